Context: an optimization exercise on an open-source flow, tuned for small area, a short achievable clock period and few clock cycles per item. The choices shown serve that exercise and are no tape-out recipe.
RTL that was checked went through simulation tests only; none was proved equivalent to the original.
Order is by start time. A run may have started before the one above it ended, and the first run may already hold edits.
Some runs may be left out. An edit can pass the tests and still lose a function that they never use.
For runs 3 and 5, only the layout was checked, not whether the RTL still works.

==> design/flow/design.v <==
package mips_pkg;
    typedef logic [31:0] word_t;       
    typedef logic [4:0]  reg_addr_t;   
    localparam int REG_COUNT = 32;     
    localparam int OP_MSB    = 31;
    localparam int OP_LSB    = 26;
    localparam int RS_MSB    = 25;     
    localparam int RS_LSB    = 21;
    localparam int RT_MSB    = 20;
    localparam int RT_LSB    = 16;
    localparam int RD_MSB    = 15;
    localparam int RD_LSB    = 11;
    localparam int FUNCT_MSB = 5;
    localparam int FUNCT_LSB = 0;
    localparam int IMM_MSB   = 15;
    localparam int IMM_LSB   = 0;
    typedef enum logic [5:0] {
        OP_RTYPE = 6'h00,
        OP_J     = 6'h02,
        OP_BEQ   = 6'h04,
        OP_ADDI  = 6'h08,
        OP_LW    = 6'h23,
        OP_SW    = 6'h2b
    } opcode_e;
    typedef enum logic [5:0] {
        FN_ADD = 6'h20,
        FN_SUB = 6'h22,
        FN_AND = 6'h24,
        FN_OR  = 6'h25,
        FN_SLT = 6'h2a
    } funct_e;
    typedef enum logic [2:0] {ALU_ADD, ALU_SUB, ALU_AND, ALU_OR, ALU_SLT} alu_op_e;
    typedef enum logic [1:0] {
        FWD_NONE   = 2'b00,   
        FWD_MEM_WB = 2'b01,   
        FWD_EX_MEM = 2'b10    
    } fwd_sel_e;
endpackage
`timescale 1ns/1ps
import mips_pkg::*;
module reg_file
(
    input  logic      clk,
    input  logic      reset,
    input  mips_pkg::reg_addr_t rs_addr,
    input  mips_pkg::reg_addr_t rt_addr,
    input  logic      wr_en,
    input  mips_pkg::reg_addr_t wr_addr,
    input  mips_pkg::word_t     wr_data,
    output mips_pkg::word_t     rs_data,
    output mips_pkg::word_t     rt_data
);
    mips_pkg::word_t regs [REG_COUNT];
    logic  wr_live;              
    assign wr_live = wr_en && (wr_addr != '0);    
    always_ff @(posedge clk) begin
        if (reset) begin
            for (int i = 0; i < REG_COUNT; i++) begin
                regs[i] <= '0;
            end
        end else if (wr_live) begin
            regs[wr_addr] <= wr_data;
        end
    end
    assign rs_data = (wr_live && wr_addr == rs_addr) ? wr_data : regs[rs_addr];
    assign rt_data = (wr_live && wr_addr == rt_addr) ? wr_data : regs[rt_addr];
endmodule
`timescale 1ns/1ps
import mips_pkg::*;
module fetch_stage
#(
    parameter mips_pkg::word_t RESET_PC = 32'h0000_0000
) (
    input  logic  clk,
    input  logic  reset,
    input  logic  stall,        
    input  logic  pc_src,       
    input  mips_pkg::word_t pc_target,
    input  mips_pkg::word_t imem_data,    
    output mips_pkg::word_t imem_addr,    
    output mips_pkg::word_t instr_id,
    output mips_pkg::word_t pc_next_id
);
    mips_pkg::word_t pc_plus4;
    assign pc_plus4 = imem_addr + 32'd4;
    always_ff @(posedge clk) begin
        if (reset) begin
            imem_addr <= RESET_PC;
        end else if (pc_src) begin
            imem_addr <= pc_target;    
        end else if (!stall) begin
            imem_addr <= pc_plus4;
        end
    end
    always_ff @(posedge clk) begin
        if (reset || pc_src) begin
            instr_id   <= '0;
            pc_next_id <= '0;
        end else if (!stall) begin
            instr_id   <= imem_data;
            pc_next_id <= pc_plus4;
        end
    end
endmodule
`timescale 1ns/1ps
import mips_pkg::*;
module decode_stage
(
    input  logic      clk,
    input  logic      reset,
    input  mips_pkg::word_t     instr_id,
    input  mips_pkg::word_t     pc_next_id,
    input  logic      stall,
    input  mips_pkg::fwd_sel_e  fwd_c,           
    input  mips_pkg::fwd_sel_e  fwd_d,           
    input  mips_pkg::word_t     ex_mem_result,
    input  logic      wb_en,           
    input  mips_pkg::reg_addr_t wb_addr,
    input  mips_pkg::word_t     wb_data,
    output logic      pc_src,
    output mips_pkg::word_t     pc_target,
    output mips_pkg::reg_addr_t rs_id,
    output mips_pkg::reg_addr_t rt_id,
    output logic      branch_id,
    output logic      ex_reg_write,    
    output logic      ex_mem_read,
    output logic      ex_mem_write,
    output logic      ex_mem_to_reg,
    output logic      ex_reg_dst,
    output logic      ex_alu_src,
    output mips_pkg::alu_op_e   ex_alu_op,
    output mips_pkg::word_t     ex_rs_data,
    output mips_pkg::word_t     ex_rt_data,
    output mips_pkg::word_t     ex_imm,
    output mips_pkg::reg_addr_t ex_rs,
    output mips_pkg::reg_addr_t ex_rt,
    output mips_pkg::reg_addr_t ex_rd
);
    mips_pkg::opcode_e   opcode;
    mips_pkg::funct_e    funct;
    mips_pkg::reg_addr_t rd_id;
    mips_pkg::word_t     imm_id;
    mips_pkg::word_t     rs_data;
    mips_pkg::word_t     rt_data;
    mips_pkg::word_t     cmp_a;
    mips_pkg::word_t     cmp_b;
    logic      jump_id;
    logic      reg_write;
    logic      mem_read;
    logic      mem_write;
    logic      mem_to_reg;
    logic      reg_dst;
    logic      alu_src;
    mips_pkg::alu_op_e   alu_op;
    assign opcode = mips_pkg::opcode_e'(instr_id[OP_MSB:OP_LSB]);
    assign funct  = mips_pkg::funct_e'(instr_id[FUNCT_MSB:FUNCT_LSB]);
    assign rs_id  = instr_id[RS_MSB:RS_LSB];
    assign rt_id  = instr_id[RT_MSB:RT_LSB];
    assign rd_id  = instr_id[RD_MSB:RD_LSB];
    assign imm_id = {{16{instr_id[IMM_MSB]}}, instr_id[IMM_MSB:IMM_LSB]};   
    reg_file u_reg_file (
        .clk     (clk),
        .reset   (reset),
        .rs_addr (rs_id),
        .rt_addr (rt_id),
        .wr_en   (wb_en),
        .wr_addr (wb_addr),
        .wr_data (wb_data),
        .rs_data (rs_data),
        .rt_data (rt_data)
    );
    always_comb begin
        reg_write  = 1'b0;
        mem_read   = 1'b0;
        mem_write  = 1'b0;
        mem_to_reg = 1'b0;
        reg_dst    = 1'b0;
        alu_src    = 1'b0;
        alu_op     = ALU_ADD;
        branch_id  = 1'b0;
        jump_id    = 1'b0;
        case (opcode)
            OP_RTYPE: begin
                reg_dst   = 1'b1;            
                reg_write = 1'b1;
                case (funct)
                    FN_ADD:  alu_op = ALU_ADD;
                    FN_SUB:  alu_op = ALU_SUB;
                    FN_AND:  alu_op = ALU_AND;
                    FN_OR:   alu_op = ALU_OR;
                    FN_SLT:  alu_op = ALU_SLT;
                    default: reg_write = 1'b0;   
                endcase
            end
            OP_ADDI: begin
                reg_write = 1'b1;
                alu_src   = 1'b1;
            end
            OP_LW: begin
                reg_write  = 1'b1;
                mem_read   = 1'b1;
                mem_to_reg = 1'b1;
                alu_src    = 1'b1;           
            end
            OP_SW: begin
                mem_write = 1'b1;
                alu_src   = 1'b1;
            end
            OP_BEQ:  branch_id = 1'b1;
            OP_J:    jump_id   = 1'b1;
            default: ;                       
        endcase
    end
    assign cmp_a = (fwd_c == FWD_EX_MEM) ? ex_mem_result : rs_data;
    assign cmp_b = (fwd_d == FWD_EX_MEM) ? ex_mem_result : rt_data;
    assign pc_src    = !stall && (jump_id || (branch_id && (cmp_a == cmp_b)));
    assign pc_target = jump_id ? {pc_next_id[31:28], instr_id[RS_MSB:0], 2'b00}
                               : pc_next_id + {imm_id[29:0], 2'b00};
    always_ff @(posedge clk) begin
        if (reset || stall) begin
            ex_reg_write  <= 1'b0;
            ex_mem_read   <= 1'b0;
            ex_mem_write  <= 1'b0;
            ex_mem_to_reg <= 1'b0;
            ex_reg_dst    <= 1'b0;
            ex_alu_src    <= 1'b0;
            ex_alu_op     <= ALU_ADD;
            ex_rs         <= '0;
            ex_rt         <= '0;
            ex_rd         <= '0;
        end else begin
            ex_reg_write  <= reg_write;
            ex_mem_read   <= mem_read;
            ex_mem_write  <= mem_write;
            ex_mem_to_reg <= mem_to_reg;
            ex_reg_dst    <= reg_dst;
            ex_alu_src    <= alu_src;
            ex_alu_op     <= alu_op;
            ex_rs         <= rs_id;
            ex_rt         <= rt_id;
            ex_rd         <= rd_id;
        end
    end
    always_ff @(posedge clk) begin
        ex_rs_data <= rs_data;
        ex_rt_data <= rt_data;
        ex_imm     <= imm_id;
    end
endmodule
`timescale 1ns/1ps
import mips_pkg::*;
module hazard_unit
(
    input  mips_pkg::reg_addr_t rs_id,
    input  mips_pkg::reg_addr_t rt_id,
    input  logic      branch_id,
    input  logic      ex_mem_read,
    input  logic      ex_reg_write,
    input  mips_pkg::reg_addr_t ex_dest,
    input  mips_pkg::reg_addr_t ex_rs,
    input  mips_pkg::reg_addr_t ex_rt,
    input  logic      mem_reg_write,
    input  logic      mem_mem_read,
    input  mips_pkg::reg_addr_t mem_dest,
    input  logic      wb_en,
    input  mips_pkg::reg_addr_t wb_addr,
    output logic      stall,
    output mips_pkg::fwd_sel_e  fwd_a,
    output mips_pkg::fwd_sel_e  fwd_b,
    output mips_pkg::fwd_sel_e  fwd_c,
    output mips_pkg::fwd_sel_e  fwd_d
);
    logic load_use;
    logic branch_ex;      
    logic branch_load;    
    logic mem_hit_a;
    logic mem_hit_b;
    logic wb_hit_a;
    logic wb_hit_b;
    assign load_use    = ex_mem_read && (ex_rt != '0) && (ex_rt == rs_id || ex_rt == rt_id);
    assign branch_ex   = branch_id && ex_reg_write && (ex_dest != '0)
                         && (ex_dest == rs_id || ex_dest == rt_id);
    assign branch_load = branch_id && mem_mem_read && (mem_dest != '0)
                         && (mem_dest == rs_id || mem_dest == rt_id);
    assign stall       = load_use || branch_ex || branch_load;
    assign mem_hit_a = mem_reg_write && (mem_dest != '0) && (mem_dest == ex_rs);
    assign mem_hit_b = mem_reg_write && (mem_dest != '0) && (mem_dest == ex_rt);
    assign wb_hit_a  = wb_en && (wb_addr != '0) && (wb_addr == ex_rs);
    assign wb_hit_b  = wb_en && (wb_addr != '0) && (wb_addr == ex_rt);
    assign fwd_a = mem_hit_a ? FWD_EX_MEM : (wb_hit_a ? FWD_MEM_WB : FWD_NONE);
    assign fwd_b = mem_hit_b ? FWD_EX_MEM : (wb_hit_b ? FWD_MEM_WB : FWD_NONE);
    assign fwd_c = (mem_reg_write && mem_dest != '0 && mem_dest == rs_id) ? FWD_EX_MEM : FWD_NONE;
    assign fwd_d = (mem_reg_write && mem_dest != '0 && mem_dest == rt_id) ? FWD_EX_MEM : FWD_NONE;
endmodule
`timescale 1ns/1ps
import mips_pkg::*;
module execute_stage
(
    input  logic      clk,
    input  logic      reset,
    input  logic      ex_reg_write,
    input  logic      ex_mem_read,
    input  logic      ex_mem_write,
    input  logic      ex_mem_to_reg,
    input  logic      ex_reg_dst,
    input  logic      ex_alu_src,
    input  mips_pkg::alu_op_e   ex_alu_op,
    input  mips_pkg::word_t     ex_rs_data,
    input  mips_pkg::word_t     ex_rt_data,
    input  mips_pkg::word_t     ex_imm,
    input  mips_pkg::reg_addr_t ex_rt,
    input  mips_pkg::reg_addr_t ex_rd,
    input  mips_pkg::fwd_sel_e  fwd_a,
    input  mips_pkg::fwd_sel_e  fwd_b,
    input  mips_pkg::word_t     wb_data,
    output mips_pkg::reg_addr_t ex_dest,         
    output logic      mem_reg_write,   
    output logic      mem_mem_read,
    output logic      mem_mem_write,
    output logic      mem_mem_to_reg,
    output mips_pkg::word_t     mem_result,
    output mips_pkg::word_t     mem_store_data,
    output mips_pkg::reg_addr_t mem_dest
);
    mips_pkg::word_t op_a;
    mips_pkg::word_t store_data;    
    mips_pkg::word_t op_b;
    mips_pkg::word_t alu_y;
    always_comb begin
        case (fwd_a)
            FWD_EX_MEM: op_a = mem_result;
            FWD_MEM_WB: op_a = wb_data;
            default:    op_a = ex_rs_data;
        endcase
        case (fwd_b)
            FWD_EX_MEM: store_data = mem_result;
            FWD_MEM_WB: store_data = wb_data;
            default:    store_data = ex_rt_data;
        endcase
    end
    assign op_b    = ex_alu_src ? ex_imm : store_data;
    assign ex_dest = ex_reg_dst ? ex_rd : ex_rt;    
    always_comb begin
        case (ex_alu_op)
            ALU_SUB: alu_y = op_a - op_b;
            ALU_AND: alu_y = op_a & op_b;
            ALU_OR:  alu_y = op_a | op_b;
            ALU_SLT: alu_y = ($signed(op_a) < $signed(op_b)) ? 32'd1 : 32'd0;   
            default: alu_y = op_a + op_b;
        endcase
    end
    always_ff @(posedge clk) begin
        if (reset) begin
            mem_reg_write  <= 1'b0;
            mem_mem_read   <= 1'b0;
            mem_mem_write  <= 1'b0;
            mem_mem_to_reg <= 1'b0;
        end else begin
            mem_reg_write  <= ex_reg_write;
            mem_mem_read   <= ex_mem_read;
            mem_mem_write  <= ex_mem_write;
            mem_mem_to_reg <= ex_mem_to_reg;
        end
    end
    always_ff @(posedge clk) begin
        mem_result     <= alu_y;
        mem_store_data <= store_data;
        mem_dest       <= ex_dest;
    end
endmodule
`timescale 1ns/1ps
import mips_pkg::*;
module memory_writeback_stage
#(
    parameter int DMEM_WORDS = 64
) (
    input  logic      clk,
    input  logic      reset,
    input  logic      mem_reg_write,
    input  logic      mem_mem_read,
    input  logic      mem_mem_write,
    input  logic      mem_mem_to_reg,
    input  mips_pkg::word_t     mem_result,       
    input  mips_pkg::word_t     mem_store_data,
    input  mips_pkg::reg_addr_t mem_dest,
    output logic      wb_en,
    output mips_pkg::reg_addr_t wb_addr,
    output mips_pkg::word_t     wb_data
);
    localparam int ADDR_W = $clog2(DMEM_WORDS);
    mips_pkg::word_t             dmem [DMEM_WORDS];
    logic [ADDR_W-1:0] dmem_idx;
    mips_pkg::word_t             load_data;
    assign dmem_idx  = mem_result[ADDR_W+1:2];    
    assign load_data = dmem[dmem_idx];            
    always_ff @(posedge clk) begin
        if (reset) begin
            for (int i = 0; i < DMEM_WORDS; i++) begin
                dmem[i] <= '0;
            end
        end else if (mem_mem_write) begin
            dmem[dmem_idx] <= mem_store_data;
        end
    end
    always_ff @(posedge clk) begin
        if (reset) begin
            wb_en <= 1'b0;
        end else begin
            wb_en <= mem_reg_write;
        end
    end
    always_ff @(posedge clk) begin
        wb_addr <= mem_dest;
        wb_data <= mem_mem_to_reg ? load_data : mem_result;    
    end
endmodule
`timescale 1ns/1ps
import mips_pkg::*;
module mips_core
#(
    parameter mips_pkg::word_t RESET_PC   = 32'h0000_0000,
    parameter int    DMEM_WORDS = 64
) (
    input  logic      clk,
    input  logic      reset,
    output mips_pkg::word_t     imem_addr,
    input  mips_pkg::word_t     imem_data,
    output logic      wb_en,
    output mips_pkg::reg_addr_t wb_addr,
    output mips_pkg::word_t     wb_data
);
    logic      stall, pc_src, branch_id;
    mips_pkg::word_t     pc_target, instr_id, pc_next_id;
    mips_pkg::reg_addr_t rs_id, rt_id;
    mips_pkg::fwd_sel_e  fwd_a, fwd_b, fwd_c, fwd_d;
    logic      ex_reg_write, ex_mem_read, ex_mem_write, ex_mem_to_reg;    
    logic      ex_reg_dst, ex_alu_src;
    mips_pkg::alu_op_e   ex_alu_op;
    mips_pkg::word_t     ex_rs_data, ex_rt_data, ex_imm;
    mips_pkg::reg_addr_t ex_rs, ex_rt, ex_rd, ex_dest;
    logic      mem_reg_write, mem_mem_read, mem_mem_write, mem_mem_to_reg;   
    mips_pkg::word_t     mem_result, mem_store_data;
    mips_pkg::reg_addr_t mem_dest;
    fetch_stage #(.RESET_PC(RESET_PC)) u_fetch (.*);
    decode_stage u_decode (
        .*,
        .ex_mem_result (mem_result)    
    );
    hazard_unit u_hazard (.*);
    execute_stage u_execute (.*);
    memory_writeback_stage #(.DMEM_WORDS(DMEM_WORDS)) u_mem_wb (.*);
endmodule
==> design/flow/run.sh <==
#!/bin/bash
# synth_recipe.tcl (not shown) runs the flow's synth.tcl, then flattens the netlist and writes it again
# the make line also repeats each setting of config.mk as NAME=value (left out here)
make -C /OpenROAD-flow-scripts/flow DESIGN_CONFIG=/design/flow/config.mk WORK_HOME=/design/flow/orfs CLKGATE_MAP_FILE= SYNTH_SCRIPT=/design/flow/synth_recipe.tcl finish
==> design/flow/config.mk <==
export PLATFORM = sky130hd
export DESIGN_NAME = mips_core
export DESIGN_NICKNAME = mips_core
export VERILOG_FILES = /design/flow/design.v
export SDC_FILE = /design/flow/constraint.sdc
export NUM_CORES = 4
export LEC_CHECK = 0
export CAP_MARGIN = 20
export CORE_MARGIN = 2
export CORE_UTILIZATION = 40
export SLEW_MARGIN = 20
==> design/flow/constraint.sdc <==
create_clock -name core_clock -period 8.0 [get_ports {clk}]
set_input_delay 1.6000 -clock core_clock [delete_from_list [all_inputs] [get_ports {clk}]]
set_output_delay 1.6000 -clock core_clock [all_outputs]
set_load 0.01 [all_outputs]
==> results.sh, run 1 <==
export IMPL_status="finished clean"
export IMPL_yosysTopAreaCell="edfxtp_1"
export IMPL_rsz0062_at_grt="no"
export IMPL_min_period_over_period_pct=86.7
export IMPL_min_period_ns=6.93
export IMPL_tightest_slew_ns=1.27
export IMPL_ys_seq_area_share_pct=60.4
export IMPL_slew_headroom_pct=14.7
export IMPL_synthTopCellsByArea="edfxtp_1, and2_1, mux4_2"
export IMPL_fin_area_um2=184000
export IMPL_grt_overflow=0
export IMPL_fin_nets=12500
export IMPL_layout_setup_ws_ns=1.07
export IMPL_ys_ff_latch=3391
export IMPL_globalRouteTotalUtil_pct=28.5
export IMPL_fill_cells=36300
export IMPL_drive_above_1_share_pct=14.3
export IMPL_fmax_mhz=144
export IMPL_netlist_instances=12700
export IMPL_grt_pass1_wl_mm=849
export IMPL_finalClockSkew_ns=0.0998
export IMPL_multi_input_area_um2=60700
export IMPL_clock_latency_ns=1.02
export IMPL_cts_max_path_buffers=4
export IMPL_pre_cts_ws_ns=1.18
export IMPL_critical_path_arrival_ns=7.73
export IMPL_cts_made_buffers=365
export IMPL_worstPathCellList="buf_12 > mux4_2 > o22ai_1 > nor4_2 > buf_4 > mux2i_1 > a22oi_1 > o22ai_1 > a21oi_1 > or4_4 > a2111oi_4 > nand4_2 > and2_4 > o21ai_4 > buf_4 > o21ai_0"
export IMPL_synth_top_area_share_pct=56.5
export IMPL_final_setup_viol_count=0
export IMPL_hp_class="reg -> reg"
export IMPL_die_area_um2=413000
export IMPL_rows=234
export IMPL_path_max_fanout=66
export IMPL_crit_end="u_fetch.imem_addr[1]"
export IMPL_io_buffers=103
export IMPL_vias=113000
export IMPL_hold_ws_ns=0.418
export IMPL_root_buffer="clkbuf_16"
export IMPL_dr_pass1_iters=6
export IMPL_worst_ep_required_time_ns=8.80
export IMPL_cpPeakStageDelay_ns=0.87
export IMPL_htreeDepth=5
export IMPL_regToRegEndpoint="u_fetch.imem_addr[1]"
export IMPL_synthArstFlopShare_pct=0
export IMPL_r2r_cells=16
export IMPL_cts_clk_slew_worst_paths_ns=0.06
export IMPL_initialDrtViolationCount=17100
export IMPL_r2r_slack_ns=1.07
export IMPL_cts_setup_buffers=0
export IMPL_wl_per_cell_um=33.5
export IMPL_io_pins=104
export IMPL_avgSynthCellArea_um2=12.9
export IMPL_areaGrowthSynthToFinish_pct=12.6
export IMPL_fin_tns_setup_ns=0
export IMPL_grt_pass1_vias=107000
export IMPL_die_h_um=643
export IMPL_slew_violations=0
export IMPL_antenna_found_initial=44
export IMPL_final_cell_mix="edfxtp_1, and2_1, a22oi_1"
export IMPL_hpwlAfterDp_mm=362
export IMPL_yosys_warnings=5
export IMPL_cts_hold_buf=0
export IMPL_wl_mm=608
export IMPL_synth_area_um2=163000
export IMPL_grt_max_degree=89
export IMPL_cp_num_buf_inv=3
export IMPL_cts_tree="built"
export IMPL_core_um2=406000
export IMPL_crit_cells=16
export IMPL_crit_type="reg -> reg"
export IMPL_placed_area_um2=172000
export IMPL_synth_edf_count=3072
export IMPL_cts_sinks=3391
export IMPL_start_util_pct=40.2
export IMPL_start_kind="register"
export IMPL_route_detailed_drc=0
export IMPL_viasPerCell=6.24
export IMPL_antenna_left=0
export IMPL_cp_end_kind="register"
export IMPL_finalWeightedCongestion=0.938
export IMPL_cts_resized_gates=0
export IMPL_cp_top_family="simple AND/OR/NAND/NOR gates"
export IMPL_synth_cell_types=100
export IMPL_layout_commonest_cell="edfxtp_1"
export IMPL_max_cap_violations=0
export IMPL_die_w_um=643
export IMPL_slowest_stage="dfxtp_4"
export IMPL_seqCellArea_um2=98700
export IMPL_hold_violations=0
export IMPL_synth_ff_type="edfxtp_1"
## Yosys cell counts, drive strengths merged (52+ instances only)
master  count
nand4      85
a221oi    221
ha        126
o21ai     277
nor4       73
and2     2726
dfxtp     319
nand2     243
mux4      428
clkbuf   1042
edfxtp   3072
xnor2      85
a22oi     817
nor2b      52
buf       269
o22ai     101
nor3      395
a22o      202
nor2      402
a21oi     262
mux2i     397
xor2       53
nand3      84
inv       193
a31oi     211
## worst min-delay path by stage
stage | cells past startpoint | from | endpoint
floorplan | 0 | u_execute.mem_dest[0] | u_mem_wb.wb_addr[0]
global placement | 0 | u_fetch.instr_id[8] | u_decode.ex_imm[8]
detailed placement | 0 | u_fetch.instr_id[10] | u_decode.ex_imm[10]
CTS | 0 | u_fetch.instr_id[8] | u_decode.ex_imm[8]
global route | 0 | u_fetch.instr_id[8] | u_decode.ex_imm[8]
finish | 0 | u_fetch.instr_id[8] | u_decode.ex_imm[8]
## registers in the layout, indices dropped and copies added (netlist names), 3 cells and up, named ones only
register	count
u_decode.u_reg_file.regs	1024
u_mem_wb.wb_addr	5
u_execute.mem_dest	5
u_execute.mem_result	32
u_decode.ex_rt_data	32
u_execute.mem_store_data	32
u_decode.ex_rs_data	32
u_mem_wb.wb_data	32
u_decode.ex_rs	5
u_decode.ex_alu_op	3
u_fetch.imem_addr	32
u_fetch.pc_next_id	32
u_decode.ex_rd	5
u_decode.ex_rt	5
u_mem_wb.dmem	2048
u_decode.ex_imm	16
u_fetch.instr_id	32
## worst register-to-register path, stage by stage, from the launching register on
cell and delay (ns):
dfxtp_4 0.87, buf_12 0.44, mux4_2 0.70, o22ai_1 0.61, nor4_2 0.18, buf_4 0.20
mux2i_1 0.30, a22oi_1 0.16, o22ai_1 0.15, a21oi_1 0.12, or4_4 0.60, a2111oi_4 0.36
nand4_2 0.54, and2_4 0.54, o21ai_4 0.14, buf_4 0.65, o21ai_0 0.21
## kinds of logic after synthesis
logic type | share of synthesized area, %
adder cells (fa/ha/maj) | 1.01
buffers and inverters | 3.64
other | 0.00230
AO/OA/AOI/OAI | 10.6
AND/OR/NAND/NOR | 15.1
XOR/XNOR | 0.740
flip-flops | 60.4
multiplexers | 8.56
## metal layers
metal  wire, um  global-route usage [%]
met1     234000                    38.6
met2     271000                    43.6
met3      68700                    6.26
met4      33500                    13.7
met5        133                       0
## through the flow
stage,util [%],std cells
finish,45.2,18100
global route,45.2,18100
CTS,45.2,18100
detailed placement,42.3,17400
global placement,42.3,17400
floorplan,-,12700
## area by class of cell
class | count | area share (%)
repair buffers | 592 | 2.82
well taps | 5428 | 3.69
diodes | 20 | 0.0272
multi-input cells | 7838 | 33.0
clock inverters | 195 | 1.03
clock buffers | 463 | 5.32
flip-flops and latches | 3391 | 53.7
inverters | 196 | 0.404
Testbench counts, summed over its fixed seeds: cycles 66,595, instrs 57,031.
Power of run 1 is not shown: the default activity estimate is doubtful for this run.
==> inputs of run 2 (changes only) <==
==> design/flow/design.v (replaced) <==
package mips_pkg;
    typedef logic [31:0] word_t;       
    typedef logic [4:0]  reg_addr_t;   
    localparam int REG_COUNT = 32;     
    localparam logic [5:0] OP_RTYPE = 6'h00;
    localparam logic [5:0] OP_J     = 6'h02;
    localparam logic [5:0] OP_BEQ   = 6'h04;
    localparam logic [5:0] OP_ADDI  = 6'h08;
    localparam logic [5:0] OP_LW    = 6'h23;
    localparam logic [5:0] OP_SW    = 6'h2b;
    localparam logic [5:0] FN_ADD = 6'h20;
    localparam logic [5:0] FN_SUB = 6'h22;
    localparam logic [5:0] FN_AND = 6'h24;
    localparam logic [5:0] FN_OR  = 6'h25;
    localparam logic [5:0] FN_SLT = 6'h2a;
endpackage
`timescale 1ns/1ps
module reg_file
(
    input  logic        clk,
    input  logic        reset,
    input  logic [4:0]  rs_addr,
    input  logic [4:0]  rt_addr,
    input  logic        wr_en,       
    input  logic [4:0]  wr_addr,
    input  logic [31:0] wr_data,
    output logic [31:0] rs_data,
    output logic [31:0] rt_data
);
    logic [31:1][31:0] regs;
    logic [31:1]       valid;
    logic [31:1]       we;
    logic [31:1]       sel_s, sel_t;
    always_comb begin
        for (int i = 1; i < 32; i++) begin
            we[i]    = wr_en && (wr_addr == 5'(i));
            sel_s[i] = valid[i] && (rs_addr == 5'(i));
            sel_t[i] = valid[i] && (rt_addr == 5'(i));
        end
    end
    always_ff @(posedge clk) begin
        for (int i = 1; i < 32; i++) begin
            if (we[i]) regs[i] <= wr_data;
        end
    end
    always_ff @(posedge clk) begin
        if (reset) valid <= '0;
        else       valid <= valid | we;
    end
    always_comb begin
        rs_data = '0;
        rt_data = '0;
        for (int i = 1; i < 32; i++) begin
            rs_data = rs_data | ({32{sel_s[i]}} & regs[i]);
            rt_data = rt_data | ({32{sel_t[i]}} & regs[i]);
        end
    end
endmodule
`timescale 1ns/1ps
module data_mem
#(
    parameter int WORDS = 64,
    parameter int AW    = $clog2(WORDS)
) (
    input  logic          clk,
    input  logic          reset,
    input  logic [AW-1:0] addr,
    input  logic          wr_en,
    input  logic [31:0]   wr_data,
    output logic [31:0]   rd_data
);
    logic [WORDS-1:0][31:0] mem;
    logic [WORDS-1:0]       valid;
    logic [WORDS-1:0]       hit;
    logic [WORDS-1:0]       we;
    always_comb begin
        for (int i = 0; i < WORDS; i++) begin
            hit[i] = (addr == AW'(i));
            we[i]  = wr_en && hit[i];
        end
    end
    always_ff @(posedge clk) begin
        for (int i = 0; i < WORDS; i++) begin
            if (we[i]) mem[i] <= wr_data;
        end
    end
    always_ff @(posedge clk) begin
        if (reset) valid <= '0;
        else       valid <= valid | we;
    end
    always_comb begin
        rd_data = '0;
        for (int i = 0; i < WORDS; i++) begin
            rd_data = rd_data | ({32{hit[i] && valid[i]}} & mem[i]);
        end
    end
endmodule
`timescale 1ns/1ps
import mips_pkg::*;
module mips_core
#(
    parameter logic [31:0] RESET_PC   = 32'h0000_0000,
    parameter int          DMEM_WORDS = 64
) (
    input  logic        clk,
    input  logic        reset,
    output logic [31:0] imem_addr,
    input  logic [31:0] imem_data,
    output logic        wb_en,
    output logic [4:0]  wb_addr,
    output logic [31:0] wb_data
);
    localparam int DAW = $clog2(DMEM_WORDS);
    logic [31:2] pc;
    logic [31:2] pc4;
    logic [31:2] f_btarget;
    logic        f_is_j;
    logic        e_taken;
    logic [31:2] e_btarget;
    assign imem_addr = {pc, 2'b00};
    assign pc4       = pc + 30'd1;
    assign f_is_j    = (imem_data[31:26] == OP_J);
    assign f_btarget = pc4 + {{14{imem_data[15]}}, imem_data[15:0]};
    always_ff @(posedge clk) begin
        if (reset)        pc <= RESET_PC[31:2];
        else if (e_taken) pc <= e_btarget;
        else if (f_is_j)  pc <= {pc4[31:28], imem_data[25:0]};
        else              pc <= pc4;
    end
    logic        d_valid;
    logic [31:0] d_ir;
    logic [31:2] d_btarget;
    always_ff @(posedge clk) begin
        d_valid   <= !reset && !e_taken;
        d_ir      <= imem_data;
        d_btarget <= f_btarget;
    end
    logic [5:0]  d_op, d_fn;
    logic [4:0]  d_rs, d_rt, d_rd, d_dest;
    logic        d_rtype_ok, d_addi, d_lw, d_sw, d_beq, d_write;
    logic [31:0] rf_rs, rf_rt, d_a, d_b;
    assign d_op = d_ir[31:26];
    assign d_fn = d_ir[5:0];
    assign d_rs = d_ir[25:21];
    assign d_rt = d_ir[20:16];
    assign d_rd = d_ir[15:11];
    assign d_rtype_ok = (d_op == OP_RTYPE) &&
                        (d_fn == FN_ADD || d_fn == FN_SUB || d_fn == FN_AND ||
                         d_fn == FN_OR  || d_fn == FN_SLT);
    assign d_addi  = (d_op == OP_ADDI);
    assign d_lw    = (d_op == OP_LW);
    assign d_sw    = (d_op == OP_SW);
    assign d_beq   = (d_op == OP_BEQ);
    assign d_write = d_rtype_ok || d_addi || d_lw;
    assign d_dest  = d_rtype_ok ? d_rd : d_rt;
    logic        w_live;         
    reg_file u_rf (
        .clk     (clk),
        .reset   (reset),
        .rs_addr (d_rs),
        .rt_addr (d_rt),
        .wr_en   (w_live),
        .wr_addr (wb_addr),
        .wr_data (wb_data),
        .rs_data (rf_rs),
        .rt_data (rf_rt)
    );
    assign d_a = (w_live && wb_addr == d_rs) ? wb_data : rf_rs;
    assign d_b = (w_live && wb_addr == d_rt) ? wb_data : rf_rt;
    logic        e_valid, e_write, e_lw, e_sw, e_beq, e_live;
    logic        e_sub, e_and, e_or, e_slt, e_imm_src;
    logic        e_fwd_a, e_fwd_b;
    logic [4:0]  e_dest;
    logic [31:0] e_a, e_b, e_imm;
    always_ff @(posedge clk) begin
        if (reset || e_taken || !d_valid) begin
            e_write <= 1'b0;
            e_live  <= 1'b0;
            e_sw    <= 1'b0;
            e_beq   <= 1'b0;
        end else begin
            e_write <= d_write;
            e_live  <= d_write && (d_dest != 5'd0);
            e_sw    <= d_sw;
            e_beq   <= d_beq;
        end
    end
    always_ff @(posedge clk) begin
        e_lw      <= d_lw;
        e_sub     <= d_rtype_ok && (d_fn == FN_SUB);
        e_and     <= d_rtype_ok && (d_fn == FN_AND);
        e_or      <= d_rtype_ok && (d_fn == FN_OR);
        e_slt     <= d_rtype_ok && (d_fn == FN_SLT);
        e_imm_src <= !(d_op == OP_RTYPE);
        e_fwd_a   <= e_live && (e_dest == d_rs);
        e_fwd_b   <= e_live && (e_dest == d_rt);
        e_dest    <= d_dest;
        e_a       <= d_a;
        e_b       <= d_b;
        e_imm     <= {{16{d_ir[15]}}, d_ir[15:0]};
        e_btarget <= d_btarget;
    end
    logic [31:0] a, rt_v, b, sum, diff, alu, ld, res;
    logic        slt;
    logic [7:0]  maddr;
    assign a    = e_fwd_a ? wb_data : e_a;
    assign rt_v = e_fwd_b ? wb_data : e_b;
    assign b    = e_imm_src ? e_imm : rt_v;
    assign sum  = a + b;
    assign diff = a - b;
    assign slt  = (a[31] != b[31]) ? a[31] : diff[31];
    always_comb begin
        if (e_sub)      alu = diff;
        else if (e_and) alu = a & b;
        else if (e_or)  alu = a | b;
        else if (e_slt) alu = {31'd0, slt};
        else            alu = sum;
    end
    assign e_taken = e_beq && (a == rt_v);
    assign maddr = a[7:0] + e_imm[7:0];
    data_mem #(.WORDS(DMEM_WORDS)) u_dmem (
        .clk     (clk),
        .reset   (reset),
        .addr    (maddr[DAW+1:2]),
        .wr_en   (e_sw),
        .wr_data (rt_v),
        .rd_data (ld)
    );
    assign res = e_lw ? ld : alu;
    always_ff @(posedge clk) begin
        if (reset) begin
            wb_en  <= 1'b0;
            w_live <= 1'b0;
        end else begin
            wb_en  <= e_write;
            w_live <= e_live;
        end
    end
    always_ff @(posedge clk) begin
        wb_addr <= e_dest;
        wb_data <= res;
    end
endmodule
==> run 2 against run 1 <==
Still clean on timing, DRC and antenna. Core utilization grew 0.83 points. Non-clock buffer count is 90 lower. Setup slack got worse by 0.52 ns. Cell area is 17% lower. Critical path depth shrank 3. Synthesized cell count is 32% lower. Final cell count shrank 25%. Clock skew rose by 0.0023 ns. Global-route usage grew 6.7 points. Critical path type unchanged. Critical endpoint is now wb_data[2].
==> results.sh, run 2 <==
export IMPL_crit_cells=13
export IMPL_htreeDepth=5
export IMPL_pre_cts_ws_ns=1.11
export IMPL_vias=99500
export IMPL_synth_cell_types=90
export IMPL_finalClockSkew_ns=0.102
export IMPL_hold_ws_ns=0.323
export IMPL_yosys_warnings=3
export IMPL_layout_commonest_cell="edfxtp_1"
export IMPL_grt_overflow=0
export IMPL_synthTopCellsByArea="edfxtp_1, dfxtp_1, a22oi_1"
export IMPL_start_util_pct=40.2
export IMPL_critical_path_arrival_ns=8.10
export IMPL_cp_num_buf_inv=2
export IMPL_r2r_cells=13
export IMPL_ys_seq_area_share_pct=73.5
export IMPL_final_cell_mix="edfxtp_1, a22oi_1, a221oi_1"
export IMPL_fmax_mhz=134
export IMPL_cts_setup_buffers=0
export IMPL_synth_area_um2=134000
export IMPL_grt_max_degree=67
export IMPL_multi_input_area_um2=33700
export IMPL_tightest_slew_ns=1.33
export IMPL_root_buffer="clkbuf_16"
export IMPL_synth_edf_count=3040
export IMPL_min_period_ns=7.45
export IMPL_hpwlAfterDp_mm=353
export IMPL_max_cap_violations=0
export IMPL_avgSynthCellArea_um2=15.4
export IMPL_top_register="u_dmem.mem"
export IMPL_final_setup_viol_count=0
export IMPL_synthArstFlopShare_pct=0
export IMPL_dr_pass1_iters=10
export IMPL_io_pins=104
export IMPL_layout_setup_ws_ns=0.552
export IMPL_top_regs="u_dmem.mem x2048, u_rf.regs x992, u_dmem.valid x64"
export IMPL_cts_clk_slew_worst_paths_ns=0.06
export IMPL_cts_hold_buf=0
export IMPL_path_max_fanout=17
export IMPL_hp_class="reg -> reg"
export IMPL_slew_headroom_pct=10.3
export IMPL_core_um2=333000
export IMPL_fin_nets=9084
export IMPL_cts_tree="built"
export IMPL_fin_tns_setup_ns=0
export IMPL_slowest_stage="a211oi_1"
export IMPL_hold_violations=0
export IMPL_die_w_um=582
export IMPL_holdPathStages=0
export IMPL_die_h_um=582
export IMPL_wl_per_cell_um=45.5
export IMPL_synth_top_cells_by_count="edfxtp_1, a22oi_1, nor2_1"
export IMPL_viasPerCell=7.32
export IMPL_synth_ff_type="edfxtp_1"
export IMPL_worst_ep_required_time_ns=8.65
export IMPL_rsz0062_at_grt="no"
export IMPL_route_detailed_drc=0
export IMPL_netlist_instances=8674
export IMPL_drive_above_1_share_pct=13.4
export IMPL_ys_ff_latch=3394
export IMPL_min_period_over_period_pct=93.1
export IMPL_wl_mm=619
export IMPL_largest_reg_flops=2048
export IMPL_initialDrtViolationCount=21300
export IMPL_io_buffers=101
export IMPL_cts_sinks=3394
export IMPL_globalRouteTotalUtil_pct=35.2
export IMPL_grt_pass1_vias=92100
export IMPL_cpPeakStageDelay_ns=1.12
export IMPL_cp_end_kind="register"
export IMPL_start_kind="register"
export IMPL_crit_type="reg -> reg"
export IMPL_antenna_left=0
export IMPL_die_area_um2=339000
export IMPL_cp_top_family="compound AO/OA/AOI/OAI gates"
export IMPL_slew_violations=0
export IMPL_status="finished clean"
export IMPL_rows=212
export IMPL_seqCellArea_um2=98400
export IMPL_fill_cells=28700
export IMPL_yosysTopAreaCell="edfxtp_1"
export IMPL_antenna_found_initial=33
export IMPL_cts_max_path_buffers=4
export IMPL_clock_latency_ns=0.94
export IMPL_cts_made_buffers=339
export IMPL_synth_top_area_share_pct=68.2
export IMPL_cts_resized_gates=0
export IMPL_finalWeightedCongestion=0.962
export IMPL_synthMostInstantiatedCell="edfxtp_1"
export IMPL_cp_common_cell="nand3_1"
export IMPL_areaGrowthSynthToFinish_pct=14.7
export IMPL_grt_pass1_wl_mm=815
export IMPL_worstPathCellList="mux2i_1 > inv_1 > ha_1 > nand4_1 > o221ai_2 > nand3_1 > a211oi_1 > and3_2 > buf_4 > a221oi_1 > nand3_1 > nor3_1 > a32oi_1"
run 2: cell types whose count changed in the layout (fill, tap and decap cells not counted), sizes merged, moves of 87 or more:
cell	before	now
and2	2726	31
a221oi	221	490
nand4	85	219
nand3	84	255
nand2	243	142
o21ai	277	82
mux2i	397	100
a31oi	211	24
a22o	202	485
nor3	395	127
mux4	428	0
nor2	402	502
a222oi	1	98
buf	489	402
run 2: worst reg2reg max path: cells and delay by family (launching register included):
kind | cells | cell delay (ns)
buf+inv | 2 | 0.75
simple gates | 5 | 2.13
mux | 1 | 0.42
compound gates | 4 | 2.69
fa+ha+maj | 1 | 0.55
flops | 1 | 0.69
run 2: metrics by stage:
stage	utilization (%)	cell area, um2	cells
2_1_floorplan	-	134000	8675
3_3_place_gp	42.7	142000	12900
3_5_place_dp	42.8	143000	13000
4_1_cts	46.0	153000	13600
5_1_grt	46.0	153000	13600
6_report	46.1	153000	13600
run 2: cell families after synthesis:
kind of cell | after synthesis | share of synthesized area, %
muxes | 155 | 1.22
adders and majority gates | 135 | 1.28
and+or+nand+nor | 1598 | 6.06
xor gates and xnor gates | 157 | 1.04
other | 1 | 0.00280
AOI/OAI and AO/OA | 2470 | 14.7
buffers and inverters | 764 | 2.23
DFF | 3394 | 73.5
run 2: per-layer routing:
metal | up-vias | global-route usage, % | routed length (um)
met1 | 49500 | 43.4 | 203000
met5 | - | 0 | 667
met2 | 10800 | 51.1 | 258000
li1 | 36200 | - | -
met3 | 2969 | 13.6 | 104000
met4 | 61 | 23.9 | 54000
run 2: layout make-up:
type	instances	share of cell area (%)
Sequential cell	3394	64.1
Multi-Input combinational cell	4517	21.9
Clock buffer	451	6.07
Tap cell	4387	3.58
Timing Repair Buffer	502	2.88
Clock inverter	154	0.994
Inverter	161	0.394
Antenna cell	25	0.0408
run 2: final timing paths:
check                startpoint  slack, ns            end
hold reg to reg   d_btarget[28]       0.32  e_btarget[28]
setup / recovery        e_fwd_a       0.55     wb_data[2]
setup reg to reg        e_fwd_a       0.55     wb_data[2]
hold / removal    d_btarget[28]       0.32  e_btarget[28]
Testbench counts for the RTL of run 2, summed over its fixed seeds: cycles 61,945, instrs 57,031.
Power of run 2 is not shown: the default activity estimate is doubtful for this run.
==> inputs of run 3 (changes only) <==
--- a/design/flow/design.v
+++ b/design/flow/design.v
@@ -111,29 +111,39 @@
     output logic [31:0] wb_data
 );
     localparam int DAW = $clog2(DMEM_WORDS);
+    localparam int PW = 5;           
     logic [31:2] pc;
     logic [31:2] pc4;
     logic [31:2] f_btarget;
-    logic        f_is_j;
-    logic        e_taken;
-    logic [31:2] e_btarget;
+    logic        f_is_j, f_beq, f_pt;
+    logic [PW-1:0] f_idx;
+    logic [(1<<PW)-1:0] bp;
+    logic        e_redirect;
+    logic [31:2] e_alt;
     assign imem_addr = {pc, 2'b00};
     assign pc4       = pc + 30'd1;
     assign f_is_j    = (imem_data[31:26] == OP_J);
+    assign f_beq     = (imem_data[31:26] == OP_BEQ);
+    assign f_idx     = pc[PW+1:2];
+    assign f_pt      = f_beq && (imem_data[25:21] == imem_data[20:16] || bp[f_idx]);
     assign f_btarget = pc4 + {{14{imem_data[15]}}, imem_data[15:0]};
     always_ff @(posedge clk) begin
-        if (reset)        pc <= RESET_PC[31:2];
-        else if (e_taken) pc <= e_btarget;
-        else if (f_is_j)  pc <= {pc4[31:28], imem_data[25:0]};
-        else              pc <= pc4;
-    end
-    logic        d_valid;
+        if (reset)           pc <= RESET_PC[31:2];
+        else if (e_redirect) pc <= e_alt;
+        else if (f_is_j)     pc <= {pc4[31:28], imem_data[25:0]};
+        else if (f_pt)       pc <= f_btarget;
+        else                 pc <= pc4;
+    end
+    logic        d_valid, d_pt;
     logic [31:0] d_ir;
-    logic [31:2] d_btarget;
-    always_ff @(posedge clk) begin
-        d_valid   <= !reset && !e_taken;
-        d_ir      <= imem_data;
-        d_btarget <= f_btarget;
+    logic [31:2] d_alt;
+    logic [PW-1:0] d_idx;
+    always_ff @(posedge clk) begin
+        d_valid <= !reset && !e_redirect;
+        d_ir    <= imem_data;
+        d_alt   <= f_pt ? pc4 : f_btarget;
+        d_pt    <= f_pt;
+        d_idx   <= f_idx;
     end
     logic [5:0]  d_op, d_fn;
     logic [4:0]  d_rs, d_rt, d_rd, d_dest;
@@ -172,8 +182,10 @@
     logic        e_fwd_a, e_fwd_b;
     logic [4:0]  e_dest;
     logic [31:0] e_a, e_b, e_imm;
-    always_ff @(posedge clk) begin
-        if (reset || e_taken || !d_valid) begin
+    logic        e_pt;
+    logic [PW-1:0] e_idx;
+    always_ff @(posedge clk) begin
+        if (reset || e_redirect || !d_valid) begin
             e_write <= 1'b0;
             e_live  <= 1'b0;
             e_sw    <= 1'b0;
@@ -198,7 +210,9 @@
         e_a       <= d_a;
         e_b       <= d_b;
         e_imm     <= {{16{d_ir[15]}}, d_ir[15:0]};
-        e_btarget <= d_btarget;
+        e_alt     <= d_alt;
+        e_pt      <= d_pt;
+        e_idx     <= d_idx;
     end
     logic [31:0] a, rt_v, b, sum, diff, alu, ld, res;
     logic        slt;
@@ -216,7 +230,16 @@
         else if (e_slt) alu = {31'd0, slt};
         else            alu = sum;
     end
-    assign e_taken = e_beq && (a == rt_v);
+    logic e_eq;
+    assign e_eq       = (a == rt_v);
+    assign e_redirect = e_beq && (e_eq != e_pt);
+    always_ff @(posedge clk) begin
+        if (reset) begin
+            bp <= '0;
+        end else if (e_beq) begin
+            bp[e_idx] <= e_eq;
+        end
+    end
     assign maddr = a[7:0] + e_imm[7:0];
     data_mem #(.WORDS(DMEM_WORDS)) u_dmem (
         .clk     (clk),
--- a/design/flow/config.mk
+++ b/design/flow/config.mk
@@ -8,4 +8,5 @@
 export CAP_MARGIN = 20
 export CORE_MARGIN = 2
 export CORE_UTILIZATION = 40
+export SETUP_SLACK_MARGIN = 4.6
 export SLEW_MARGIN = 20
==> run 3 against run 2 <==
The run now fails in global routing. Synthesized cell count is 5.6% higher. Area after synthesis grew 2.5%.
==> results.sh, run 3 <==
export IMPL_netlist_instances=9164
export IMPL_cts_sinks=3438
export IMPL_globalRouteTotalUtil_pct=46.8
export IMPL_htreeDepth=5
export IMPL_first_error="[ERROR GRT-0232] Routing congestion too high. Check the congestion heatmap in the GUI."
export IMPL_ys_ff_latch=3438
export IMPL_synth_top_area_share_pct=66.5
export IMPL_grt_overflow=1
export IMPL_status="stopped before the end"
export IMPL_die_w_um=590
export IMPL_io_pins=104
export IMPL_synthArstFlopShare_pct=0
export IMPL_cts_max_path_buffers=4
export IMPL_avgSynthCellArea_um2=15.0
export IMPL_io_buffers=101
export IMPL_ys_seq_area_share_pct=72.3
export IMPL_cts_made_buffers=355
export IMPL_root_buffer="clkbuf_16"
export IMPL_synth_edf_count=3040
export IMPL_synth_cell_types=98
export IMPL_die_h_um=590
export IMPL_yosysTopAreaCell="edfxtp_1"
export IMPL_synthTopCellsByArea="edfxtp_1, dfxtp_1, a22oi_1"
export IMPL_synth_ff_type="edfxtp_1"
export IMPL_synthMostInstantiatedCell="edfxtp_1"
export IMPL_finalWeightedCongestion=1.03
export IMPL_yosys_warnings=3
export IMPL_start_util_pct=40.1
export IMPL_hpwlAfterDp_mm=393
export IMPL_grt_max_degree=122
export IMPL_rows=215
export IMPL_synth_area_um2=137000
export IMPL_synth_top_cells_by_count="edfxtp_1, a22oi_1, clkbuf_1"
export IMPL_cts_hold_buf=0
export IMPL_lastStage="global routing"
==> run 3: cell count changes after synthesis, sizes merged, moves of 21 or more <==
cell | before | now
dfxtp | 354 | 398
a21oi | 189 | 294
xnor2 | 72 | 123
o21ai | 82 | 170
mux2i | 100 | 76
o211ai | 9 | 37
nand2 | 142 | 251
o22ai | 20 | 41
clkbuf | 464 | 509
==> run 3: per-layer routing <==
metal	track usage, %	overflow
met2	59.2	0
met1	49.5	1
met4	40.4	0
met3	34.3	0
met5	19.0	0
==> run 3: worst max path at each step <==
stage                             end  slack (ns)  depth (start not counted)
after floorplan           wb_data[31]        3.23                         21
after global placement    wb_data[17]        1.12                         15
after detailed placement  wb_data[17]        1.12                         15
after CTS                 wb_data[20]        3.07                         18
==> run 3: kinds of logic after synthesis <==
family                   after synthesis  share of synthesized area [%]
AO/OA/AOI/OAI                       2761                           15.5
XOR/XNOR                             207                           1.34
adder cells (fa/ha/maj)              138                           1.28
buffers and inverters                786                           2.24
flip-flops                          3438                           72.3
multiplexers                         124                           1.05
other                                  1                        0.00273
AND/OR/NAND/NOR                     1709                           6.21
==> run 3: timing repair <==
item,4_1_cts
pin swaps,271
setup endpoints to repair,2324
setup buffers,748
cloned,200
gates resized for setup,2007
==> run 3: metrics by stage <==
step	worst slack, ns	instance area (um2)	instances	hold slack [ns]	util (%)
floorplan	3.23	139000	9165	0.310	-
global placement	1.12	147000	13600	0.310	42.9
detailed placement	1.12	147000	13600	0.312	43.0
CTS	3.07	179000	15200	0.308	52.2
==> inputs of run 4 (changes only) <==
==> design/flow/design.v (replaced) <==
package mips_pkg;
    typedef logic [31:0] word_t;       
    typedef logic [4:0]  reg_addr_t;   
    localparam int REG_COUNT = 32;     
    localparam logic [5:0] OP_RTYPE = 6'h00;
    localparam logic [5:0] OP_J     = 6'h02;
    localparam logic [5:0] OP_BEQ   = 6'h04;
    localparam logic [5:0] OP_ADDI  = 6'h08;
    localparam logic [5:0] OP_LW    = 6'h23;
    localparam logic [5:0] OP_SW    = 6'h2b;
    localparam logic [5:0] FN_ADD = 6'h20;
    localparam logic [5:0] FN_SUB = 6'h22;
    localparam logic [5:0] FN_AND = 6'h24;
    localparam logic [5:0] FN_OR  = 6'h25;
    localparam logic [5:0] FN_SLT = 6'h2a;
endpackage
`timescale 1ns/1ps
module reg_file
(
    input  logic        clk,
    input  logic        reset,
    input  logic [4:0]  rs_addr,
    input  logic [4:0]  rt_addr,
    input  logic        wr_en,       
    input  logic [4:0]  wr_addr,
    input  logic [31:0] wr_data,
    output logic [31:0] rs_data,
    output logic [31:0] rt_data
);
    logic [31:1][31:0] regs;
    logic [31:1]       valid;
    logic [31:1]       we;
    logic [31:1]       sel_s, sel_t;
    always_comb begin
        for (int i = 1; i < 32; i++) begin
            we[i]    = wr_en && (wr_addr == 5'(i));
            sel_s[i] = valid[i] && (rs_addr == 5'(i));
            sel_t[i] = valid[i] && (rt_addr == 5'(i));
        end
    end
    always_ff @(posedge clk) begin
        for (int i = 1; i < 32; i++) begin
            if (we[i]) regs[i] <= wr_data;
        end
    end
    always_ff @(posedge clk) begin
        if (reset) valid <= '0;
        else       valid <= valid | we;
    end
    always_comb begin
        rs_data = '0;
        rt_data = '0;
        for (int i = 1; i < 32; i++) begin
            rs_data = rs_data | ({32{sel_s[i]}} & regs[i]);
            rt_data = rt_data | ({32{sel_t[i]}} & regs[i]);
        end
    end
endmodule
`timescale 1ns/1ps
module data_mem
#(
    parameter int WORDS = 64,
    parameter int AW    = $clog2(WORDS)
) (
    input  logic          clk,
    input  logic          reset,
    input  logic [AW-1:0] addr,
    input  logic          wr_en,
    input  logic [31:0]   wr_data,
    output logic [31:0]   rd_data
);
    logic [WORDS-1:0][31:0] mem;
    logic [WORDS-1:0]       valid;
    logic [WORDS-1:0]       hit;
    logic [WORDS-1:0]       we;
    always_comb begin
        for (int i = 0; i < WORDS; i++) begin
            hit[i] = (addr == AW'(i));
            we[i]  = wr_en && hit[i];
        end
    end
    always_ff @(posedge clk) begin
        for (int i = 0; i < WORDS; i++) begin
            if (we[i]) mem[i] <= wr_data;
        end
    end
    always_ff @(posedge clk) begin
        if (reset) valid <= '0;
        else       valid <= valid | we;
    end
    always_comb begin
        rd_data = '0;
        for (int i = 0; i < WORDS; i++) begin
            rd_data = rd_data | ({32{hit[i] && valid[i]}} & mem[i]);
        end
    end
endmodule
`timescale 1ns/1ps
import mips_pkg::*;
module mips_core
#(
    parameter logic [31:0] RESET_PC   = 32'h0000_0000,
    parameter int          DMEM_WORDS = 64
) (
    input  logic        clk,
    input  logic        reset,
    output logic [31:0] imem_addr,
    input  logic [31:0] imem_data,
    output logic        wb_en,
    output logic [4:0]  wb_addr,
    output logic [31:0] wb_data
);
    localparam int DAW = $clog2(DMEM_WORDS);
    localparam int PW  = 5;          
    logic [31:2] pc;
    logic [31:2] pc4;
    logic [31:2] f_btarget;
    logic        f_is_j, f_beq, f_pt;
    logic [PW-1:0] f_idx;
    logic [(1<<PW)-1:0] bp;
    logic        stall;
    logic        e_redirect;
    logic [31:2] e_alt;
    assign imem_addr = {pc, 2'b00};
    assign pc4       = pc + 30'd1;
    assign f_is_j    = (imem_data[31:26] == OP_J);
    assign f_beq     = (imem_data[31:26] == OP_BEQ);
    assign f_idx     = pc[PW+1:2];
    assign f_pt      = f_beq && (imem_data[25:21] == imem_data[20:16] || bp[f_idx]);
    logic [16:0] bt_lo;
    logic [31:18] hi_p1, hi_m1;
    assign bt_lo  = {1'b0, pc4[17:2]} + {1'b0, imem_data[15:0]};
    assign hi_p1  = pc4[31:18] + 14'd1;
    assign hi_m1  = pc4[31:18] - 14'd1;
    logic s_p1, s_m1, s_0;
    assign s_p1 = !imem_data[15] &&  bt_lo[16];
    assign s_m1 =  imem_data[15] && !bt_lo[16];
    assign s_0  = !(s_p1 || s_m1);
    assign f_btarget[17:2]  = bt_lo[15:0];
    assign f_btarget[31:18] = ({14{s_p1}} & hi_p1) | ({14{s_m1}} & hi_m1) | ({14{s_0}} & pc4[31:18]);
    logic [31:2] seq_pc, f_tgt, pc_next;
    logic        f_take;
    assign seq_pc  = stall ? pc : pc4;
    assign f_take  = !stall && (f_is_j || f_pt);
    assign f_tgt   = f_is_j ? {pc4[31:28], imem_data[25:0]} : f_btarget;
    assign pc_next = e_redirect ? e_alt : (f_take ? f_tgt : seq_pc);
    always_ff @(posedge clk) begin
        if (reset) pc <= RESET_PC[31:2];
        else       pc <= pc_next;
    end
    logic        d_valid, d_pt;
    logic [31:0] d_ir;
    logic [31:2] d_alt;
    logic [PW-1:0] d_idx;
    always_ff @(posedge clk) begin
        if (reset || e_redirect) d_valid <= 1'b0;
        else if (!stall)         d_valid <= 1'b1;
    end
    always_ff @(posedge clk) begin
        if (!stall) begin
            d_ir  <= imem_data;
            d_alt <= f_pt ? pc4 : f_btarget;
            d_pt  <= f_pt;
            d_idx <= f_idx;
        end
    end
    logic [5:0]  d_op, d_fn;
    logic [4:0]  d_rs, d_rt, d_rd, d_dest;
    logic        d_rtype, d_rtype_ok, d_addi, d_lw, d_sw, d_beq, d_write;
    logic        d_use_rs, d_use_rt;
    logic [31:0] rf_rs, rf_rt, d_a, d_b;
    assign d_op = d_ir[31:26];
    assign d_fn = d_ir[5:0];
    assign d_rs = d_ir[25:21];
    assign d_rt = d_ir[20:16];
    assign d_rd = d_ir[15:11];
    assign d_rtype    = (d_op == OP_RTYPE);
    assign d_rtype_ok = d_rtype &&
                        (d_fn == FN_ADD || d_fn == FN_SUB || d_fn == FN_AND ||
                         d_fn == FN_OR  || d_fn == FN_SLT);
    assign d_addi   = (d_op == OP_ADDI);
    assign d_lw     = (d_op == OP_LW);
    assign d_sw     = (d_op == OP_SW);
    assign d_beq    = (d_op == OP_BEQ);
    assign d_write  = d_rtype_ok || d_addi || d_lw;
    assign d_dest   = d_rtype_ok ? d_rd : d_rt;
    assign d_use_rs = d_rtype_ok || d_addi || d_lw || d_sw || d_beq;
    assign d_use_rt = d_rtype_ok || d_sw || d_beq;
    logic        e_lw, e_live, m_live;
    logic [4:0]  e_dest, m_dest;
    logic [4:0]  wi_addr;
    logic [31:0] wi_data;
    logic        w_live;
    assign w_live = (wi_addr != 5'd0);
    assign stall = d_valid && e_lw && e_live &&
                   ((d_use_rs && e_dest == d_rs) || (d_use_rt && e_dest == d_rt));
    reg_file u_rf (
        .clk     (clk),
        .reset   (reset),
        .rs_addr (d_rs),
        .rt_addr (d_rt),
        .wr_en   (w_live),
        .wr_addr (wi_addr),
        .wr_data (wi_data),
        .rs_data (rf_rs),
        .rt_data (rf_rt)
    );
    assign d_a = (wi_addr == d_rs) ? wi_data : rf_rs;
    assign d_b = (wi_addr == d_rt) ? wi_data : rf_rt;
    logic        e_write, e_sw, e_beq;
    logic        e_add, e_sub, e_and, e_or, e_slt;
    logic        e_sa_m, e_sa_w, e_sa_r;
    logic        e_sb_mp, e_sb_mn, e_sb_wp, e_sb_wn, e_sb_r;
    logic        e_st_m, e_st_w, e_st_r;
    logic [31:0] e_a, e_b, e_bx;
    logic        e_pt;
    logic [PW-1:0] e_idx;
    logic        d_sub, d_imm_src, d_fm_s, d_fm_t, d_fw_s, d_fw_t;
    logic [31:0] d_imm;
    assign d_sub     = d_rtype_ok && (d_fn == FN_SUB);
    assign d_imm_src = !d_rtype;
    assign d_imm     = {{16{d_ir[15]}}, d_ir[15:0]};
    assign d_fm_s    = e_live && !e_lw && (e_dest == d_rs);
    assign d_fm_t    = e_live && !e_lw && (e_dest == d_rt);
    assign d_fw_s    = m_live && (m_dest == d_rs);
    assign d_fw_t    = m_live && (m_dest == d_rt);
    always_ff @(posedge clk) begin
        if (reset || e_redirect || !d_valid || stall) begin
            e_write <= 1'b0;
            e_live  <= 1'b0;
            e_lw    <= 1'b0;
            e_sw    <= 1'b0;
            e_beq   <= 1'b0;
        end else begin
            e_write <= d_write;
            e_live  <= d_write && (d_dest != 5'd0);
            e_lw    <= d_lw;
            e_sw    <= d_sw;
            e_beq   <= d_beq;
        end
    end
    always_ff @(posedge clk) begin
        e_add   <= !(d_rtype_ok && (d_fn == FN_SUB || d_fn == FN_AND ||
                                    d_fn == FN_OR  || d_fn == FN_SLT));
        e_sub   <= d_sub;
        e_and   <= d_rtype_ok && (d_fn == FN_AND);
        e_or    <= d_rtype_ok && (d_fn == FN_OR);
        e_slt   <= d_rtype_ok && (d_fn == FN_SLT);
        e_sa_m  <= d_fm_s;
        e_sa_w  <= !d_fm_s && d_fw_s;
        e_sa_r  <= !d_fm_s && !d_fw_s;
        e_sb_mp <= !d_imm_src && d_fm_t && !d_sub;
        e_sb_mn <= !d_imm_src && d_fm_t && d_sub;
        e_sb_wp <= !d_imm_src && !d_fm_t && d_fw_t && !d_sub;
        e_sb_wn <= !d_imm_src && !d_fm_t && d_fw_t && d_sub;
        e_sb_r  <= d_imm_src || (!d_fm_t && !d_fw_t);
        e_st_m  <= d_fm_t;
        e_st_w  <= !d_fm_t && d_fw_t;
        e_st_r  <= !d_fm_t && !d_fw_t;
        e_dest  <= d_dest;
        e_a     <= d_a;
        e_b     <= d_b;
        e_bx    <= (d_imm_src ? d_imm : d_b) ^ {32{d_sub}};
        e_alt   <= d_alt;
        e_pt    <= d_pt;
        e_idx   <= d_idx;
    end
    logic [31:0] m_res;
    logic [31:0] a, rt_v, bx, sum, alu;
    logic        slt, e_eq;
    assign a    = ({32{e_sa_m}} & m_res) | ({32{e_sa_w}} & wi_data) | ({32{e_sa_r}} & e_a);
    assign rt_v = ({32{e_st_m}} & m_res) | ({32{e_st_w}} & wi_data) | ({32{e_st_r}} & e_b);
    assign bx   = ({32{e_sb_mp}} & m_res)   | ({32{e_sb_mn}} & ~m_res) |
                  ({32{e_sb_wp}} & wi_data) | ({32{e_sb_wn}} & ~wi_data) |
                  ({32{e_sb_r}}  & e_bx);
    assign sum  = a + bx + {31'd0, e_sub};
    assign slt  = $signed(a) < $signed(rt_v);
    assign alu  = ({32{e_add | e_sub}} & sum) | ({32{e_and}} & (a & bx)) |
                  ({32{e_or}} & (a | bx)) | {31'd0, e_slt & slt};
    assign e_eq       = (a == rt_v);
    assign e_redirect = e_beq && (e_eq != e_pt);
    always_ff @(posedge clk) begin
        if (reset)      bp <= '0;
        else if (e_beq) bp[e_idx] <= e_eq;
    end
    logic        m_write, m_lw, m_sw;
    logic [31:0] m_sd;
    always_ff @(posedge clk) begin
        if (reset) begin
            m_write <= 1'b0;
            m_live  <= 1'b0;
            m_sw    <= 1'b0;
        end else begin
            m_write <= e_write;
            m_live  <= e_live;
            m_sw    <= e_sw;
        end
    end
    always_ff @(posedge clk) begin
        m_lw   <= e_lw;
        m_dest <= e_dest;
        m_res  <= alu;
        m_sd   <= rt_v;
    end
    logic [31:0] ld;
    data_mem #(.WORDS(DMEM_WORDS)) u_dmem (
        .clk     (clk),
        .reset   (reset),
        .addr    (m_res[DAW+1:2]),
        .wr_en   (m_sw),
        .wr_data (m_sd),
        .rd_data (ld)
    );
    logic [31:0] m_val;
    assign m_val = m_lw ? ld : m_res;
    always_ff @(posedge clk) begin
        if (reset) wb_en <= 1'b0;
        else       wb_en <= m_write;
    end
    always_ff @(posedge clk) begin
        wb_addr <= m_dest;
        wb_data <= m_val;
    end
    always_ff @(posedge clk) begin
        if (reset || !m_live) begin
            wi_addr <= '0;
            wi_data <= '0;
        end else begin
            wi_addr <= m_dest;
            wi_data <= m_val;
        end
    end
endmodule
--- a/design/flow/config.mk
+++ b/design/flow/config.mk
@@ -7,6 +7,8 @@
 export LEC_CHECK = 0
 export CAP_MARGIN = 20
 export CORE_MARGIN = 2
-export CORE_UTILIZATION = 40
-export SETUP_SLACK_MARGIN = 4.6
+export CORE_UTILIZATION = 35
+export CTS_CLUSTER_DIAMETER = 60
+export CTS_CLUSTER_SIZE = 30
+export SETUP_SLACK_MARGIN = 4.7
 export SLEW_MARGIN = 20
==> run 4 against run 3 <==
The run now finishes clean. Area after synthesis is 1.4% higher. Synthesized cell count is 0.14% higher.
==> results.sh, run 4 <==
export IMPL_status="finished clean"
export IMPL_ys_seq_area_share_pct=73.7
export IMPL_fmax_mhz=252
export IMPL_areaGrowthSynthToFinish_pct=22.0
export IMPL_antenna_found_initial=49
export IMPL_largest_reg_flops=2048
export IMPL_core_um2=396000
export IMPL_cts_sinks=3572
export IMPL_viasPerCell=6.98
export IMPL_tightest_slew_ns=1.28
export IMPL_rows=231
export IMPL_synthArstFlopShare_pct=0
export IMPL_final_cell_mix="edfxtp_1, a22oi_1, buf_4"
export IMPL_route_detailed_drc=0
export IMPL_grt_max_degree=65
export IMPL_initialDrtViolationCount=24700
export IMPL_max_cap_violations=0
export IMPL_dr_pass1_iters=13
export IMPL_cts_made_buffers=276
export IMPL_htreeDepth=5
export IMPL_grt_pass1_wl_mm=866
export IMPL_yosysTopAreaCell="edfxtp_1"
export IMPL_cts_tree="built"
export IMPL_synth_top_area_share_pct=67.1
export IMPL_clock_latency_ns=1.01
export IMPL_final_setup_viol_count=0
export IMPL_drive_above_1_share_pct=23.0
export IMPL_die_h_um=635
export IMPL_synthMostInstantiatedCell="edfxtp_1"
export IMPL_min_period_over_period_pct=49.6
export IMPL_layout_commonest_cell="edfxtp_1"
export IMPL_avgSynthCellArea_um2=15.2
export IMPL_yosys_warnings=3
export IMPL_top_regs="u_dmem.mem x2048, u_rf.regs x992, u_dmem.valid x64"
export IMPL_wl_per_cell_um=43.4
export IMPL_fin_tns_setup_ns=0
export IMPL_fill_cells=34800
export IMPL_io_pins=104
export IMPL_ys_ff_latch=3572
export IMPL_seqCellArea_um2=103000
export IMPL_root_buffer="clkbuf_16"
export IMPL_slew_headroom_pct=14.6
export IMPL_finalWeightedCongestion=0.930
export IMPL_worst_ep_required_time_ns=8.82
export IMPL_start_kind="register"
export IMPL_start_util_pct=35.1
export IMPL_multi_input_area_um2=38500
export IMPL_die_w_um=635
export IMPL_path_max_fanout=6
export IMPL_grt_pass1_vias=97800
export IMPL_synthTopCellsByArea="edfxtp_1, dfxtp_1, a22oi_1"
export IMPL_finalClockSkew_ns=0.0751
export IMPL_netlist_instances=9177
export IMPL_min_period_ns=3.97
export IMPL_crit_type="reg -> reg"
export IMPL_io_buffers=101
export IMPL_hp_class="reg -> reg"
export IMPL_fin_nets=10000
export IMPL_top_register="u_dmem.mem"
export IMPL_cp_end_kind="register"
export IMPL_critical_path_arrival_ns=4.79
export IMPL_hpwlAfterDp_mm=357
export IMPL_synth_area_um2=139000
export IMPL_cts_clk_slew_worst_paths_ns=0.10
export IMPL_slew_violations=0
export IMPL_hold_ws_ns=0.308
export IMPL_globalRouteTotalUtil_pct=31.6
export IMPL_synth_top_cells_by_count="edfxtp_1, a22oi_1, clkbuf_1"
export IMPL_antenna_left=0
export IMPL_grt_overflow=0
export IMPL_synth_edf_count=3108
export IMPL_hold_violations=0
export IMPL_synth_ff_type="edfxtp_1"
export IMPL_synth_cell_types=89
export IMPL_cts_max_path_buffers=4
export IMPL_rsz0062_at_grt="yes"
export IMPL_wl_mm=667
export IMPL_vias=107000
export IMPL_die_area_um2=403000
run 4: worst paths after layout:
path / startpoint / end / slack (ns) / depth (start not counted)
setup reg to reg: pc[2] / pc[19] / 4.03 / 21
hold / removal: d_alt[29] / e_alt[29] / 0.31 / 0
hold reg to reg: d_alt[29] / e_alt[29] / 0.31 / 0
setup / recovery: pc[2] / pc[19] / 4.03 / 21
run 4: area by class of cell:
cell class                 instances  area share, %
antenna                           38         0.0560
clock buffer                     292           4.23
clock inverter                   219           1.87
inverter                         135          0.328
multi-input combinational       4835           22.7
sequential                      3572           60.6
tap                             5242           3.86
timing repair buffer            1056           6.40
run 4: worst max-delay path: stages (launching register included):
cell and delay, ns:
dfxtp_4 0.39, ha_4 0.16, and4_4 0.26, nand4_1 0.14
xnor2_2 0.18, ha_1 0.32, buf_6 0.14, a21oi_4 0.18
o21ai_4 0.08, o41ai_4 0.34, a21oi_2 0.12, a21o_1 0.18
nand2_2 0.10, nand2b_4 0.07, ha_4 0.19, buf_6 0.12
a2bb2oi_2 0.14, inv_1 0.07, a221oi_2 0.28, nor3_1 0.09
a211oi_1 0.21, nor3_1 0.07
run 4: metrics by stage:
stage          utilization, %  setup slack (ns)  cell area, um2  std cells
2_1_floorplan               -              3.36          140000       9178
3_3_place_gp             37.5              2.08          148000      14200
3_5_place_dp             37.5              2.16          149000      14200
4_1_cts                  42.0              4.05          166000      15200
5_1_grt                  42.9              3.88          170000      15400
6_report                 42.9              4.03          170000      15400
run 4: logic make-up after synthesis:
group | count (synthesis) | share of synthesized area [%]
compound gates | 2531 | 14.3
xor+xnor | 151 | 0.956
fa+ha+maj | 125 | 1.14
buf+inv | 779 | 2.13
flops | 3572 | 73.7
mux | 84 | 0.710
other cells | 1 | 0.00269
simple gates | 1934 | 7.01
run 4: routing by layer:
| metal | track usage, % | up-vias | wire, um |
|---|---|---|---|
| li1 | - | 39100 | - |
| met1 | 37.6 | 52900 | 212000 |
| met2 | 46.2 | 12000 | 276000 |
| met3 | 12.0 | 3427 | 112000 |
| met4 | 23.7 | 48 | 66500 |
| met5 | 0.531 | - | 555 |
run 4: timing repair:
action / 4_1_cts / 5_1_grt
pin swaps: 244 / 231
endpoints found under the setup margin: 1842 / 239
gates resized for setup: 967 / 381
hold buffers: 0 / 0
setup buffers: 399 / 166
endpoints found under the hold margin: 0 / 0
cloned: 21 / 12
Testbench counts for the RTL of run 4, summed over its fixed seeds: cycles 60,055, instrs 57,031.
Power of run 4 is not shown: the default activity estimate is doubtful for this run.
==> inputs of run 5 (changes only) <==
--- a/design/flow/design.v
+++ b/design/flow/design.v
@@ -64,19 +64,20 @@
 ) (
     input  logic          clk,
     input  logic          reset,
-    input  logic [AW-1:0] addr,
+    input  logic [AW-1:0] rd_addr,
+    output logic [31:0]   rd_data,
     input  logic          wr_en,
-    input  logic [31:0]   wr_data,
-    output logic [31:0]   rd_data
+    input  logic [AW-1:0] wr_addr,
+    input  logic [31:0]   wr_data
 );
     logic [WORDS-1:0][31:0] mem;
     logic [WORDS-1:0]       valid;
-    logic [WORDS-1:0]       hit;
+    logic [WORDS-1:0]       sel;
     logic [WORDS-1:0]       we;
     always_comb begin
         for (int i = 0; i < WORDS; i++) begin
-            hit[i] = (addr == AW'(i));
-            we[i]  = wr_en && hit[i];
+            sel[i] = valid[i] && (rd_addr == AW'(i));
+            we[i]  = wr_en && (wr_addr == AW'(i));
         end
     end
     always_ff @(posedge clk) begin
@@ -91,7 +92,7 @@
     always_comb begin
         rd_data = '0;
         for (int i = 0; i < WORDS; i++) begin
-            rd_data = rd_data | ({32{hit[i] && valid[i]}} & mem[i]);
+            rd_data = rd_data | ({32{sel[i]}} & mem[i]);
         end
     end
 endmodule
@@ -122,22 +123,27 @@
     logic        e_redirect;
     logic [31:2] e_alt;
     assign imem_addr = {pc, 2'b00};
-    assign pc4       = pc + 30'd1;
     assign f_is_j    = (imem_data[31:26] == OP_J);
     assign f_beq     = (imem_data[31:26] == OP_BEQ);
     assign f_idx     = pc[PW+1:2];
     assign f_pt      = f_beq && (imem_data[25:21] == imem_data[20:16] || bp[f_idx]);
-    logic [16:0] bt_lo;
     logic [31:18] hi_p1, hi_m1;
-    assign bt_lo  = {1'b0, pc4[17:2]} + {1'b0, imem_data[15:0]};
-    assign hi_p1  = pc4[31:18] + 14'd1;
-    assign hi_m1  = pc4[31:18] - 14'd1;
-    logic s_p1, s_m1, s_0;
-    assign s_p1 = !imem_data[15] &&  bt_lo[16];
-    assign s_m1 =  imem_data[15] && !bt_lo[16];
-    assign s_0  = !(s_p1 || s_m1);
-    assign f_btarget[17:2]  = bt_lo[15:0];
-    assign f_btarget[31:18] = ({14{s_p1}} & hi_p1) | ({14{s_m1}} & hi_m1) | ({14{s_0}} & pc4[31:18]);
+    always_comb begin
+        for (int i = 2; i < 32; i++)
+            pc4[i] = pc[i] ^ (&(pc[31:2] | ~((30'd1 << (i - 2)) - 30'd1)));
+        for (int i = 18; i < 32; i++) begin
+            hi_p1[i] = pc[i] ^ (&(pc[31:18] | ~((14'd1 << (i - 18)) - 14'd1)));
+            hi_m1[i] = pc[i] ^ (&(~pc[31:18] | ~((14'd1 << (i - 18)) - 14'd1)));
+        end
+    end
+    logic [17:0] bt_lo;
+    logic        s_p1, s_m1, s_0;
+    assign bt_lo = {1'b0, pc[17:2], 1'b1} + {1'b0, imem_data[15:0], 1'b1};
+    assign s_p1  = !imem_data[15] &&  bt_lo[17];
+    assign s_m1  =  imem_data[15] && !bt_lo[17];
+    assign s_0   = !(s_p1 || s_m1);
+    assign f_btarget[17:2]  = bt_lo[16:1];
+    assign f_btarget[31:18] = ({14{s_p1}} & hi_p1) | ({14{s_m1}} & hi_m1) | ({14{s_0}} & pc[31:18]);
     logic [31:2] seq_pc, f_tgt, pc_next;
     logic        f_take;
     assign seq_pc  = stall ? pc : pc4;
@@ -186,20 +192,21 @@
     assign d_dest   = d_rtype_ok ? d_rd : d_rt;
     assign d_use_rs = d_rtype_ok || d_addi || d_lw || d_sw || d_beq;
     assign d_use_rt = d_rtype_ok || d_sw || d_beq;
-    logic        e_lw, e_live, m_live;
+    logic        e_kill, e_lw, e_live, m_live;
     logic [4:0]  e_dest, m_dest;
+    logic        e_lw_ok, e_live_ok;
+    assign e_lw_ok   = e_lw && !e_kill;
+    assign e_live_ok = e_live && !e_kill;
     logic [4:0]  wi_addr;
     logic [31:0] wi_data;
-    logic        w_live;
-    assign w_live = (wi_addr != 5'd0);
-    assign stall = d_valid && e_lw && e_live &&
+    assign stall = d_valid && e_lw_ok && e_live &&
                    ((d_use_rs && e_dest == d_rs) || (d_use_rt && e_dest == d_rt));
     reg_file u_rf (
         .clk     (clk),
         .reset   (reset),
         .rs_addr (d_rs),
         .rt_addr (d_rt),
-        .wr_en   (w_live),
+        .wr_en   (wi_addr != 5'd0),
         .wr_addr (wi_addr),
         .wr_data (wi_data),
         .rs_data (rf_rs),
@@ -211,21 +218,21 @@
     logic        e_add, e_sub, e_and, e_or, e_slt;
     logic        e_sa_m, e_sa_w, e_sa_r;
     logic        e_sb_mp, e_sb_mn, e_sb_wp, e_sb_wn, e_sb_r;
-    logic        e_st_m, e_st_w, e_st_r;
-    logic [31:0] e_a, e_b, e_bx;
+    logic [31:0] e_a, e_bx;
+    logic [7:0]  e_imm8;
     logic        e_pt;
     logic [PW-1:0] e_idx;
     logic        d_sub, d_imm_src, d_fm_s, d_fm_t, d_fw_s, d_fw_t;
     logic [31:0] d_imm;
     assign d_sub     = d_rtype_ok && (d_fn == FN_SUB);
-    assign d_imm_src = !d_rtype;
+    assign d_imm_src = d_addi || d_lw;
     assign d_imm     = {{16{d_ir[15]}}, d_ir[15:0]};
-    assign d_fm_s    = e_live && !e_lw && (e_dest == d_rs);
-    assign d_fm_t    = e_live && !e_lw && (e_dest == d_rt);
+    assign d_fm_s    = e_live_ok && !e_lw && (e_dest == d_rs);
+    assign d_fm_t    = e_live_ok && !e_lw && (e_dest == d_rt);
     assign d_fw_s    = m_live && (m_dest == d_rs);
     assign d_fw_t    = m_live && (m_dest == d_rt);
     always_ff @(posedge clk) begin
-        if (reset || e_redirect || !d_valid || stall) begin
+        if (reset || !d_valid || stall) begin
             e_write <= 1'b0;
             e_live  <= 1'b0;
             e_lw    <= 1'b0;
@@ -240,6 +247,7 @@
         end
     end
     always_ff @(posedge clk) begin
+        e_kill  <= e_redirect;
         e_add   <= !(d_rtype_ok && (d_fn == FN_SUB || d_fn == FN_AND ||
                                     d_fn == FN_OR  || d_fn == FN_SLT));
         e_sub   <= d_sub;
@@ -254,62 +262,66 @@
         e_sb_wp <= !d_imm_src && !d_fm_t && d_fw_t && !d_sub;
         e_sb_wn <= !d_imm_src && !d_fm_t && d_fw_t && d_sub;
         e_sb_r  <= d_imm_src || (!d_fm_t && !d_fw_t);
-        e_st_m  <= d_fm_t;
-        e_st_w  <= !d_fm_t && d_fw_t;
-        e_st_r  <= !d_fm_t && !d_fw_t;
         e_dest  <= d_dest;
         e_a     <= d_a;
-        e_b     <= d_b;
         e_bx    <= (d_imm_src ? d_imm : d_b) ^ {32{d_sub}};
+        e_imm8  <= d_ir[7:0];
         e_alt   <= d_alt;
         e_pt    <= d_pt;
         e_idx   <= d_idx;
     end
     logic [31:0] m_res;
-    logic [31:0] a, rt_v, bx, sum, alu;
+    logic [31:0] a, bx, sum, alu;
+    logic [7:0]  maddr;
     logic        slt, e_eq;
-    assign a    = ({32{e_sa_m}} & m_res) | ({32{e_sa_w}} & wi_data) | ({32{e_sa_r}} & e_a);
-    assign rt_v = ({32{e_st_m}} & m_res) | ({32{e_st_w}} & wi_data) | ({32{e_st_r}} & e_b);
-    assign bx   = ({32{e_sb_mp}} & m_res)   | ({32{e_sb_mn}} & ~m_res) |
-                  ({32{e_sb_wp}} & wi_data) | ({32{e_sb_wn}} & ~wi_data) |
-                  ({32{e_sb_r}}  & e_bx);
-    assign sum  = a + bx + {31'd0, e_sub};
-    assign slt  = $signed(a) < $signed(rt_v);
+    assign a  = ({32{e_sa_m}} & m_res) | ({32{e_sa_w}} & wi_data) | ({32{e_sa_r}} & e_a);
+    assign bx = ({32{e_sb_mp}} & m_res)   | ({32{e_sb_mn}} & ~m_res) |
+                ({32{e_sb_wp}} & wi_data) | ({32{e_sb_wn}} & ~wi_data) |
+                ({32{e_sb_r}}  & e_bx);
+    logic [32:0] sum1;
+    assign sum1  = {a, 1'b1} + {bx, e_sub};    
+    assign sum   = sum1[32:1];
+    assign slt   = $signed(a) < $signed(bx);
+    assign maddr = a[7:0] + e_imm8;
     assign alu  = ({32{e_add | e_sub}} & sum) | ({32{e_and}} & (a & bx)) |
                   ({32{e_or}} & (a | bx)) | {31'd0, e_slt & slt};
-    assign e_eq       = (a == rt_v);
-    assign e_redirect = e_beq && (e_eq != e_pt);
-    always_ff @(posedge clk) begin
-        if (reset)      bp <= '0;
-        else if (e_beq) bp[e_idx] <= e_eq;
-    end
-    logic        m_write, m_lw, m_sw;
-    logic [31:0] m_sd;
+    assign e_eq       = (a == bx);
+    assign e_redirect = e_beq && !e_kill && (e_eq != e_pt);
+    logic        m_write, m_lw, m_bpw, m_bpv;
+    logic [DAW-1:0] m_addr;
+    logic [PW-1:0]  m_bpi;
     always_ff @(posedge clk) begin
         if (reset) begin
             m_write <= 1'b0;
             m_live  <= 1'b0;
-            m_sw    <= 1'b0;
+            m_bpw   <= 1'b0;
         end else begin
-            m_write <= e_write;
-            m_live  <= e_live;
-            m_sw    <= e_sw;
+            m_write <= e_write && !e_kill;
+            m_live  <= e_live_ok;
+            m_bpw   <= e_beq && !e_kill;
         end
     end
     always_ff @(posedge clk) begin
         m_lw   <= e_lw;
         m_dest <= e_dest;
         m_res  <= alu;
-        m_sd   <= rt_v;
+        m_addr <= maddr[DAW+1:2];
+        m_bpi  <= e_idx;
+        m_bpv  <= e_eq;
+    end
+    always_ff @(posedge clk) begin
+        if (reset)      bp <= '0;
+        else if (m_bpw) bp[m_bpi] <= m_bpv;
     end
     logic [31:0] ld;
     data_mem #(.WORDS(DMEM_WORDS)) u_dmem (
         .clk     (clk),
         .reset   (reset),
-        .addr    (m_res[DAW+1:2]),
-        .wr_en   (m_sw),
-        .wr_data (m_sd),
-        .rd_data (ld)
+        .rd_addr (m_addr),
+        .rd_data (ld),
+        .wr_en   (e_sw && !e_kill),
+        .wr_addr (maddr[DAW+1:2]),
+        .wr_data (bx)
     );
     logic [31:0] m_val;
     assign m_val = m_lw ? ld : m_res;
==> run 5 against run 4 <==
Synthesized cell count increased by 1.4%. Area after synthesis rose by 0.35%. The flow now stops in global routing.
==> results.sh, run 5 <==
export IMPL_synth_edf_count=3108
export IMPL_synthTopCellsByArea="edfxtp_1, dfxtp_1, a22oi_1"
export IMPL_synth_mux_area_share_pct=0.666
export IMPL_synth_compound_area_share_pct=14.7
export IMPL_avgSynthCellArea_um2=15.0
export IMPL_synthArstFlopShare_pct=0
export IMPL_status="stopped before the end"
export IMPL_start_util_pct=35.2
export IMPL_synth_xor_area_share_pct=0.872
export IMPL_yosys_warnings=3
export IMPL_synth_area_um2=140000
export IMPL_synth_fa_ha_area_share_pct=1.25
export IMPL_die_w_um=636
export IMPL_cts_made_buffers=193
export IMPL_lastStage="global routing"
export IMPL_die_h_um=636
export IMPL_cts_max_path_buffers=4
export IMPL_grt_max_degree=87
export IMPL_io_buffers=101
export IMPL_synth_top_area_share_pct=66.8
export IMPL_finalWeightedCongestion=0.988
export IMPL_cts_sinks=3526
export IMPL_first_error="[ERROR RSZ-0074] Failed to build tree from global routes for pin 'place963/X' and net 'net962' at grid (300150, 265650): found route to 12 pins, expected 13"
export IMPL_rows=231
export IMPL_yosysTopAreaCell="edfxtp_1"
export IMPL_cts_hold_buf=0
export IMPL_hpwlAfterDp_mm=391
export IMPL_netlist_instances=9310
export IMPL_synth_top_cells_by_count="edfxtp_1, a22oi_1, clkbuf_1"
export IMPL_synth_ff_type="edfxtp_1"
export IMPL_htreeDepth=4
export IMPL_ys_seq_area_share_pct=72.8
export IMPL_io_pins=104
export IMPL_ys_ff_latch=3526
export IMPL_root_buffer="clkbuf_16"
export IMPL_synth_cell_types=101
export IMPL_synth_comb_area_leader="compound AO/OA/AOI/OAI gates"
export IMPL_synthSimpleGateAreaFrac_pct=7.33
export IMPL_synthMostInstantiatedCell="edfxtp_1"
-- run 5: repair_timing --
action,in CTS
setup buffers,815
gates resized for setup,1978
gates cloned,230
endpoints found under the setup margin,2387
pin swaps,369
-- run 5: worst max path at each step --
| stage | cells past startpoint | from | to |
|---|---|---|---|
| 2_1_floorplan | 18 | imem_data[0] | pc[29] |
| 3_3_place_gp | 23 | imem_data[0] | pc[25] |
| 3_5_place_dp | 23 | imem_data[0] | pc[25] |
| 4_1_cts | 21 | imem_data[0] | pc[31] |
-- run 5: logic make-up after synthesis --
family / count (synthesis)
buffers and inverters: 836
muxes: 82
xor gates and xnor gates: 139
AOI/OAI and AO/OA: 2622
adders and majority gates: 138
and+or+nand+nor: 1966
other: 1
DFF: 3526
-- run 5: stage by stage --
stage	instance area, um2	setup slack (ns)	std cells	utilization, %	hold WS [ns]
after floorplan	141000	3.12	9311	-	0.310
after global placement	149000	1.50	14400	37.6	0.313
after detailed placement	149000	1.76	14400	37.7	0.312
after CTS	178000	3.77	15800	45.0	0.326
==> inputs of run 6 (changes only) <==
--- a/design/flow/design.v
+++ b/design/flow/design.v
@@ -60,14 +60,15 @@
 module data_mem
 #(
     parameter int WORDS = 64,
-    parameter int AW    = $clog2(WORDS)
+    parameter int HW    = 8,               
+    parameter int LW    = WORDS / HW       
 ) (
     input  logic          clk,
     input  logic          reset,
-    input  logic [AW-1:0] rd_addr,
+    input  logic [HW-1:0] addr_hi,
+    input  logic [LW-1:0] addr_lo,
     output logic [31:0]   rd_data,
     input  logic          wr_en,
-    input  logic [AW-1:0] wr_addr,
     input  logic [31:0]   wr_data
 );
     logic [WORDS-1:0][31:0] mem;
@@ -76,8 +77,8 @@
     logic [WORDS-1:0]       we;
     always_comb begin
         for (int i = 0; i < WORDS; i++) begin
-            sel[i] = valid[i] && (rd_addr == AW'(i));
-            we[i]  = wr_en && (wr_addr == AW'(i));
+            sel[i] = valid[i] && addr_hi[i / LW] && addr_lo[i % LW];
+            we[i]  = wr_en && addr_hi[i / LW] && addr_lo[i % LW];
         end
     end
     always_ff @(posedge clk) begin
@@ -115,7 +116,6 @@
     localparam int PW  = 5;          
     logic [31:2] pc;
     logic [31:2] pc4;
-    logic [31:2] f_btarget;
     logic        f_is_j, f_beq, f_pt;
     logic [PW-1:0] f_idx;
     logic [(1<<PW)-1:0] bp;
@@ -127,48 +127,40 @@
     assign f_beq     = (imem_data[31:26] == OP_BEQ);
     assign f_idx     = pc[PW+1:2];
     assign f_pt      = f_beq && (imem_data[25:21] == imem_data[20:16] || bp[f_idx]);
-    logic [31:18] hi_p1, hi_m1;
-    always_comb begin
-        for (int i = 2; i < 32; i++)
-            pc4[i] = pc[i] ^ (&(pc[31:2] | ~((30'd1 << (i - 2)) - 30'd1)));
-        for (int i = 18; i < 32; i++) begin
-            hi_p1[i] = pc[i] ^ (&(pc[31:18] | ~((14'd1 << (i - 18)) - 14'd1)));
-            hi_m1[i] = pc[i] ^ (&(~pc[31:18] | ~((14'd1 << (i - 18)) - 14'd1)));
-        end
-    end
-    logic [17:0] bt_lo;
-    logic        s_p1, s_m1, s_0;
-    assign bt_lo = {1'b0, pc[17:2], 1'b1} + {1'b0, imem_data[15:0], 1'b1};
-    assign s_p1  = !imem_data[15] &&  bt_lo[17];
-    assign s_m1  =  imem_data[15] && !bt_lo[17];
-    assign s_0   = !(s_p1 || s_m1);
-    assign f_btarget[17:2]  = bt_lo[16:1];
-    assign f_btarget[31:18] = ({14{s_p1}} & hi_p1) | ({14{s_m1}} & hi_m1) | ({14{s_0}} & pc[31:18]);
-    logic [31:2] seq_pc, f_tgt, pc_next;
-    logic        f_take;
-    assign seq_pc  = stall ? pc : pc4;
-    assign f_take  = !stall && (f_is_j || f_pt);
-    assign f_tgt   = f_is_j ? {pc4[31:28], imem_data[25:0]} : f_btarget;
-    assign pc_next = e_redirect ? e_alt : (f_take ? f_tgt : seq_pc);
+    assign pc4 = pc + 30'd1;
+    logic [4:0]  st_lo;
+    logic [31:6] pc_hi1;
+    logic [31:2] f_short_tgt;
+    logic        f_short;
+    assign f_short     = f_pt && (imem_data[15:4] == 12'd0);
+    assign st_lo       = {1'b0, pc[5:2]} + {1'b0, imem_data[3:0]} + 5'd1;
+    assign pc_hi1      = pc[31:6] + 26'd1;
+    assign f_short_tgt = {st_lo[4] ? pc_hi1 : pc[31:6], st_lo[3:0]};
+    logic        d_redirect;
+    logic [31:2] d_bt;
+    logic [31:2] seq_pc, pc_next;
+    assign seq_pc  = stall   ? pc :
+                     f_is_j  ? {pc4[31:28], imem_data[25:0]} :
+                     f_short ? f_short_tgt : pc4;
+    assign pc_next = e_redirect ? e_alt : (d_redirect ? d_bt : seq_pc);
     always_ff @(posedge clk) begin
         if (reset) pc <= RESET_PC[31:2];
         else       pc <= pc_next;
     end
-    logic        d_valid, d_pt;
+    logic        d_valid, d_pt, d_taken;    
     logic [31:0] d_ir;
-    logic [31:2] d_alt;
+    logic [31:2] d_pc4;
     logic [PW-1:0] d_idx;
     always_ff @(posedge clk) begin
-        if (reset || e_redirect) d_valid <= 1'b0;
-        else if (!stall)         d_valid <= 1'b1;
+        if (reset || e_redirect || d_redirect) d_valid <= 1'b0;
+        else                                   d_valid <= !stall;
     end
     always_ff @(posedge clk) begin
-        if (!stall) begin
-            d_ir  <= imem_data;
-            d_alt <= f_pt ? pc4 : f_btarget;
-            d_pt  <= f_pt;
-            d_idx <= f_idx;
-        end
+        d_ir  <= imem_data;
+        d_pc4 <= pc4;
+        d_pt  <= f_pt;
+        d_taken <= f_short;
+        d_idx <= f_idx;
     end
     logic [5:0]  d_op, d_fn;
     logic [4:0]  d_rs, d_rt, d_rd, d_dest;
@@ -192,6 +184,8 @@
     assign d_dest   = d_rtype_ok ? d_rd : d_rt;
     assign d_use_rs = d_rtype_ok || d_addi || d_lw || d_sw || d_beq;
     assign d_use_rt = d_rtype_ok || d_sw || d_beq;
+    assign d_bt       = d_pc4 + {{14{d_ir[15]}}, d_ir[15:0]};
+    assign d_redirect = d_valid && d_beq && d_pt && !d_taken;    
     logic        e_kill, e_lw, e_live, m_live;
     logic [4:0]  e_dest, m_dest;
     logic        e_lw_ok, e_live_ok;
@@ -199,8 +193,13 @@
     assign e_live_ok = e_live && !e_kill;
     logic [4:0]  wi_addr;
     logic [31:0] wi_data;
-    assign stall = d_valid && e_lw_ok && e_live &&
-                   ((d_use_rs && e_dest == d_rs) || (d_use_rt && e_dest == d_rt));
+    logic [5:0] f_op;
+    logic       f_use_rs, f_use_rt;
+    assign f_op       = imem_data[31:26];
+    assign f_use_rs   = f_op == OP_RTYPE || f_op == OP_ADDI || f_op == OP_LW || f_op == OP_SW || f_op == OP_BEQ;
+    assign f_use_rt   = f_op == OP_RTYPE || f_op == OP_SW || f_op == OP_BEQ;
+    assign stall = d_valid && d_lw && (d_rt != 5'd0) &&
+                   ((f_use_rs && imem_data[25:21] == d_rt) || (f_use_rt && imem_data[20:16] == d_rt));
     reg_file u_rf (
         .clk     (clk),
         .reset   (reset),
@@ -216,23 +215,23 @@
     assign d_b = (wi_addr == d_rt) ? wi_data : rf_rt;
     logic        e_write, e_sw, e_beq;
     logic        e_add, e_sub, e_and, e_or, e_slt;
-    logic        e_sa_m, e_sa_w, e_sa_r;
-    logic        e_sb_mp, e_sb_mn, e_sb_wp, e_sb_wn, e_sb_r;
     logic [31:0] e_a, e_bx;
     logic [7:0]  e_imm8;
     logic        e_pt;
     logic [PW-1:0] e_idx;
-    logic        d_sub, d_imm_src, d_fm_s, d_fm_t, d_fw_s, d_fw_t;
-    logic [31:0] d_imm;
-    assign d_sub     = d_rtype_ok && (d_fn == FN_SUB);
+    logic [31:0] alu, m_val;
+    logic        d_sub, d_imm_src, d_fe_s, d_fe_t, d_fm_s, d_fm_t;
+    logic [31:0] d_imm, d_bv;
+    assign d_sub     = d_rtype_ok && (d_fn == FN_SUB || d_fn == FN_SLT);    
     assign d_imm_src = d_addi || d_lw;
     assign d_imm     = {{16{d_ir[15]}}, d_ir[15:0]};
-    assign d_fm_s    = e_live_ok && !e_lw && (e_dest == d_rs);
-    assign d_fm_t    = e_live_ok && !e_lw && (e_dest == d_rt);
-    assign d_fw_s    = m_live && (m_dest == d_rs);
-    assign d_fw_t    = m_live && (m_dest == d_rt);
+    assign d_fe_s    = e_live_ok && (e_dest == d_rs);
+    assign d_fe_t    = e_live_ok && (e_dest == d_rt) && !d_imm_src;
+    assign d_fm_s    = m_live && (m_dest == d_rs);
+    assign d_fm_t    = m_live && (m_dest == d_rt) && !d_imm_src;
+    assign d_bv      = d_imm_src ? d_imm : d_b;
     always_ff @(posedge clk) begin
-        if (reset || !d_valid || stall) begin
+        if (reset || !d_valid) begin
             e_write <= 1'b0;
             e_live  <= 1'b0;
             e_lw    <= 1'b0;
@@ -248,54 +247,44 @@
     end
     always_ff @(posedge clk) begin
         e_kill  <= e_redirect;
-        e_add   <= !(d_rtype_ok && (d_fn == FN_SUB || d_fn == FN_AND ||
-                                    d_fn == FN_OR  || d_fn == FN_SLT));
-        e_sub   <= d_sub;
+        e_add   <= !(d_rtype_ok && (d_fn == FN_AND || d_fn == FN_OR || d_fn == FN_SLT));
+        e_sub   <= d_sub;    
         e_and   <= d_rtype_ok && (d_fn == FN_AND);
         e_or    <= d_rtype_ok && (d_fn == FN_OR);
         e_slt   <= d_rtype_ok && (d_fn == FN_SLT);
-        e_sa_m  <= d_fm_s;
-        e_sa_w  <= !d_fm_s && d_fw_s;
-        e_sa_r  <= !d_fm_s && !d_fw_s;
-        e_sb_mp <= !d_imm_src && d_fm_t && !d_sub;
-        e_sb_mn <= !d_imm_src && d_fm_t && d_sub;
-        e_sb_wp <= !d_imm_src && !d_fm_t && d_fw_t && !d_sub;
-        e_sb_wn <= !d_imm_src && !d_fm_t && d_fw_t && d_sub;
-        e_sb_r  <= d_imm_src || (!d_fm_t && !d_fw_t);
         e_dest  <= d_dest;
-        e_a     <= d_a;
-        e_bx    <= (d_imm_src ? d_imm : d_b) ^ {32{d_sub}};
+        e_a     <= d_fe_s ? alu : (d_fm_s ? m_val : d_a);
+        e_bx    <= (d_fe_t ? alu : (d_fm_t ? m_val : d_bv)) ^ {32{d_sub}};
         e_imm8  <= d_ir[7:0];
-        e_alt   <= d_alt;
+        e_alt   <= d_pt ? d_pc4 : d_bt;
         e_pt    <= d_pt;
         e_idx   <= d_idx;
     end
     logic [31:0] m_res;
-    logic [31:0] a, bx, sum, alu;
+    logic [31:0] sum;
     logic [7:0]  maddr;
     logic        slt, e_eq;
-    assign a  = ({32{e_sa_m}} & m_res) | ({32{e_sa_w}} & wi_data) | ({32{e_sa_r}} & e_a);
-    assign bx = ({32{e_sb_mp}} & m_res)   | ({32{e_sb_mn}} & ~m_res) |
-                ({32{e_sb_wp}} & wi_data) | ({32{e_sb_wn}} & ~wi_data) |
-                ({32{e_sb_r}}  & e_bx);
     logic [32:0] sum1;
-    assign sum1  = {a, 1'b1} + {bx, e_sub};    
+    assign sum1  = {e_a, 1'b1} + {e_bx, e_sub};    
     assign sum   = sum1[32:1];
-    assign slt   = $signed(a) < $signed(bx);
-    assign maddr = a[7:0] + e_imm8;
-    assign alu  = ({32{e_add | e_sub}} & sum) | ({32{e_and}} & (a & bx)) |
-                  ({32{e_or}} & (a | bx)) | {31'd0, e_slt & slt};
-    assign e_eq       = (a == bx);
+    assign slt   = (e_a[31] == e_bx[31]) ? e_a[31] : sum[31];
+    assign maddr = e_a[7:0] + e_imm8;
+    assign alu  = ({32{e_add}} & sum) | ({32{e_and}} & (e_a & e_bx)) |
+                  ({32{e_or}} & (e_a | e_bx)) | {31'd0, e_slt & slt};
+    assign e_eq       = (e_a == e_bx);
     assign e_redirect = e_beq && !e_kill && (e_eq != e_pt);
-    logic        m_write, m_lw, m_bpw, m_bpv;
-    logic [DAW-1:0] m_addr;
+    logic        m_write, m_lw, m_sw, m_bpw, m_bpv;
+    logic [31:0] m_sd;
+    logic [7:0]  m_ahi, m_alo;     
     logic [PW-1:0]  m_bpi;
     always_ff @(posedge clk) begin
         if (reset) begin
             m_write <= 1'b0;
             m_live  <= 1'b0;
+            m_sw    <= 1'b0;
             m_bpw   <= 1'b0;
         end else begin
+            m_sw    <= e_sw && !e_kill;
             m_write <= e_write && !e_kill;
             m_live  <= e_live_ok;
             m_bpw   <= e_beq && !e_kill;
@@ -305,7 +294,11 @@
         m_lw   <= e_lw;
         m_dest <= e_dest;
         m_res  <= alu;
-        m_addr <= maddr[DAW+1:2];
+        for (int i = 0; i < 8; i++) begin
+            m_ahi[i] <= (maddr[7:5] == 3'(i));
+            m_alo[i] <= (maddr[4:2] == 3'(i));
+        end
+        m_sd   <= e_bx;
         m_bpi  <= e_idx;
         m_bpv  <= e_eq;
     end
@@ -317,13 +310,12 @@
     data_mem #(.WORDS(DMEM_WORDS)) u_dmem (
         .clk     (clk),
         .reset   (reset),
-        .rd_addr (m_addr),
+        .addr_hi (m_ahi),
+        .addr_lo (m_alo),
         .rd_data (ld),
-        .wr_en   (e_sw && !e_kill),
-        .wr_addr (maddr[DAW+1:2]),
-        .wr_data (bx)
+        .wr_en   (m_sw),
+        .wr_data (m_sd)
     );
-    logic [31:0] m_val;
     assign m_val = m_lw ? ld : m_res;
     always_ff @(posedge clk) begin
         if (reset) wb_en <= 1'b0;
--- a/design/flow/config.mk
+++ b/design/flow/config.mk
@@ -7,8 +7,9 @@
 export LEC_CHECK = 0
 export CAP_MARGIN = 20
 export CORE_MARGIN = 2
-export CORE_UTILIZATION = 35
+export CORE_UTILIZATION = 40
 export CTS_CLUSTER_DIAMETER = 60
 export CTS_CLUSTER_SIZE = 30
-export SETUP_SLACK_MARGIN = 4.7
+export PLACE_DENSITY = 0.65
+export SETUP_SLACK_MARGIN = 4.9
 export SLEW_MARGIN = 20
==> run 6 against run 5 <==
The run now finishes clean. Area after synthesis about the same. Synthesized cell count increased by 0.84%.
==> results.sh, run 6 <==
export IMPL_io_pins=104
export IMPL_grt_pass1_wl_mm=872
export IMPL_tightest_slew_ns=1.32
export IMPL_fin_nets=10200
export IMPL_cp_common_cell="buf_4"
export IMPL_path_max_fanout=7
export IMPL_yosys_warnings=3
export IMPL_synthTopCellsByArea="edfxtp_1, dfxtp_1, a22oi_1"
export IMPL_finalClockSkew_ns=0.0869
export IMPL_route_detailed_drc=0
export IMPL_synth_top_area_share_pct=65.3
export IMPL_crit_type="reg -> reg"
export IMPL_cts_max_path_buffers=4
export IMPL_worst_ep_required_time_ns=8.88
export IMPL_layout_commonest_cell="edfxtp_1"
export IMPL_synthArstFlopShare_pct=0
export IMPL_cts_made_buffers=241
export IMPL_start_kind="register"
export IMPL_dp_cells=13800
export IMPL_vias=111000
export IMPL_antenna_left=0
export IMPL_synth_area_um2=140000
export IMPL_layout_setup_ws_ns=4.58
export IMPL_final_setup_viol_count=0
export IMPL_hp_start="e_idx[3]"
export IMPL_areaGrowthSynthToFinish_pct=20.5
export IMPL_hpwlAfterDp_mm=348
export IMPL_largest_reg_flops=2048
export IMPL_cpPeakStageDelay_ns=0.42
export IMPL_rsz0062_at_grt="yes"
export IMPL_status="finished clean"
export IMPL_rows=217
export IMPL_seqCellArea_um2=102000
export IMPL_synth_edf_count=3040
export IMPL_die_h_um=595
export IMPL_globalRouteTotalUtil_pct=36.1
export IMPL_netlist_instances=9388
export IMPL_cts_clk_slew_worst_paths_ns=0.09
export IMPL_die_area_um2=354000
export IMPL_antenna_found_initial=49
export IMPL_grt_pass1_vias=99700
export IMPL_cp_end_kind="register"
export IMPL_fill_cells=29000
export IMPL_fin_tns_setup_ns=0
export IMPL_hp_class="reg -> reg"
export IMPL_die_w_um=595
export IMPL_worstPathCellList="buf_4 > and3_4 > buf_4 > buf_4 > a22o_1 > a221oi_1 > nand4b_1 > o32ai_4 > buf_6 > nor2_1 > a211o_1 > a31oi_1 > xnor2_1"
export IMPL_hold_violations=0
export IMPL_max_cap_violations=0
export IMPL_top_regs="u_dmem.mem x2048, u_rf.regs x992, u_dmem.valid x64"
export IMPL_ys_seq_area_share_pct=72.8
export IMPL_top_register="u_dmem.mem"
export IMPL_pre_cts_ws_ns=2.86
export IMPL_synthMostInstantiatedCell="edfxtp_1"
export IMPL_critical_path_arrival_ns=4.30
export IMPL_wl_mm=678
export IMPL_dr_pass1_iters=14
export IMPL_cp_top_family="compound AO/OA/AOI/OAI gates"
export IMPL_avgSynthCellArea_um2=14.9
export IMPL_min_period_over_period_pct=42.7
export IMPL_synth_cell_types=102
export IMPL_startpoint="m_ahi[1]"
export IMPL_initialDrtViolationCount=25500
export IMPL_multi_input_area_um2=39600
export IMPL_viasPerCell=7.44
export IMPL_min_period_ns=3.42
export IMPL_synth_ff_type="edfxtp_1"
export IMPL_fmax_mhz=292
export IMPL_slew_headroom_pct=12.1
export IMPL_grt_overflow=0
export IMPL_io_buffers=101
export IMPL_cts_sinks=3562
export IMPL_core_um2=349000
export IMPL_synth_top_cells_by_count="edfxtp_1, a22oi_1, dfxtp_1"
export IMPL_yosysTopAreaCell="edfxtp_1"
export IMPL_cts_tree="built"
export IMPL_htreeDepth=4
export IMPL_root_buffer="clkbuf_16"
export IMPL_r2r_start="m_ahi[1]"
export IMPL_drive_above_1_share_pct=24.2
export IMPL_cp_num_buf_inv=4
export IMPL_final_cell_count_no_fill=14900
export IMPL_start_util_pct=40.1
export IMPL_slew_violations=0
export IMPL_final_cell_mix="edfxtp_1, a22oi_1, buf_4"
export IMPL_finalWeightedCongestion=0.981
export IMPL_wl_per_cell_um=45.6
export IMPL_grt_max_degree=71
export IMPL_clock_latency_ns=1.07
export IMPL_slowest_stage="dfxtp_4"
export IMPL_ys_ff_latch=3562
[run 6: final cells by class]
| cell class | instances | area share (%) |
|---|---|---|
| flip-flops and latches | 3562 | 60.7 |
| repair buffers | 1041 | 6.53 |
| multi-input cells | 5029 | 23.5 |
| clock inverters | 202 | 1.74 |
| diodes | 71 | 0.106 |
| inverters | 136 | 0.316 |
| well taps | 4599 | 3.42 |
| clock buffers | 248 | 3.62 |
[run 6: stage by stage]
stage,hold slack [ns],utilization [%],area [um2]
after floorplan,0.310,-,140000
after global placement,0.310,42.2,147000
after detailed placement,0.312,42.2,147000
after CTS,0.320,46.8,163000
after global routing,0.327,48.2,168000
final,0.293,48.3,168000
[run 6: per-layer routing]
metal	part of all wire, %	GRT usage (%)	vias to the layer above
met3	19	16.8	4043
li1	-	-	39500
met2	40	50.8	13100
met5	0.12	1.66	-
met1	31	42.4	54000
met4	11	28.2	48
[run 6: logic make-up (layout without fill, tap and decap cells)]
logic type                 count (synthesis)  in the layout  share of synthesized area [%]
adders and majority gates                112            112                           1.02
and+or+nand+nor                         2021           2031                           7.52
other                                      1             73                        0.00268
xor gates and xnor gates                 160            160                           1.00
buffers and inverters                    808           1627                           2.39
muxes                                     61             61                          0.503
DFF                                     3562           3562                           72.8
AOI/OAI and AO/OA                       2663           2663                           14.7
[run 6: path summary, 6_finish.rpt]
path / slack, ns / depth (start not counted) / to
setup reg to reg: 4.58 / 13 / e_bx[14]
hold reg to reg: 0.29 / 0 / m_bpi[3]
setup / recovery: 4.58 / 13 / e_bx[14]
hold / removal: 0.29 / 0 / m_bpi[3]
[run 6: what timing repair did]
item | 4_1_cts | 5_1_grt
hold buffers | 0 | 0
endpoints found under the setup margin | 263 | 118
setup buffers | 345 | 227
gates cloned | 23 | 19
resized for setup | 1350 | 559
pin swaps | 189 | 218
Testbench counts for the RTL of run 6, summed over its fixed seeds: cycles 60,055, instrs 57,031.
Power of run 6 is not shown: the default activity estimate is doubtful for this run.
==> inputs of run 7 (changes only) <==
--- a/design/flow/config.mk
+++ b/design/flow/config.mk
@@ -7,9 +7,8 @@
 export LEC_CHECK = 0
 export CAP_MARGIN = 20
 export CORE_MARGIN = 2
-export CORE_UTILIZATION = 40
+export CORE_UTILIZATION = 35
 export CTS_CLUSTER_DIAMETER = 60
 export CTS_CLUSTER_SIZE = 30
-export PLACE_DENSITY = 0.65
-export SETUP_SLACK_MARGIN = 4.9
+export SETUP_SLACK_MARGIN = 4.7
 export SLEW_MARGIN = 20
==> run 7 against run 6 <==
Still clean. First-iteration DRC count decreased by 1.7%. Fmax decreased by 2.9%. Register-to-register slack got worse by 0.10 ns. Cell area fell by 1.6%. Via count decreased by 3.4%. Core utilization fell by 6.7 points. Final cell count rose by 3.0%. Flip-flop and latch count unchanged. Sequential share of layout area up 0.93 points. Clock-buffer cell count rose by 60. Critical path depth fell by 2. Setup slack worse by 0.10 ns. Critical path type unchanged.
==> results.sh, run 7 <==
export IMPL_min_period_ns=3.52
export IMPL_netlist_instances=9388
export IMPL_fin_area_um2=166000
export IMPL_cts_made_buffers=284
export IMPL_final_cell_mix="edfxtp_1, a22oi_1, buf_4"
export IMPL_synth_mux_area_share_pct=0.503
export IMPL_largest_reg_flops=2048
export IMPL_worstPathCellList="nor2b_4 > and3_4 > buf_4 > buf_4 > a22oi_1 > and3_1 > nand4_1 > nor4_1 > a21oi_1 > a21oi_1 > o21ai_0"
export IMPL_yosysTopAreaCell="edfxtp_1"
export IMPL_antenna_found_initial=46
export IMPL_cts_sinks=3562
export IMPL_cp_end_kind="register"
export IMPL_synth_fa_ha_area_share_pct=1.02
export IMPL_synth_top_area_share_pct=65.3
export IMPL_grt_max_degree=70
export IMPL_ys_seq_area_share_pct=72.8
export IMPL_synth_edf_count=3040
export IMPL_final_setup_viol_count=0
export IMPL_grt_pass1_vias=97500
export IMPL_synth_area_um2=140000
export IMPL_synthArstFlopShare_pct=0
export IMPL_synth_cell_types=102
export IMPL_start_util_pct=35.1
export IMPL_viasPerCell=6.97
export IMPL_wl_mm=668
export IMPL_fmax_mhz=284
export IMPL_cts_hold_buf=0
export IMPL_cp_top_family="simple AND/OR/NAND/NOR gates"
export IMPL_synth_ff_type="edfxtp_1"
export IMPL_hpwlAfterDp_mm=365
export IMPL_avgSynthCellArea_um2=14.9
export IMPL_drive_above_1_share_pct=19.5
export IMPL_core_um2=398000
export IMPL_grt_pass1_wl_mm=865
export IMPL_route_detailed_drc=0
export IMPL_die_w_um=636
export IMPL_cts_tree="built"
export IMPL_placed_area_um2=148000
export IMPL_worst_ep_required_time_ns=8.90
export IMPL_hp_class="reg -> reg"
export IMPL_dr_pass1_iters=14
export IMPL_top_regs="u_dmem.mem x2048, u_rf.regs x992, u_dmem.valid x64"
export IMPL_globalRouteTotalUtil_pct=31.2
export IMPL_areaGrowthSynthToFinish_pct=18.5
export IMPL_die_h_um=636
export IMPL_cts_clk_slew_worst_paths_ns=0.07
export IMPL_wl_met3_mm=115
export IMPL_htreeDepth=5
export IMPL_io_pins=104
export IMPL_status="finished clean"
export IMPL_max_cap_violations=0
export IMPL_crit_type="reg -> reg"
export IMPL_vias=107000
export IMPL_fin_tns_setup_ns=0
export IMPL_synth_top_cells_by_count="edfxtp_1, a22oi_1, dfxtp_1"
export IMPL_synthTopCellsByArea="edfxtp_1, dfxtp_1, a22oi_1"
export IMPL_tightest_slew_ns=1.31
export IMPL_root_buffer="clkbuf_16"
export IMPL_slowest_stage="a21oi_1"
export IMPL_top_register="u_dmem.mem"
export IMPL_finalClockSkew_ns=0.123
export IMPL_highest_layer="met5"
export IMPL_rsz0062_at_grt="yes"
export IMPL_synth_comb_area_leader="compound AO/OA/AOI/OAI gates"
export IMPL_cts_max_path_buffers=4
export IMPL_rows=232
export IMPL_synthSimpleGateAreaFrac_pct=7.52
export IMPL_ys_ff_latch=3562
export IMPL_clock_latency_ns=1.02
export IMPL_die_area_um2=404000
export IMPL_initialDrtViolationCount=25100
export IMPL_start_kind="register"
export IMPL_fin_nets=9943
export IMPL_cp_num_buf_inv=2
export IMPL_critical_path_arrival_ns=4.42
export IMPL_synthMostInstantiatedCell="edfxtp_1"
export IMPL_wl_met1_mm=217
export IMPL_min_period_over_period_pct=44.0
export IMPL_finalWeightedCongestion=0.954
export IMPL_slew_headroom_pct=12.8
export IMPL_synth_compound_area_share_pct=14.7
export IMPL_postLayoutCoreUtil_pct=41.6
export IMPL_route_met2_wl_mm=275
export IMPL_io_buffers=101
export IMPL_antenna_left=0
export IMPL_layout_commonest_cell="edfxtp_1"
export IMPL_synth_xor_area_share_pct=1.00
export IMPL_grt_overflow=0
export IMPL_yosys_warnings=3
export IMPL_slew_violations=0
export IMPL_hold_violations=0
export IMPL_cpPeakStageDelay_ns=0.57
export IMPL_wl_per_cell_um=43.6
export IMPL_path_max_fanout=9
run 7: cell count changes in the layout (fill, tap and decap cells not counted), moves of 28 or more:
cell / change
buf_4: -168
buf_6: -70
dlygate4sd2_1: +61
diode_2: -42
clkbuf_16: +40
dfxtp_1: +38
buf_12: -35
a221oi_1: +34
dfxtp_4: -31
a221oi_2: -28
a22oi_1: +28
a22oi_2: -28
run 7: area by class of cell:
| type | count | area (um2) |
|---|---|---|
| sequential | 3562 | 102000 |
| inverter | 136 | 524 |
| multi-input combinational | 5023 | 37900 |
| tap | 5265 | 6590 |
| fill | 35500 | 233000 |
| timing repair buffer | 790 | 8000 |
| clock inverter | 216 | 3010 |
| clock buffer | 308 | 7330 |
| antenna | 29 | 72.6 |
run 7: final timing paths:
| kind | startpoint | end | slack [ns] | cells after the start |
|---|---|---|---|---|
| worst min register to register | e_idx[4] | m_bpi[4] | 0.33 | 0 |
| worst min-delay path | e_idx[4] | m_bpi[4] | 0.33 | 0 |
| worst max register to register | d_ir[24] | e_a[17] | 4.48 | 11 |
| worst max-delay path | d_ir[24] | e_a[17] | 4.48 | 11 |
run 7: per-layer routing:
| metal | track usage (%) | vias up |
|---|---|---|
| met5 | 0.284 | - |
| met4 | 21.2 | 42 |
| met3 | 12.7 | 3376 |
| met2 | 45.1 | 12000 |
| met1 | 38.2 | 52400 |
| li1 | - | 39100 |
run 7: cells by family (layout without fill, tap and decap cells):
family,after synthesis,count (layout)
adders and majority gates,112,112
AOI/OAI and AO/OA,2663,2663
xor gates and xnor gates,160,160
DFF,3562,3562
buffers and inverters,808,1450
and+or+nand+nor,2021,2025
muxes,61,61
other,1,31
run 7: stage by stage:
step | hold WS [ns] | worst slack, ns | cells
floorplan | 0.310 | 4.18 | 9389
global placement | 0.310 | 3.04 | 14400
detailed placement | 0.312 | 3.06 | 14400
CTS | 0.331 | 4.57 | 15100
global route | 0.335 | 4.56 | 15300
finish | 0.331 | 4.48 | 15300
run 7: timing repair:
action | CTS | global route
resized for setup | 740 | 311
setup endpoints to repair | 257 | 107
setup buffers | 173 | 148
pin swaps | 104 | 119
gates cloned | 5 | 14
Power of run 7 is not shown: the default activity estimate is doubtful for this run.
==> inputs of run 8 (changes only) <==
--- a/design/flow/design.v
+++ b/design/flow/design.v
@@ -198,8 +198,11 @@
     assign f_op       = imem_data[31:26];
     assign f_use_rs   = f_op == OP_RTYPE || f_op == OP_ADDI || f_op == OP_LW || f_op == OP_SW || f_op == OP_BEQ;
     assign f_use_rt   = f_op == OP_RTYPE || f_op == OP_SW || f_op == OP_BEQ;
-    assign stall = d_valid && d_lw && (d_rt != 5'd0) &&
-                   ((f_use_rs && imem_data[25:21] == d_rt) || (f_use_rt && imem_data[20:16] == d_rt));
+    logic f_uses_d, f_uses_e;
+    assign f_uses_d = (f_use_rs && imem_data[25:21] == d_rt) || (f_use_rt && imem_data[20:16] == d_rt);
+    assign f_uses_e = (f_use_rs && imem_data[25:21] == e_dest) || (f_use_rt && imem_data[20:16] == e_dest);
+    assign stall = (d_valid && d_lw && (d_rt != 5'd0) && f_uses_d) ||
+                   (e_lw_ok && e_live && f_uses_e);
     reg_file u_rf (
         .clk     (clk),
         .reset   (reset),
@@ -227,8 +230,8 @@
     assign d_imm     = {{16{d_ir[15]}}, d_ir[15:0]};
     assign d_fe_s    = e_live_ok && (e_dest == d_rs);
     assign d_fe_t    = e_live_ok && (e_dest == d_rt) && !d_imm_src;
-    assign d_fm_s    = m_live && (m_dest == d_rs);
-    assign d_fm_t    = m_live && (m_dest == d_rt) && !d_imm_src;
+    assign d_fm_s    = m_live && !m_lw && (m_dest == d_rs);
+    assign d_fm_t    = m_live && !m_lw && (m_dest == d_rt) && !d_imm_src;
     assign d_bv      = d_imm_src ? d_imm : d_b;
     always_ff @(posedge clk) begin
         if (reset || !d_valid) begin
@@ -253,8 +256,8 @@
         e_or    <= d_rtype_ok && (d_fn == FN_OR);
         e_slt   <= d_rtype_ok && (d_fn == FN_SLT);
         e_dest  <= d_dest;
-        e_a     <= d_fe_s ? alu : (d_fm_s ? m_val : d_a);
-        e_bx    <= (d_fe_t ? alu : (d_fm_t ? m_val : d_bv)) ^ {32{d_sub}};
+        e_a     <= d_fe_s ? alu : (d_fm_s ? m_res : d_a);
+        e_bx    <= (d_fe_t ? alu : (d_fm_t ? m_res : d_bv)) ^ {32{d_sub}};
         e_imm8  <= d_ir[7:0];
         e_alt   <= d_pt ? d_pc4 : d_bt;
         e_pt    <= d_pt;
--- a/design/flow/config.mk
+++ b/design/flow/config.mk
@@ -10,5 +10,5 @@
 export CORE_UTILIZATION = 35
 export CTS_CLUSTER_DIAMETER = 60
 export CTS_CLUSTER_SIZE = 30
-export SETUP_SLACK_MARGIN = 4.7
+export SETUP_SLACK_MARGIN = 4.8
 export SLEW_MARGIN = 20
==> run 8 against run 7 <==
Clock-buffer cell count down 59. Clock skew rose by 0.061 ns. Synthesized cell count fell by 3.5%. Non-clock buffer count decreased by 60. Fmax rose by 2.6%. Setup slack better by 0.090 ns. Final cell count shrank 3.4%. Register-to-register slack improved by 0.09 ns. Core utilization shrank 0.49 points. Area after synthesis shrank 1.3%. Flip-flop and latch count did not move. Still clean on timing, DRC and antenna.
==> results.sh, run 8 <==
export IMPL_min_period_ns=3.43
export IMPL_synth_comb_area_leader="compound AO/OA/AOI/OAI gates"
export IMPL_synth_compound_area_share_pct=14.8
export IMPL_top_regs="u_dmem.mem x2048, u_rf.regs x992, u_dmem.valid x64"
export IMPL_slew_headroom_pct=12.3
export IMPL_grt_max_degree=89
export IMPL_yosysTopAreaCell="edfxtp_1"
export IMPL_fin_tns_setup_ns=0
export IMPL_antenna_found_initial=38
export IMPL_synth_fa_ha_area_share_pct=1.03
export IMPL_ys_ff_latch=3562
export IMPL_start_kind="register"
export IMPL_synth_cell_types=80
export IMPL_htreeDepth=4
export IMPL_root_buffer="clkbuf_16"
export IMPL_die_w_um=632
export IMPL_hpwlAfterDp_mm=361
export IMPL_fill_cells=35000
export IMPL_grt_overflow=0
export IMPL_cp_num_buf_inv=1
export IMPL_ys_seq_area_share_pct=73.8
export IMPL_layout_commonest_cell="edfxtp_1"
export IMPL_cts_made_buffers=234
export IMPL_tightest_slew_ns=1.32
export IMPL_globalRouteTotalUtil_pct=31.2
export IMPL_crit_end="u_rf.regs[917]"
export IMPL_io_pins=104
export IMPL_final_setup_viol_count=0
export IMPL_core_um2=392000
export IMPL_synth_ff_type="edfxtp_1"
export IMPL_cp_top_family="simple AND/OR/NAND/NOR gates"
export IMPL_status="finished clean"
export IMPL_rsz0062_at_grt="yes"
export IMPL_synth_top_area_share_pct=66.2
export IMPL_cp_end_kind="register"
export IMPL_initialDrtViolationCount=24000
export IMPL_rows=230
export IMPL_cts_tree="built"
export IMPL_synth_top_cells_by_count="edfxtp_1, a22oi_1, clkbuf_1"
export IMPL_clock_latency_ns=1.04
export IMPL_synthTopCellsByArea="edfxtp_1, dfxtp_1, a22oi_1"
export IMPL_synth_xor_area_share_pct=1.26
export IMPL_wl_per_cell_um=44.1
export IMPL_hp_class="reg -> reg"
export IMPL_startpoint="wi_addr[2]"
export IMPL_synthSimpleGateAreaFrac_pct=6.34
export IMPL_path_max_fanout=21
export IMPL_cpPeakStageDelay_ns=0.96
export IMPL_fmax_mhz=291
export IMPL_finalWeightedCongestion=0.965
export IMPL_crit_cells=3
export IMPL_hold_violations=0
export IMPL_viasPerCell=6.98
export IMPL_crit_type="reg -> reg"
export IMPL_cts_clk_slew_worst_paths_ns=0.10
export IMPL_cts_hold_buf=0
export IMPL_slowest_stage="nor2_4"
export IMPL_avgSynthCellArea_um2=15.2
export IMPL_cts_sinks=3562
export IMPL_antenna_left=0
export IMPL_yosys_warnings=3
export IMPL_route_detailed_drc=0
export IMPL_die_h_um=632
export IMPL_die_area_um2=399000
export IMPL_fin_nets=9497
export IMPL_max_cap_violations=0
export IMPL_top_register="u_dmem.mem"
export IMPL_largest_reg_flops=2048
export IMPL_synth_edf_count=3040
export IMPL_r2r_slack_ns=4.57
export IMPL_cts_max_path_buffers=4
export IMPL_wl_mm=652
export IMPL_worst_ep_required_time_ns=8.50
export IMPL_start_util_pct=35.1
export IMPL_min_period_over_period_pct=42.9
export IMPL_grt_pass1_wl_mm=849
export IMPL_io_buffers=101
export IMPL_synthArstFlopShare_pct=0
export IMPL_vias=103000
export IMPL_drive_above_1_share_pct=19.7
export IMPL_finalClockSkew_ns=0.185
export IMPL_final_cell_mix="edfxtp_1, a22oi_1, a221oi_1"
export IMPL_r2r_cells=3
export IMPL_dr_pass1_iters=15
export IMPL_areaGrowthSynthToFinish_pct=16.9
export IMPL_critical_path_arrival_ns=3.93
export IMPL_grt_pass1_vias=94200
export IMPL_regToRegEndpoint="u_rf.regs[917]"
export IMPL_synth_mux_area_share_pct=0.565
export IMPL_synthMostInstantiatedCell="edfxtp_1"
export IMPL_netlist_instances=9057
export IMPL_r2r_start="wi_addr[2]"
export IMPL_synth_area_um2=138000
export IMPL_slew_violations=0
export IMPL_worstPathCellList="nand2_1 > nor2_4 > buf_4"
==> run 8: final cells by class <==
type                    count  area, um2  area share [%]
diodes                     31       77.6          0.0482
clock buffers             249       6000            3.72
clock inverters           186       2650            1.64
inverters                  97        368           0.228
multi-input cells        4726      36300            22.5
flip-flops and latches   3562     102000            63.4
well taps                5220       6530            4.05
repair buffers            730       7030            4.37
==> run 8: routing by layer <==
layer	GRT usage, %	routed length [um]	part of all wire, %	vias to the layer above
li1	-	-	-	37600
met1	38.4	218000	33	51400
met2	44.7	266000	41	11300
met3	13.0	111000	17	3088
met4	20.6	56800	8.7	32
met5	0.604	598	0.092	-
==> run 8: kinds of logic after synthesis <==
family,after synthesis
AO/OA/AOI/OAI,2620
other,1
flip-flops,3562
adder cells (fa/ha/maj),112
AND/OR/NAND/NOR,1726
XOR/XNOR,199
buffers and inverters,773
multiplexers,64
==> run 8: through the flow <==
stage	hold WS [ns]	setup WS (ns)	cell area, um2	instances	util [%]
global placement	0.311	2.74	146000	14100	37.3
finish	0.307	4.57	161000	14800	41.1
CTS	0.329	4.69	158000	14600	40.3
detailed placement	0.312	2.81	146000	14100	37.3
global route	0.321	4.66	161000	14800	41.1
floorplan	0.310	4.52	138000	9058	-
==> run 8: how the worst min path moves through the flow <==
stage / start / to / slack [ns] / cells after the start
after global routing: e_bx[21] / m_sd[21] / 0.32 / 0
after floorplan: d_idx[0] / e_idx[0] / 0.31 / 0
after CTS: d_idx[0] / e_idx[0] / 0.33 / 0
after detailed placement: d_idx[0] / e_idx[0] / 0.31 / 0
final: e_bx[21] / m_sd[21] / 0.31 / 0
after global placement: d_idx[1] / e_idx[1] / 0.31 / 0
==> run 8: repair_timing <==
item | in CTS | in global routing
gates cloned | 5 | 7
resized for setup | 886 | 356
pin swaps | 73 | 141
setup endpoints to repair | 248 | 145
setup buffers | 128 | 130
Testbench counts for the RTL of run 8, summed over its fixed seeds: cycles 61,523, instrs 57,031.
Power of run 8 is not shown: the default activity estimate is doubtful for this run.
==> inputs of run 9 (changes only) <==
--- a/design/flow/config.mk
+++ b/design/flow/config.mk
@@ -7,8 +7,9 @@
 export LEC_CHECK = 0
 export CAP_MARGIN = 20
 export CORE_MARGIN = 2
-export CORE_UTILIZATION = 35
+export CORE_UTILIZATION = 40
 export CTS_CLUSTER_DIAMETER = 60
 export CTS_CLUSTER_SIZE = 30
-export SETUP_SLACK_MARGIN = 4.8
+export PLACE_DENSITY = 0.65
+export SETUP_SLACK_MARGIN = 4.9
 export SLEW_MARGIN = 20
==> run 9 against run 8 <==
Synthesized cell count stayed put. Fmax increased by 4.8%. Clock-buffer cell count rose by 28. Highest routed layer unchanged. Final cell count shrank 3.7%. Flip-flop and latch count unchanged. Non-clock buffer count is 78 higher. Hold slack improved by 0.025 ns. Critical path depth up 9. Wire length is 2.7% lower.
==> results.sh, run 9 <==
export IMPL_status="finished clean"
export IMPL_hp_start="d_idx[4]"
export IMPL_min_period_over_period_pct=40.9
export IMPL_top_regs="u_dmem.mem x2048, u_rf.regs x992, u_dmem.valid x64"
export IMPL_synth_cell_types=80
export IMPL_io_buffers=101
export IMPL_regToRegEndpoint="e_bx[18]"
export IMPL_cp_common_cell="a21oi_1"
export IMPL_cts_tree="built"
export IMPL_highest_layer="met5"
export IMPL_synthTopCellsByArea="edfxtp_1, dfxtp_1, a22oi_1"
export IMPL_synth_ff_type="edfxtp_1"
export IMPL_synth_top_cells_by_count="edfxtp_1, a22oi_1, clkbuf_1"
export IMPL_initialDrtViolationCount=25100
export IMPL_globalRouteTotalUtil_pct=34.7
export IMPL_finalWeightedCongestion=0.979
export IMPL_ys_seq_area_share_pct=73.8
export IMPL_postLayoutCoreUtil_pct=47.3
export IMPL_core_um2=343000
export IMPL_fin_area_um2=162000
export IMPL_seqCellArea_um2=102000
export IMPL_synth_area_um2=138000
export IMPL_cts_sinks=3562
export IMPL_synth_edf_count=3040
export IMPL_path_max_fanout=20
export IMPL_cpPeakStageDelay_ns=0.54
export IMPL_route_detailed_drc=0
export IMPL_io_pins=104
export IMPL_hp_class="reg -> reg"
export IMPL_max_cap_violations=0
export IMPL_hold_violations=0
export IMPL_wl_met3_mm=112
export IMPL_grt_pass1_vias=95200
export IMPL_synthMostInstantiatedCell="edfxtp_1"
export IMPL_final_setup_viol_count=0
export IMPL_synthArstFlopShare_pct=0
export IMPL_multi_input_area_um2=36500
export IMPL_min_to="e_idx[4]"
export IMPL_fmax_mhz=305
export IMPL_yosys_warnings=3
export IMPL_rows=215
export IMPL_min_period_ns=3.27
export IMPL_slew_headroom_pct=16.8
export IMPL_cp_end_kind="register"
export IMPL_root_buffer="clkbuf_16"
export IMPL_areaGrowthSynthToFinish_pct=17.7
export IMPL_crit_type="reg -> reg"
export IMPL_netlist_instances=9057
export IMPL_clock_latency_ns=1.00
export IMPL_worstPathCellList="buf_12 > nor2_4 > and3_4 > buf_6 > a22oi_1 > nand2_1 > nor3_2 > nand4_1 > o211ai_1 > a21oi_1 > a21oi_1 > xnor2_1"
export IMPL_start_kind="register"
export IMPL_viasPerCell=7.31
export IMPL_yosysTopAreaCell="edfxtp_1"
export IMPL_grt_overflow=0
export IMPL_antenna_found_initial=28
export IMPL_holdPathStages=0
export IMPL_r2r_cells=12
export IMPL_r2r_start="d_ir[19]"
export IMPL_slowest_stage="and3_4"
export IMPL_htreeDepth=5
export IMPL_r2r_slack_ns=4.73
export IMPL_wl_per_cell_um=44.5
export IMPL_drive_above_1_share_pct=21.1
export IMPL_pre_cts_ws_ns=2.75
export IMPL_ys_ff_latch=3562
export IMPL_die_h_um=591
export IMPL_tightest_slew_ns=1.25
export IMPL_hpwlAfterDp_mm=347
export IMPL_die_w_um=591
export IMPL_cts_clk_slew_worst_paths_ns=0.08
export IMPL_critical_path_arrival_ns=4.03
export IMPL_cts_made_buffers=263
export IMPL_grt_max_degree=76
export IMPL_wl_met1_mm=195
export IMPL_worst_ep_required_time_ns=8.76
export IMPL_cts_max_path_buffers=4
export IMPL_vias=104000
export IMPL_wl_mm=634
export IMPL_avgSynthCellArea_um2=15.2
export IMPL_fill_cells=28700
export IMPL_top_register="u_dmem.mem"
export IMPL_final_cell_mix="edfxtp_1, a22oi_1, buf_4"
export IMPL_start_util_pct=40.2
export IMPL_dr_pass1_iters=23
export IMPL_fin_nets=9606
export IMPL_rsz0062_at_grt="yes"
export IMPL_layout_commonest_cell="edfxtp_1"
export IMPL_cts_hold_buf=0
export IMPL_slew_violations=0
export IMPL_fin_tns_setup_ns=0
export IMPL_layout_setup_ws_ns=4.73
export IMPL_placed_area_um2=145000
export IMPL_synth_top_area_share_pct=66.2
export IMPL_antenna_left=0
export IMPL_finalClockSkew_ns=0.130
export IMPL_die_area_um2=349000
export IMPL_largest_reg_flops=2048
export IMPL_grt_pass1_wl_mm=827
export IMPL_route_met2_wl_mm=262
==> run 9: cell counts after synthesis <==
Identical to the previous run, type by type.
==> run 9: worst max path at each step <==
stage	slack, ns	startpoint	to
floorplan	4.52	imem_data[31]	pc[21]
global placement	2.61	imem_data[21]	pc[6]
detailed placement	2.75	imem_data[21]	pc[6]
CTS	4.86	d_ir[23]	e_a[11]
global route	4.73	pc[2]	pc[21]
finish	4.73	d_ir[19]	e_bx[18]
==> run 9: routing by layer <==
| metal | vias to the layer above | track usage [%] |
|---|---|---|
| met5 | - | 1.12 |
| met4 | 44 | 25.9 |
| met3 | 3604 | 14.3 |
| met2 | 11900 | 50.5 |
| met1 | 50700 | 41.0 |
| li1 | 37900 | - |
==> run 9: layout make-up <==
class,instances,area share (%)
sequential,3562,63.0
multi-input combinational,4728,22.5
timing repair buffer,808,4.75
clock buffer,277,4.19
tap,4557,3.51
clock inverter,205,1.83
inverter,97,0.229
antenna,24,0.0370
==> run 9: repair_timing <==
| action | in CTS | in global routing |
|---|---|---|
| pin swaps | 99 | 177 |
| setup endpoints to repair | 258 | 185 |
| setup buffers | 156 | 166 |
| gates cloned | 4 | 11 |
| resized for setup | 926 | 412 |
==> run 9: critical path, delay by kind of cell, from the launching register on <==
kind | cells | cell delay, ns
DFF | 1 | 0.32
AOI/OAI and AO/OA | 4 | 0.82
buffers and inverters | 2 | 0.58
and+or+nand+nor | 5 | 1.11
xor gates and xnor gates | 1 | 0.17
==> run 9: cell families (layout without fill, tap and decap cells) <==
kind of cell,Yosys count,in the layout,synth area share (%)
AOI/OAI and AO/OA,2620,2621,14.8
xor gates and xnor gates,199,199,1.26
adders and majority gates,112,112,1.03
buffers and inverters,773,1387,2.14
DFF,3562,3562,73.8
muxes,64,64,0.565
other,1,26,0.00272
and+or+nand+nor,1726,1730,6.34
==> run 9: stage by stage <==
stage | hold WS, ns | cells
final | 0.332 | 14300
after global routing | 0.339 | 14200
after CTS | 0.331 | 14100
after detailed placement | 0.312 | 13400
after global placement | 0.310 | 13400
after floorplan | 0.310 | 9058
Power of run 9 is not shown: the default activity estimate is doubtful for this run.

separate check: timing with driven ports:
No port has a modelled driver above. Below, the same layouts with a new extraction and two added sets of constraints. Step 1 assumes that a clkbuf_16 drives the clock port and a buf_2 every other input. Step 2, shift: input delay + t, output delay - t, t = (earliest + latest rising clock arrival at the registers) / 2. This alone moves slack from input paths to output paths. Three values: no drivers, after step 1, after step 2; two values: the first two.
run	t (ns)	setup WS [ns]	worst setup path after step 2	latest minus earliest clock arrival (ns)
run 1	1.092	1.068 / 1.068 / 1.068	register to register	0.104 / 0.104
run 2	1.006	0.552 / 0.552 / 0.552	register to register	0.106 / 0.106
run 4	1.079	4.035 / 4.035 / 3.075	input to register	0.091 / 0.090
run 6	1.133	4.581 / 4.581 / 3.833	input to register	0.106 / 0.106
run 7	1.077	4.478 / 4.478 / 3.761	input to register	0.133 / 0.133
run 8	1.053	4.567 / 4.567 / 3.762	input to register	0.197 / 0.197
run 9	1.035	4.725 / 4.675 / 3.909	input to register	0.131 / 0.132
After both steps setup and hold are still met in every run listed. For run 4, which loses most, drivers alone change the setup slack by 0.000 ns; drivers and shift together by -0.960 ns.
